Background: an optimization exercise with open tools, aiming at small area, a short achievable clock period and few clock cycles. Do not read the settings as production practice.
Where RTL was checked, it was by simulation tests only, not by an equivalence proof against the original.
Order is by start time. A run may have started before the one above it ended, and the first run may already hold edits.
Not every run is shown, and edits may drop behaviour that the tests do not exercise.
Only the layout flow was run in runs 2 to 6; the RTL was not checked for function there.
Power is estimated from default activity; no workload was simulated.

==> design/flow/design.v <==
package score_pkg;
    localparam int score_width   = 16;
    localparam int num_digits    = 5;
    localparam int glyph_rows    = 10;
    localparam int glyph_width   = 28;
    localparam int digit_pitch   = 36;
    localparam int left_margin   = 12;   
    localparam int frame_width   = 192;
    localparam int words_per_row = 6;
    localparam int frame_base    = 16;   
    typedef logic [num_digits-1:0][3:0] bcd_digits_t;   
    typedef logic [glyph_width-1:0] glyph_row_t;
    typedef logic [frame_width-1:0] frame_row_t;
    typedef struct packed {
        logic        cyc;
        logic        stb;
        logic        we;
        logic [7:0]  adr;
        logic [31:0] dat;
    } wb_req_t;
    typedef struct packed {
        logic        ack;
        logic [31:0] dat;
    } wb_rsp_t;
    typedef struct packed {
        logic       valid;
        logic [3:0] row;
        logic [2:0] position;
        glyph_row_t glyph;
    } render_wr_t;
    typedef enum logic [1:0] {
        kind_score,
        kind_frame,
        kind_unmapped
    } addr_kind_e;
    typedef enum logic [2:0] {
        st_idle,
        st_convert,
        st_render,
        st_drain,
        st_ack
    } ctrl_state_e;
    function automatic glyph_row_t digit_font(input logic [3:0] digit, input logic [3:0] row);
        case ({digit, row})
            8'h01: digit_font = 28'h01ffe00;
            8'h02: digit_font = 28'h0e001c0;
            8'h03: digit_font = 28'h7e001f8;
            8'h04: digit_font = 28'h7e001f8;
            8'h05: digit_font = 28'h7e001f8;
            8'h06: digit_font = 28'h7e001f8;
            8'h07: digit_font = 28'h0e001c0;
            8'h08: digit_font = 28'h01ffe00;
            8'h11: digit_font = 28'h00ff000;
            8'h12: digit_font = 28'h07ff000;
            8'h13: digit_font = 28'h3e3f000;
            8'h14: digit_font = 28'h003f000;
            8'h15: digit_font = 28'h003f000;
            8'h16: digit_font = 28'h003f000;
            8'h17: digit_font = 28'h003f000;
            8'h18: digit_font = 28'h7fffff8;
            8'h21: digit_font = 28'h01ffe00;
            8'h22: digit_font = 28'h0fc0fc0;
            8'h23: digit_font = 28'h0e00fc0;
            8'h24: digit_font = 28'h0007e00;
            8'h25: digit_font = 28'h003f000;
            8'h26: digit_font = 28'h01f8000;
            8'h27: digit_font = 28'h0fc01c0;
            8'h28: digit_font = 28'h0ffffc0;
            8'h31: digit_font = 28'h07fff80;
            8'h32: digit_font = 28'h0e00fc0;
            8'h33: digit_font = 28'h0000fc0;
            8'h34: digit_font = 28'h0000e00;
            8'h35: digit_font = 28'h01fffc0;
            8'h36: digit_font = 28'h0000fc0;
            8'h37: digit_font = 28'h0e00fc0;
            8'h38: digit_font = 28'h01ffe00;
            8'h41: digit_font = 28'h0000e00;
            8'h42: digit_font = 28'h0007e00;
            8'h43: digit_font = 28'h0038e00;
            8'h44: digit_font = 28'h01c0e00;
            8'h45: digit_font = 28'h0e00e00;
            8'h46: digit_font = 28'h0fffff8;
            8'h47: digit_font = 28'h0000e00;
            8'h48: digit_font = 28'h0000e00;
            8'h51: digit_font = 28'h0ffffc0;
            8'h52: digit_font = 28'h0e000c0;
            8'h53: digit_font = 28'h0e00000;
            8'h54: digit_font = 28'h0ffffc0;
            8'h55: digit_font = 28'h0ffffc0;
            8'h56: digit_font = 28'h00001c0;
            8'h57: digit_font = 28'h0e001c0;
            8'h58: digit_font = 28'h0ffffc0;
            8'h61: digit_font = 28'h0ffff80;
            8'h62: digit_font = 28'h0e00180;
            8'h63: digit_font = 28'h0e00000;
            8'h64: digit_font = 28'h0e00000;
            8'h65: digit_font = 28'h0ffffc0;
            8'h66: digit_font = 28'h0e001c0;
            8'h67: digit_font = 28'h0e001c0;
            8'h68: digit_font = 28'h0ffffc0;
            8'h71: digit_font = 28'h0ffffc0;
            8'h72: digit_font = 28'h0e001c0;
            8'h73: digit_font = 28'h0e001c0;
            8'h74: digit_font = 28'h00001c0;
            8'h75: digit_font = 28'h00001c0;
            8'h76: digit_font = 28'h00001c0;
            8'h77: digit_font = 28'h00001c0;
            8'h78: digit_font = 28'h00001c0;
            8'h81: digit_font = 28'h01ffe00;
            8'h82: digit_font = 28'h0e001c0;
            8'h83: digit_font = 28'h0e001c0;
            8'h84: digit_font = 28'h01ffe00;
            8'h85: digit_font = 28'h0e001c0;
            8'h86: digit_font = 28'h0e001c0;
            8'h87: digit_font = 28'h0e001c0;
            8'h88: digit_font = 28'h01ffe00;
            8'h91: digit_font = 28'h0ffffc0;
            8'h92: digit_font = 28'h0e001c0;
            8'h93: digit_font = 28'h0e001c0;
            8'h94: digit_font = 28'h0ffffc0;
            8'h95: digit_font = 28'h00001c0;
            8'h96: digit_font = 28'h00001c0;
            8'h97: digit_font = 28'h0e001c0;
            8'h98: digit_font = 28'h0ffffc0;
            default: digit_font = '0;
        endcase
    endfunction
endpackage
`timescale 1ns/1ps
module bin_to_bcd #(
    parameter int SCORE_WIDTH = 16,
    parameter int NUM_DIGITS  = 5
) (
    input  logic                    clk,
    input  logic                    rst,
    input  logic                    start,
    input  logic [SCORE_WIDTH-1:0]  bin,
    output logic                    done,
    output score_pkg::bcd_digits_t  digits
);
    localparam int cnt_width = $clog2(SCORE_WIDTH + 1);
    logic [SCORE_WIDTH-1:0]      shift_q;
    logic [NUM_DIGITS-1:0][3:0]  bcd_q;
    logic [NUM_DIGITS-1:0][3:0]  bcd_adj;
    logic [cnt_width-1:0]        count_q;   
    logic                        busy_q;
    always_comb begin
        for (int i = 0; i < NUM_DIGITS; i++) begin
            bcd_adj[i] = (bcd_q[i] > 4'd4) ? bcd_q[i] + 4'd3 : bcd_q[i];
        end
    end
    always_ff @(posedge clk) begin
        if (rst) begin
            busy_q  <= 1'b0;
            done    <= 1'b0;
            count_q <= '0;
        end else begin
            done <= 1'b0;
            if (start) begin
                busy_q  <= 1'b1;
                count_q <= cnt_width'(SCORE_WIDTH);
            end else if (busy_q) begin
                if (count_q != '0) begin
                    count_q <= count_q - 1'b1;
                end else begin
                    busy_q <= 1'b0;
                    done   <= 1'b1;   
                end
            end
        end
    end
    always_ff @(posedge clk) begin
        if (start) begin
            shift_q <= bin;
            bcd_q   <= '0;
        end else if (busy_q && count_q != '0) begin
            {bcd_q, shift_q} <= {bcd_adj, shift_q} << 1;
        end
        if (busy_q && !start && count_q == '0) begin
            digits <= score_pkg::bcd_digits_t'(bcd_q);   
        end
    end
endmodule
`timescale 1ns/1ps
module score_ctrl #(
    parameter int SCORE_WIDTH = 16,
    parameter int NUM_DIGITS  = 5
) (
    input  logic                    clk,
    input  logic                    rst,
    input  score_pkg::wb_req_t      wb_req,
    output score_pkg::wb_rsp_t      wb_rsp,
    output logic                    conv_start,
    output logic [SCORE_WIDTH-1:0]  score,
    input  logic                    conv_done,
    input  score_pkg::bcd_digits_t  digits,
    output logic                    item_valid,
    output logic [3:0]              row,
    output logic [2:0]              position,
    output logic [3:0]              digit,
    output logic [3:0]              rd_row,
    output logic [2:0]              rd_word,
    input  logic [31:0]             rd_data
);
    localparam logic [7:0] frame_lo = 8'(score_pkg::frame_base);
    localparam logic [7:0] frame_hi = 8'(score_pkg::frame_base + 8 * score_pkg::glyph_rows);
    score_pkg::ctrl_state_e  state_q;
    score_pkg::addr_kind_e   kind;
    logic                    req;
    logic [7:0]              frame_off;
    logic [3:0]              row_q;
    logic [2:0]              pos_q;
    logic [SCORE_WIDTH-1:0]  score_q;
    logic                    start_q;
    logic [31:0]             rsp_dat_q;
    logic                    last_pos;
    logic                    last_row;
    logic [4*NUM_DIGITS-1:0] digits_flat;
    assign req       = wb_req.cyc && wb_req.stb;
    assign frame_off = wb_req.adr - frame_lo;
    assign rd_row    = frame_off[6:3];
    assign rd_word   = frame_off[2:0];
    always_comb begin
        if (wb_req.adr == 8'd0) begin
            kind = score_pkg::kind_score;
        end else if (wb_req.adr >= frame_lo && wb_req.adr < frame_hi &&
                     rd_word < 3'(score_pkg::words_per_row)) begin
            kind = score_pkg::kind_frame;
        end else begin
            kind = score_pkg::kind_unmapped;   
        end
    end
    assign last_pos = (pos_q == 3'(NUM_DIGITS - 1));
    assign last_row = (row_q == 4'(score_pkg::glyph_rows - 1));
    always_ff @(posedge clk) begin
        if (rst) begin
            state_q <= score_pkg::st_idle;
            start_q <= 1'b0;
            score_q <= '0;
            row_q   <= '0;
            pos_q   <= '0;
        end else begin
            start_q <= 1'b0;
            case (state_q)
                score_pkg::st_idle: begin
                    if (req && wb_req.we && kind == score_pkg::kind_score) begin
                        score_q <= wb_req.dat[SCORE_WIDTH-1:0];
                        start_q <= 1'b1;
                        state_q <= score_pkg::st_convert;
                    end else if (req) begin
                        state_q <= score_pkg::st_ack;   
                    end
                end
                score_pkg::st_convert: begin
                    if (conv_done) begin
                        row_q   <= '0;
                        pos_q   <= '0;
                        state_q <= score_pkg::st_render;
                    end
                end
                score_pkg::st_render: begin
                    if (last_pos) begin
                        pos_q <= '0;
                        row_q <= row_q + 4'd1;
                    end else begin
                        pos_q <= pos_q + 3'd1;
                    end
                    if (last_pos && last_row) begin
                        state_q <= score_pkg::st_drain;
                    end
                end
                score_pkg::st_drain: state_q <= score_pkg::st_ack;
                default:             state_q <= score_pkg::st_idle;
            endcase
        end
    end
    always_ff @(posedge clk) begin
        if (state_q == score_pkg::st_idle && req) begin
            case (kind)
                score_pkg::kind_score: rsp_dat_q <= {{(32-SCORE_WIDTH){1'b0}}, score_q};
                score_pkg::kind_frame: rsp_dat_q <= rd_data;
                default:               rsp_dat_q <= '0;
            endcase
        end
    end
    assign wb_rsp.ack = (state_q == score_pkg::st_ack) && req;
    assign wb_rsp.dat = rsp_dat_q;
    assign conv_start = start_q;
    assign score      = score_q;
    assign item_valid = (state_q == score_pkg::st_render);
    assign row        = row_q;
    assign position   = pos_q;
    assign digits_flat = digits;
    assign digit      = digits_flat[4 * pos_q +: 4];
endmodule
`timescale 1ns/1ps
module glyph_renderer (
    input  logic                  clk,
    input  logic                  rst,
    input  logic                  item_valid,
    input  logic [3:0]            row,
    input  logic [2:0]            position,
    input  logic [3:0]            digit,
    output score_pkg::render_wr_t wr
);
    score_pkg::glyph_row_t  glyph;
    score_pkg::glyph_row_t  glyph_q;
    logic                   valid_q;
    logic [3:0]             row_q;
    logic [2:0]             pos_q;
    always_comb begin
        glyph = score_pkg::digit_font(digit, row);
    end
    always_ff @(posedge clk) begin
        if (rst) begin
            valid_q <= 1'b0;
        end else begin
            valid_q <= item_valid;
        end
    end
    always_ff @(posedge clk) begin
        glyph_q <= glyph;
        row_q   <= row;
        pos_q   <= position;
    end
    assign wr.valid    = valid_q;
    assign wr.row      = row_q;
    assign wr.position = pos_q;
    assign wr.glyph    = glyph_q;
endmodule
`timescale 1ns/1ps
module frame_buffer (
    input  logic                  clk,
    input  logic                  rst,
    input  score_pkg::render_wr_t wr,
    input  logic [3:0]            rd_row,
    input  logic [2:0]            rd_word,
    output logic [31:0]           rd_data
);
    score_pkg::frame_row_t [score_pkg::glyph_rows-1:0] rows_q;
    always_ff @(posedge clk) begin
        if (rst) begin
            rows_q <= '0;
        end else begin
            for (int r = 0; r < score_pkg::glyph_rows; r++) begin
                for (int p = 0; p < score_pkg::num_digits; p++) begin
                    if (wr.valid && wr.row == 4'(r) && wr.position == 3'(p)) begin
                        rows_q[r][score_pkg::left_margin + p * score_pkg::digit_pitch
                                  +: score_pkg::glyph_width] <= wr.glyph;
                    end
                end
            end
        end
    end
    always_comb begin
        rd_data = '0;
        if (rd_row < 4'(score_pkg::glyph_rows) && rd_word < 3'(score_pkg::words_per_row)) begin
            rd_data = rows_q[rd_row][rd_word * 32 +: 32];   
        end
    end
endmodule
`timescale 1ns/1ps
module score_render_top (
    input  logic        clk,
    input  logic        rst,
    input  logic        wb_cyc_i,
    input  logic        wb_stb_i,
    input  logic        wb_we_i,
    input  logic [7:0]  wb_adr_i,
    input  logic [31:0] wb_dat_i,
    output logic        wb_ack_o,
    output logic [31:0] wb_dat_o
);
    score_pkg::wb_req_t wb_req;
    score_pkg::wb_rsp_t wb_rsp;
    assign wb_req.cyc = wb_cyc_i;
    assign wb_req.stb = wb_stb_i;
    assign wb_req.we  = wb_we_i;
    assign wb_req.adr = wb_adr_i;
    assign wb_req.dat = wb_dat_i;
    assign wb_ack_o = wb_rsp.ack;
    assign wb_dat_o = wb_rsp.dat;
    localparam int SCORE_WIDTH = score_pkg::score_width;
    localparam int NUM_DIGITS  = score_pkg::num_digits;
    logic                    conv_start;
    logic [SCORE_WIDTH-1:0]  score;
    logic                    conv_done;
    score_pkg::bcd_digits_t  digits;
    logic                    item_valid;
    logic [3:0]              row;
    logic [2:0]              position;
    logic [3:0]              digit;
    score_pkg::render_wr_t   wr;
    logic [3:0]              rd_row;
    logic [2:0]              rd_word;
    logic [31:0]             rd_data;
    score_ctrl #(
        .SCORE_WIDTH (SCORE_WIDTH),
        .NUM_DIGITS  (NUM_DIGITS)
    ) u_score_ctrl (
        .clk        (clk),
        .rst        (rst),
        .wb_req     (wb_req),
        .wb_rsp     (wb_rsp),
        .conv_start (conv_start),
        .score      (score),
        .conv_done  (conv_done),
        .digits     (digits),
        .item_valid (item_valid),
        .row        (row),
        .position   (position),
        .digit      (digit),
        .rd_row     (rd_row),
        .rd_word    (rd_word),
        .rd_data    (rd_data)
    );
    bin_to_bcd #(
        .SCORE_WIDTH (SCORE_WIDTH),
        .NUM_DIGITS  (NUM_DIGITS)
    ) u_bin_to_bcd (
        .clk    (clk),
        .rst    (rst),
        .start  (conv_start),
        .bin    (score),
        .done   (conv_done),
        .digits (digits)
    );
    glyph_renderer u_glyph_renderer (
        .clk        (clk),
        .rst        (rst),
        .item_valid (item_valid),
        .row        (row),
        .position   (position),
        .digit      (digit),
        .wr         (wr)
    );
    frame_buffer u_frame_buffer (
        .clk     (clk),
        .rst     (rst),
        .wr      (wr),
        .rd_row  (rd_row),
        .rd_word (rd_word),
        .rd_data (rd_data)
    );
endmodule
==> design/flow/run.sh <==
#!/bin/bash
# synth_recipe.tcl (not shown) runs the flow's synth.tcl, then flattens the netlist and writes it again
# the make line also repeats each setting of config.mk as NAME=value (left out here)
make -C /OpenROAD-flow-scripts/flow DESIGN_CONFIG=/design/flow/config.mk WORK_HOME=/design/flow/orfs CLKGATE_MAP_FILE= SYNTH_SCRIPT=/design/flow/synth_recipe.tcl finish
==> design/flow/config.mk <==
export PLATFORM = sky130hd
export DESIGN_NAME = score_render_top
export DESIGN_NICKNAME = score_render_top
export VERILOG_FILES = /design/flow/design.v
export SDC_FILE = /design/flow/constraint.sdc
export NUM_CORES = 4
export LEC_CHECK = 0
export CAP_MARGIN = 20
export CORE_MARGIN = 2
export CORE_UTILIZATION = 40
export SLEW_MARGIN = 20
export SYNTH_MEMORY_MAX_BITS = 8192
==> design/flow/constraint.sdc <==
create_clock -name core_clock -period 5.5 [get_ports {clk}]
set_input_delay 1.1000 -clock core_clock [delete_from_list [all_inputs] [get_ports {clk}]]
set_output_delay 1.1000 -clock core_clock [all_outputs]
set_load 0.01 [all_outputs]
==> notes.md, run 1 <==
Die X ~320 um; outcome complete, no violations; hold path depth 2; largest family of logic cells by synthesized area compound AO/OA/AOI/OAI gates; H-tree depth 3; commonest non-fill, non-tap cell in the layout nand2_1; dpl hpwl between 100 and 150 mm; CTS tree done; number of setup buffers added after CTS 0; hold path endpoint u_frame_buffer.rows_q[1225]; r2r startpoint u_glyph_renderer.row_q[0]; min-delay src u_frame_buffer.rows_q[1225]; DR vias around 43000; latest clock arrival within the worst-skew pair around 720 ps; ANT nets after route 0; CP Class primary input to flop; asr flop ratio synth 0%; final setup fails 0; Initial Util between 40% and 50%; NetSw approximately 5.2 mW; met2 WL 81.7 mm; top-area cell type share of the netlist area 36.2%; synth unique cells 99; critical path's slowest cell a211oi_2; Clk pin slew, worst setup/hold paths roughly 60 ps; gpl congestion about 1.0; hold_buf cts 0; first-pass GRT wire length about 280 mm; final-report hold violation count 0; worst hold slack 448 ps; Worst Setup SP wb_adr_i[4]; Post-Place Cell Area ~44000 um2; top sig layer met5; Die H 320 um; P_int between 10 and 15 mW; YS warnings 4; top cells by area, synth dfxtp_1, nand2_1, a21oi_1; Peak Freq approximately 200 MHz; syn nets ~5500; Setup crit end kind flop; Layout area overhead 17.0%; max-cap violations 0; CP max FO 13; Comb pwr share ~24%; antenna violations before repair 8; TritonRoute pass-1 iters 8; Final Skew between 30 and 40 ps; DR DRC count 0; pre-CTS setup slack -99.8 ps; core area between 90000 and 100000 um2; RSZ-0062 raised after global routing false; clock tree root driver cell clkbuf_16; crit path DAT 5640 ps; routed length on met1 just under 80 mm; Routed WL about 200 mm; # fillers between 9000 and 10000; post-DR wirelength/cell around 30 um; Slew Limit Fails 0; flop-to-flop setup slack 1900 ps; xor/xnor share of the synthesized area less than 1%; Yosys top cell by area dfxtp_1; CP Launch Type primary input; clock share of power 38.8%; r2r worst-path depth 5; Die Area between 100000 and 150000 um2; number of buffers created by CTS 91; final instance area approximately 47000 um2; number of diodes 0; Placed Cells incl. Taps about 6700; Multi-input gate area 21300 um2; Post-Syn Instances between 5000 and 6000; simple-gate share of the synthesized area between 20% and 30%; register area share after synthesis 41.3%; number of synthesized flops with an enable pin 68; total clock sinks slightly below 800; Final min period between 5000 and 6000 ps; crit share post-route between 90% and 100%; vias per std cell approximately 6.2; synthesized area between 40000 and 50000 um2; Rel. slew slack roughly 7.1%; Leak 15.9 nW; Main synth FF type dfxtp_1; final non-filler cell total ~7000; Worst R2R End u_frame_buffer.rows_q[1022]; Sw Share between 30% and 40%; mux contribution to synthesized area 5.31%; PwrDens 338 nW/um2; sequential cell area roughly 17000 um2; met3 wire len between 20 and 30 mm; worst-path cell chain clkdlybuf4s50_1 -> inv_1 -> ha_1 -> xor2_2 -> ha_1 -> xnor2_2 -> mux2i_2 -> a211oi_4 -> buf_4 -> a211oi_2 -> nand2_1 -> a21oi_1 -> a221oi_1 -> buf_4 -> nor4_1 -> buf_4; # port buffers just over 60; vias in the first global route approximately 40000; syn avg cell area between 7 and 8 um2; Post-CTS Resized 0; part of the power in registers a little under two fifths; row cnt approximately 120; Core Util, Final about 47%; CP Buf/Inv Count 5; post-synthesis compound-gate area fraction between 20% and 30%; Worst-Margin Slew 1390 ps; drt initial violations between 6000 and 7000; Worst EP required around 6000 ps; IO Pins 78; largest net degree at the start of global routing between 100 and 150; Hold Crit Class flop to flop; setup ws final roughly 430 ps; slowest stage delay, CP ~890 ps; most frequent cells in the layout nand2_1, a21oi_1, dfxtp_1; cell family with most CP delay compound AO/OA/AOI/OAI gates; Max VDD drop 0.225 mV; layout cell share with drive strength beyond 1 around an eighth; final net count 5549; gr ovfl total 0; Yosys reg bits 793; crit-path most repeated cell buf_4; Clock Tree Buf Depth 3; Adder-Cell Fraction of Synth Area less than 1%; GRT Total Usage approximately two fifths
## power by group through the flow
stage / registers, mW / logic (mW) / clock network, mW
floorplan: 5.98 / 1.44 / 0
global placement: 5.98 / 3.61 / 0
detailed placement: 5.98 / 3.59 / 0
CTS: 5.86 / 3.60 / 6.18
global route: 5.85 / 3.80 / 6.42
finish: 5.86 / 3.84 / 6.15
## layout make-up
class                      instances  share of cell area, %
inverter                          75                  0.604
sequential                       793                   35.4
multi-input combinational       4058                   45.6
clock buffer                     135                   5.58
timing repair buffer             456                   8.69
clock inverter                    34                  0.716
tap                             1298                   3.47
## synthesized netlist by cell type (8+ instances only)
library cell	count
a211o_1	8
a211oi_1	44
a21boi_0	13
a21o_1	21
a21oi_1	1024
a21oi_2	8
a221oi_1	33
a22o_1	12
a22oi_1	29
a311oi_1	8
a31oi_1	31
and2_1	14
and3_1	14
buf_1	55
buf_2	69
buf_4	9
clkbuf_1	356
dfxtp_1	725
edfxtp_1	68
ha_1	28
inv_1	73
mux2_2	59
mux2i_1	102
mux4_2	19
nand2_1	1670
nand2b_1	14
nand3_1	36
nand4_1	13
nor2_1	216
nor2b_1	41
nor3_1	61
nor4_1	15
o211ai_1	20
o21ai_0	222
o21ai_1	12
o221ai_1	21
o22ai_1	32
o311ai_0	13
o311ai_1	11
o31ai_1	18
o32ai_1	10
xnor2_1	20
## worst max path at each step
stage	to	slack [ps]	cells after the start
after floorplan	u_score_ctrl.score_q[0]	530	7
after global placement	u_score_ctrl.rsp_dat_q[8]	-320	18
after detailed placement	u_score_ctrl.rsp_dat_q[4]	-100	16
after CTS	u_score_ctrl.rsp_dat_q[4]	570	16
after global routing	u_score_ctrl.rsp_dat_q[23]	330	16
final	u_score_ctrl.rsp_dat_q[23]	430	16
## per-layer routing
metal / global-route usage, % / up-vias
met5: 0 / -
met4: 23.5 / 10
met3: 11.4 / 628
met2: 53.5 / 2924
met1: 51.1 / 20500
li1: - / 18700
## flip-flops by register name (all words and copies together), names as in the netlist, 4 cells and up
register,cells
u_glyph_renderer.row_q,4
u_bin_to_bcd.bcd_q,20
u_bin_to_bcd.digits,20
u_score_ctrl.score_q,16
u_bin_to_bcd.count_q,5
u_score_ctrl.rsp_dat_q,32
u_glyph_renderer.glyph_q,13
u_bin_to_bcd.shift_q,16
u_frame_buffer.rows_q,650
u_score_ctrl.row_q,4
## through the flow
stage | power, mW | TNS [ps]
floorplan | 7.42 | 0
global placement | 9.59 | -765
detailed placement | 9.57 | -167
CTS | 15.6 | 0
global route | 16.1 | 0
finish | 15.8 | 0
## worst register-to-register path, cell delays in order, from the launching register on
cell      delay [ps]
dfxtp_1          980
nand2b_1         390
nor2_1           780
nand2_1          930
nand2_1          280
a21oi_1           90
## kinds of logic after synthesis
family,count (synthesis)
and+or+nand+nor,2137
AOI/OAI and AO/OA,1684
DFF,793
buffers and inverters,569
muxes,181
adders and majority gates,29
xor gates and xnor gates,27
Testbench counts, summed over its fixed seeds: cycles 12,416.
==> inputs of run 2 (changes only) <==
==> design/flow/design.v (replaced) <==
package score_pkg;
    localparam int score_width   = 16;
    localparam int num_digits    = 5;
    localparam int glyph_rows    = 10;
    localparam int glyph_width   = 28;
    localparam int digit_pitch   = 36;
    localparam int left_margin   = 12;   
    localparam int frame_width   = 192;
    localparam int words_per_row = 6;
    localparam int frame_base    = 16;   
    typedef logic [glyph_width-1:0] glyph_row_t;
    typedef logic [frame_width-1:0] frame_row_t;
    function automatic glyph_row_t digit_font(input logic [3:0] digit, input logic [3:0] row);
        case ({digit, row})
            8'h01: digit_font = 28'h01ffe00;
            8'h02: digit_font = 28'h0e001c0;
            8'h03: digit_font = 28'h7e001f8;
            8'h04: digit_font = 28'h7e001f8;
            8'h05: digit_font = 28'h7e001f8;
            8'h06: digit_font = 28'h7e001f8;
            8'h07: digit_font = 28'h0e001c0;
            8'h08: digit_font = 28'h01ffe00;
            8'h11: digit_font = 28'h00ff000;
            8'h12: digit_font = 28'h07ff000;
            8'h13: digit_font = 28'h3e3f000;
            8'h14: digit_font = 28'h003f000;
            8'h15: digit_font = 28'h003f000;
            8'h16: digit_font = 28'h003f000;
            8'h17: digit_font = 28'h003f000;
            8'h18: digit_font = 28'h7fffff8;
            8'h21: digit_font = 28'h01ffe00;
            8'h22: digit_font = 28'h0fc0fc0;
            8'h23: digit_font = 28'h0e00fc0;
            8'h24: digit_font = 28'h0007e00;
            8'h25: digit_font = 28'h003f000;
            8'h26: digit_font = 28'h01f8000;
            8'h27: digit_font = 28'h0fc01c0;
            8'h28: digit_font = 28'h0ffffc0;
            8'h31: digit_font = 28'h07fff80;
            8'h32: digit_font = 28'h0e00fc0;
            8'h33: digit_font = 28'h0000fc0;
            8'h34: digit_font = 28'h0000e00;
            8'h35: digit_font = 28'h01fffc0;
            8'h36: digit_font = 28'h0000fc0;
            8'h37: digit_font = 28'h0e00fc0;
            8'h38: digit_font = 28'h01ffe00;
            8'h41: digit_font = 28'h0000e00;
            8'h42: digit_font = 28'h0007e00;
            8'h43: digit_font = 28'h0038e00;
            8'h44: digit_font = 28'h01c0e00;
            8'h45: digit_font = 28'h0e00e00;
            8'h46: digit_font = 28'h0fffff8;
            8'h47: digit_font = 28'h0000e00;
            8'h48: digit_font = 28'h0000e00;
            8'h51: digit_font = 28'h0ffffc0;
            8'h52: digit_font = 28'h0e000c0;
            8'h53: digit_font = 28'h0e00000;
            8'h54: digit_font = 28'h0ffffc0;
            8'h55: digit_font = 28'h0ffffc0;
            8'h56: digit_font = 28'h00001c0;
            8'h57: digit_font = 28'h0e001c0;
            8'h58: digit_font = 28'h0ffffc0;
            8'h61: digit_font = 28'h0ffff80;
            8'h62: digit_font = 28'h0e00180;
            8'h63: digit_font = 28'h0e00000;
            8'h64: digit_font = 28'h0e00000;
            8'h65: digit_font = 28'h0ffffc0;
            8'h66: digit_font = 28'h0e001c0;
            8'h67: digit_font = 28'h0e001c0;
            8'h68: digit_font = 28'h0ffffc0;
            8'h71: digit_font = 28'h0ffffc0;
            8'h72: digit_font = 28'h0e001c0;
            8'h73: digit_font = 28'h0e001c0;
            8'h74: digit_font = 28'h00001c0;
            8'h75: digit_font = 28'h00001c0;
            8'h76: digit_font = 28'h00001c0;
            8'h77: digit_font = 28'h00001c0;
            8'h78: digit_font = 28'h00001c0;
            8'h81: digit_font = 28'h01ffe00;
            8'h82: digit_font = 28'h0e001c0;
            8'h83: digit_font = 28'h0e001c0;
            8'h84: digit_font = 28'h01ffe00;
            8'h85: digit_font = 28'h0e001c0;
            8'h86: digit_font = 28'h0e001c0;
            8'h87: digit_font = 28'h0e001c0;
            8'h88: digit_font = 28'h01ffe00;
            8'h91: digit_font = 28'h0ffffc0;
            8'h92: digit_font = 28'h0e001c0;
            8'h93: digit_font = 28'h0e001c0;
            8'h94: digit_font = 28'h0ffffc0;
            8'h95: digit_font = 28'h00001c0;
            8'h96: digit_font = 28'h00001c0;
            8'h97: digit_font = 28'h0e001c0;
            8'h98: digit_font = 28'h0ffffc0;
            default: digit_font = '0;
        endcase
    endfunction
endpackage
`timescale 1ns/1ps
module bin_to_bcd (
    input  logic        clk,
    input  logic        rst,
    input  logic        start,      
    input  logic [15:0] bin_in,     
    input  logic [15:0] bin,        
    output logic        busy,
    output logic [18:0] digits      
);
    logic [2:0]  step_q;
    logic [2:0]  bits;
    logic [18:0] next;
    always_comb begin
        case (step_q)
            3'd0:    bits = bin[14:12];
            3'd1:    bits = bin[11:9];
            3'd2:    bits = bin[8:6];
            3'd3:    bits = bin[5:3];
            default: bits = bin[2:0];
        endcase
    end
    always_comb begin
        logic [3:0] d [4];
        logic [2:0] t;
        d[0] = digits[3:0];
        d[1] = digits[7:4];
        d[2] = digits[11:8];
        d[3] = digits[15:12];
        t    = digits[18:16];
        for (int k = 2; k >= 0; k--) begin
            for (int i = 0; i < 4; i++) begin
                if (d[i] > 4'd4) d[i] = d[i] + 4'd3;
            end
            t    = {t[1:0], d[3][3]};
            d[3] = {d[3][2:0], d[2][3]};
            d[2] = {d[2][2:0], d[1][3]};
            d[1] = {d[1][2:0], d[0][3]};
            d[0] = {d[0][2:0], bits[k]};
        end
        next = {t, d[3], d[2], d[1], d[0]};
    end
    always_ff @(posedge clk) begin
        if (rst) begin
            busy   <= 1'b0;
            digits <= {3'h7, 16'hffff};
        end else if (start) begin
            busy   <= 1'b1;
            step_q <= 3'd0;
            digits <= {18'd0, bin_in[15]};
        end else if (busy) begin
            digits <= next;
            step_q <= step_q + 3'd1;
            if (step_q == 3'd4) busy <= 1'b0;
        end
    end
endmodule
`timescale 1ns/1ps
module score_ctrl (
    input  logic        clk,
    input  logic        rst,
    input  logic        cyc,
    input  logic        stb,
    input  logic        we,
    input  logic [7:0]  adr,
    input  logic [31:0] dat,
    output logic        ack,
    output logic [31:0] rdat,
    output logic        start,      
    output logic [15:0] score,
    input  logic        busy,       
    output logic        rd_frame,
    output logic [3:0]  rd_row,
    output logic [2:0]  rd_word,
    input  logic [31:0] rd_data
);
    logic        req;
    logic        match;
    logic        hit;
    logic        waiting;
    logic        miss;
    logic        rv_ok;
    logic        load;
    logic [15:0] score_q;
    logic        v_q;
    logic [7:0]  pa_q;
    logic [7:0]  na_q;
    logic [7:0]  na_next;
    logic [31:0] data_q;
    logic [31:0] rv;
    assign req     = cyc && stb;
    assign match   = (adr == pa_q);
    assign hit     = req && !we && v_q && match;
    assign waiting = !v_q && (adr == na_q);
    assign miss    = req && !we && !(v_q && match) && !waiting;
    assign start   = req && we && (adr == 8'd0);
    assign ack   = req && (we || (v_q && match));
    assign rdat  = data_q;
    assign score = score_q;
    assign rd_frame = (na_q >= 8'd16) && (na_q < 8'd96) && (na_q[2:0] < 3'd6);
    assign rd_row   = na_q[6:3] - 4'd2;
    assign rd_word  = na_q[2:0];
    assign rv       = rd_data | {16'd0, score_q & {16{na_q == 8'd0}}};
    assign rv_ok = !busy || !((na_q >= 8'd24) && (na_q < 8'd88));
    assign load  = !start && !miss && (!v_q || hit) && rv_ok;
    always_comb begin
        if (na_q == 8'd0)            na_next = 8'd16;
        else if (na_q[2:0] == 3'd5)  na_next = {na_q[7:3] + 5'd1, 3'd0};
        else                         na_next = na_q + 8'd1;
    end
    always_ff @(posedge clk) begin
        if (rst) begin
            score_q <= '0;
            v_q     <= 1'b0;
            na_q    <= 8'd0;
        end else if (start) begin
            score_q <= dat[15:0];
            v_q     <= 1'b1;
            na_q    <= 8'd16;
        end else if (miss) begin
            v_q     <= 1'b0;
            na_q    <= adr;
        end else if (load) begin
            v_q     <= 1'b1;
            na_q    <= na_next;
        end else if (hit) begin
            v_q     <= 1'b0;
        end
    end
    always_ff @(posedge clk) begin
        if (start) begin
            pa_q   <= 8'd0;
            data_q <= {16'd0, dat[15:0]};
        end else if (load) begin
            pa_q   <= na_q;
            data_q <= rv;
        end
    end
endmodule
`timescale 1ns/1ps
module glyph_renderer (
    input  logic [3:0]              digit,
    input  logic [3:0]              row,
    output score_pkg::glyph_row_t   glyph
);
    always_comb begin
        glyph = score_pkg::digit_font(digit, row);
    end
endmodule
`timescale 1ns/1ps
module frame_buffer (
    input  logic [18:0] digits,    
    input  logic        rd_frame,  
    input  logic [3:0]  rd_row,
    input  logic [2:0]  rd_word,
    output logic [31:0] rd_data
);
    logic [score_pkg::num_digits-1:0][score_pkg::glyph_width-1:0] glyph;
    logic [score_pkg::frame_width-1:0]                             line;
    logic [3:0]                                        d4;
    assign d4 = (digits[18:16] == 3'h7) ? 4'hf : {1'b0, digits[18:16]};
    glyph_renderer u_g0 (.digit(digits[3:0]),   .row(rd_row), .glyph(glyph[0]));
    glyph_renderer u_g1 (.digit(digits[7:4]),   .row(rd_row), .glyph(glyph[1]));
    glyph_renderer u_g2 (.digit(digits[11:8]),  .row(rd_row), .glyph(glyph[2]));
    glyph_renderer u_g3 (.digit(digits[15:12]), .row(rd_row), .glyph(glyph[3]));
    glyph_renderer u_g4 (.digit(d4),            .row(rd_row), .glyph(glyph[4]));
    always_comb begin
        line = '0;
        for (int p = 0; p < score_pkg::num_digits; p++) begin
            line[score_pkg::left_margin + p * score_pkg::digit_pitch +: score_pkg::glyph_width]
                = glyph[p];
        end
    end
    always_comb begin
        case (rd_word)
            3'd0:    rd_data = line[31:0];
            3'd1:    rd_data = line[63:32];
            3'd2:    rd_data = line[95:64];
            3'd3:    rd_data = line[127:96];
            3'd4:    rd_data = line[159:128];
            3'd5:    rd_data = line[191:160];
            default: rd_data = '0;
        endcase
        if (!rd_frame) rd_data = '0;
    end
endmodule
`timescale 1ns/1ps
module score_render_top (
    input  logic        clk,
    input  logic        rst,
    input  logic        wb_cyc_i,
    input  logic        wb_stb_i,
    input  logic        wb_we_i,
    input  logic [7:0]  wb_adr_i,
    input  logic [31:0] wb_dat_i,
    output logic        wb_ack_o,
    output logic [31:0] wb_dat_o
);
    logic        start;
    logic [15:0] score;
    logic        busy;
    logic [18:0] digits;
    logic        rd_frame;
    logic [3:0]  rd_row;
    logic [2:0]  rd_word;
    logic [31:0] rd_data;
    score_ctrl u_score_ctrl (
        .clk      (clk),
        .rst      (rst),
        .cyc      (wb_cyc_i),
        .stb      (wb_stb_i),
        .we       (wb_we_i),
        .adr      (wb_adr_i),
        .dat      (wb_dat_i),
        .ack      (wb_ack_o),
        .rdat     (wb_dat_o),
        .start    (start),
        .score    (score),
        .busy     (busy),
        .rd_frame (rd_frame),
        .rd_row   (rd_row),
        .rd_word  (rd_word),
        .rd_data  (rd_data)
    );
    bin_to_bcd u_bin_to_bcd (
        .clk    (clk),
        .rst    (rst),
        .start  (start),
        .bin_in (wb_dat_i[15:0]),
        .bin    (score),
        .busy   (busy),
        .digits (digits)
    );
    frame_buffer u_frame_buffer (
        .digits   (digits),
        .rd_frame (rd_frame),
        .rd_row   (rd_row),
        .rd_word  (rd_word),
        .rd_data  (rd_data)
    );
endmodule
==> run 2 against run 1 <==
  * Register-to-register slack got worse by 910 ps
  * Clock power down about 90%
  * Cell area down 77%
  * Highest routed layer is now met4
==> notes.md, run 2 <==
outcome complete, no violations; Worst-Margin Slew 1200 ps (-188 ps); first-pass GRT wire length 64.9 mm (-77%); synthesized area 9700 um2 (-76%); vias per std cell 6.75 (+8.0%); register area share after synthesis 20.1% (-21 points); Final min period 4510 ps (-562 ps); overall power 2.18 mW (-86%); Routed WL 43.4 mm (-79%); Hold Crit Class flop to flop; layout cell share with drive strength beyond 1 8.22% (-4.5 points); DR vias 11400 (-73%); Die X 160 um (-50%); most frequent cells in the layout nand2_1, a21oi_1, nor2_1; top-area cell type share of the netlist area 14.2% (-22 points); number of synthesized flops with an enable pin 19 (-72%); Leak 3.93 nW (-75%); dpl hpwl 31.5 mm (-77%); vias in the first global route 10300 (-74%); asr flop ratio synth 0% (unchanged); CP Buf/Inv Count 2 (-3); max-cap violations 0 (unchanged); slowest stage delay, CP 800 ps (-90 ps); Rel. slew slack 19.5% (+12 points); GRT Total Usage 33.0% (-5.2 points); Max VDD drop 0.134 mV (-40%); PwrDens 200 nW/um2 (-41%); final setup fails 0 (unchanged); syn avg cell area 7.09 um2 (-4.1%); Worst EP required 5590 ps (-480 ps); Final Skew 12.4 ps (-21.5 ps); largest register by flop count u_score_ctrl.data_q; Setup crit end kind flop; total clock sinks 88 (-89%); Post-Syn Instances 1369 (-75%); post-synthesis compound-gate area fraction 34.6% (+10 points); worst-path cell chain inv_1 -> ha_1 -> buf_4 -> mux2_2 -> mux2i_2 -> o2111ai_1 -> nand4_1 -> o2111ai_1 -> a222oi_1 -> o21ai_1; Post-CTS Resized 0 (unchanged); final-report hold violation count 0 (unchanged); TritonRoute pass-1 iters 6 (-2); synth unique cells 90 (-9.1%); Main synth FF type dfxtp_1; H-tree depth 3 (unchanged); antenna violations before repair 0 (-8); number of diodes 0 (unchanged); Die Area 25500 um2 (-75%); core area 23600 um2 (-76%); syn nets 1451 (-74%); crit-path most repeated cell o2111ai_1; hold_buf cts 0 (unchanged); drt initial violations 1650 (-74%); largest family of logic cells by synthesized area compound AO/OA/AOI/OAI gates; max reg flops 32 (-95%); Layout area overhead 12.3%; mux contribution to synthesized area 5.12% (-0.19 points); number of buffers created by CTS 9 (-90%); largest net degree at the start of global routing 52 (-64%); CP Class flop to flop; # port buffers 61 (unchanged); final net count 1451 (-74%); post-DR wirelength/cell 25.6 um (-13%); number of setup buffers added after CTS 0 (unchanged); Synth top cells by count nand2_1, a21oi_1, nor2_1; gpl congestion 1.12 (+9.4%); clock tree root driver cell clkbuf_16; flop-to-flop setup slack 990 ps (-910 ps); crit path DAT 4600 ps (-1040 ps); cell family with most CP delay multiplexers; DR DRC count 0 (unchanged); CTS tree done; CP Launch Type flop; top cells by area, synth dfxtp_1, nand2_1, a21oi_1; commonest non-fill, non-tap cell in the layout nand2_1; CP max FO 51 (+38); YS warnings 5 (+1); Top Registers u_score_ctrl.data_q (32), u_bin_to_bcd.digits (19), u_score_ctrl.score_q (16); Initial Util 41.1% (+0.92 points); Peak Freq 222 MHz (+12%); Clk pin slew, worst setup/hold paths 80 ps (+20 ps); xor/xnor share of the synthesized area 3.04% (+2.3 points); most frequent cell after synthesis nand2_1; Adder-Cell Fraction of Synth Area 4.77% (+3.8 points); Yosys top cell by area dfxtp_1; row cnt 56 (-52%); Die H 160 um (-50%); simple-gate share of the synthesized area 25.7% (+4.3 points); setup_tns 0 ps (unchanged); ANT nets after route 0 (unchanged); crit share post-route 82.1% (-10 points); Slew Limit Fails 0 (unchanged); Clock Tree Buf Depth 2 (-1); gr ovfl total 0 (unchanged); IO Pins 78 (unchanged); Yosys reg bits 88 (-89%); critical path's slowest cell mux2i_2; RSZ-0062 raised after global routing false; latest clock arrival within the worst-skew pair 360 ps (-360 ps)
## run 2: final timing paths
path                                 from                       to  depth (start not counted)
hold reg to reg   u_score_ctrl.data_q[21]  u_score_ctrl.data_q[21]                          2
setup / recovery     u_score_ctrl.na_q[5]   u_score_ctrl.data_q[6]                         10
hold / removal    u_score_ctrl.data_q[21]  u_score_ctrl.data_q[21]                          2
setup reg to reg     u_score_ctrl.na_q[5]   u_score_ctrl.data_q[6]                         10
## run 2: final cells by class
class / instances / area, um2
Clock inverter: 6 / 50.0
Multi-Input combinational cell: 1125 / 7130
Tap cell: 319 / 399
Sequential cell: 88 / 1950
Inverter: 35 / 131
Clock buffer: 10 / 229
Fill cell: 2440 / 12700
Timing Repair Buffer: 110 / 1000
## run 2: worst min-delay path, delay by kind of cell, from the launching register on
family	cells	cell delay [ps]
AND/OR/NAND/NOR	2	90
flip-flops	1	310
## run 2: logic make-up after synthesis
family | count (synthesis)
buf+inv | 156
flops | 88
compound gates | 496
xor+xnor | 32
mux | 47
fa+ha+maj | 37
simple gates | 513
## run 2: per-stage QoR
step / instance area, um2 / std cells / util (%) / worst slack [ps] / hold slack [ps]
floorplan: 9700 / 1369 / - / 1750 / 437
global placement: 10600 / 1677 / 45.0 / 1220 / 431
detailed placement: 10600 / 1677 / 45.0 / 1250 / 436
CTS: 10900 / 1693 / 46.1 / 1230 / 446
global route: 10900 / 1693 / 46.1 / 775 / 470
finish: 10900 / 1693 / 46.1 / 987 / 442
## run 2: layer usage
metal  GRT usage [%]  vias up  share of wire (%)
met5               0        -                  0
met4            15.8        0                5.6
met3            8.29      157                 13
met2            47.4      747                 40
met1            45.8     5375                 41
li1                -     5143                  -
## run 2: power breakdown
| group | leakage, nW | internal [mW] | switching, mW |
|---|---|---|---|
| Sequential | 0.754 | 0.680 | 0.0253 |
| Combinational | 3.04 | 0.247 | 0.596 |
| Clock | 0.132 | 0.315 | 0.320 |
| Total | 3.93 | 1.24 | 0.942 |
==> inputs of run 3 (changes only) <==
--- a/design/flow/design.v
+++ b/design/flow/design.v
@@ -119,4 +119,10 @@
         endcase
     end
+    function automatic logic [3:0] add3(input logic [3:0] v);
+        add3[3] = v[3] | (v[2] & (v[1] | v[0]));
+        add3[2] = (v[2] & ~v[1] & ~v[0]) | (v[3] & v[0]);
+        add3[1] = (~v[2] & v[1]) | (v[1] & v[0]) | (v[3] & ~v[0]);
+        add3[0] = (~v[3] & ~v[2] & v[0]) | (v[2] & v[1] & ~v[0]) | (v[3] & ~v[0]);
+    endfunction
     always_comb begin
         logic [3:0] d [4];
@@ -128,7 +134,5 @@
         t    = digits[18:16];
         for (int k = 2; k >= 0; k--) begin
-            for (int i = 0; i < 4; i++) begin
-                if (d[i] > 4'd4) d[i] = d[i] + 4'd3;
-            end
+            for (int i = 0; i < 4; i++) d[i] = add3(d[i]);
             t    = {t[1:0], d[3][3]};
             d[3] = {d[3][2:0], d[2][3]};
@@ -148,7 +152,7 @@
             digits <= {18'd0, bin_in[15]};
         end else if (busy) begin
-            digits <= next;
+            if (step_q != 3'd5) digits <= next;
             step_q <= step_q + 3'd1;
-            if (step_q == 3'd4) busy <= 1'b0;
+            if (step_q == 3'd5) busy <= 1'b0;   
         end
     end
@@ -168,6 +172,5 @@
     output logic [15:0] score,
     input  logic        busy,       
-    output logic        rd_frame,
-    output logic [3:0]  rd_row,
+    output logic [7:0]  nxt_adr,    
     output logic [2:0]  rd_word,
     input  logic [31:0] rd_data
@@ -196,6 +199,4 @@
     assign rdat  = data_q;
     assign score = score_q;
-    assign rd_frame = (na_q >= 8'd16) && (na_q < 8'd96) && (na_q[2:0] < 3'd6);
-    assign rd_row   = na_q[6:3] - 4'd2;
     assign rd_word  = na_q[2:0];
     assign rv       = rd_data | {16'd0, score_q & {16{na_q == 8'd0}}};
@@ -207,4 +208,11 @@
         else                         na_next = na_q + 8'd1;
     end
+    always_comb begin
+        if (rst)        nxt_adr = 8'd0;
+        else if (start) nxt_adr = 8'd16;
+        else if (miss)  nxt_adr = adr;
+        else if (load)  nxt_adr = na_next;
+        else            nxt_adr = na_q;
+    end
     always_ff @(posedge clk) begin
         if (rst) begin
@@ -248,37 +256,55 @@
 `timescale 1ns/1ps
 module frame_buffer (
+    input  logic        clk,
     input  logic [18:0] digits,    
-    input  logic        rd_frame,  
-    input  logic [3:0]  rd_row,
-    input  logic [2:0]  rd_word,
-    output logic [31:0] rd_data
+    input  logic [7:0]  nxt_adr,   
+    input  logic [2:0]  rd_word,   
+    output logic [31:0] rd_data    
 );
-    logic [score_pkg::num_digits-1:0][score_pkg::glyph_width-1:0] glyph;
-    logic [score_pkg::frame_width-1:0]                             line;
-    logic [3:0]                                        d4;
-    assign d4 = (digits[18:16] == 3'h7) ? 4'hf : {1'b0, digits[18:16]};
-    glyph_renderer u_g0 (.digit(digits[3:0]),   .row(rd_row), .glyph(glyph[0]));
-    glyph_renderer u_g1 (.digit(digits[7:4]),   .row(rd_row), .glyph(glyph[1]));
-    glyph_renderer u_g2 (.digit(digits[11:8]),  .row(rd_row), .glyph(glyph[2]));
-    glyph_renderer u_g3 (.digit(digits[15:12]), .row(rd_row), .glyph(glyph[3]));
-    glyph_renderer u_g4 (.digit(d4),            .row(rd_row), .glyph(glyph[4]));
-    always_comb begin
-        line = '0;
-        for (int p = 0; p < score_pkg::num_digits; p++) begin
-            line[score_pkg::left_margin + p * score_pkg::digit_pitch +: score_pkg::glyph_width]
-                = glyph[p];
+    logic [3:0]                        dig [5];
+    logic [3:0]                        dh;     
+    logic [3:0]                        dl;     
+    logic [3:0]                        dh_q;
+    logic [3:0]                        dl_q;
+    logic [3:0]                        row_q;
+    logic [score_pkg::glyph_width-1:0] gh;
+    logic [score_pkg::glyph_width-1:0] gl;
+    assign dig[0] = digits[3:0];
+    assign dig[1] = digits[7:4];
+    assign dig[2] = digits[11:8];
+    assign dig[3] = digits[15:12];
+    assign dig[4] = (digits[18:16] == 3'h7) ? 4'hf : {1'b0, digits[18:16]};
+    always_comb begin
+        dh = 4'hf;
+        dl = 4'hf;
+        if (!nxt_adr[7]) begin
+            case (nxt_adr[2:0])
+                3'd0: begin dh = dig[0];                 end
+                3'd1: begin dh = dig[1]; dl = dig[0];    end
+                3'd2: begin dh = dig[2]; dl = dig[1];    end
+                3'd3: begin dh = dig[3]; dl = dig[2];    end
+                3'd4: begin dh = dig[4]; dl = dig[3];    end
+                3'd5: begin              dl = dig[4];    end
+                default: ;
+            endcase
         end
     end
+    always_ff @(posedge clk) begin
+        dh_q  <= dh;
+        dl_q  <= dl;
+        row_q <= nxt_adr[6:3] - 4'd2;
+    end
+    glyph_renderer u_gh (.digit(dh_q), .row(row_q), .glyph(gh));
+    glyph_renderer u_gl (.digit(dl_q), .row(row_q), .glyph(gl));
     always_comb begin
-        case (rd_word)
-            3'd0:    rd_data = line[31:0];
-            3'd1:    rd_data = line[63:32];
-            3'd2:    rd_data = line[95:64];
-            3'd3:    rd_data = line[127:96];
-            3'd4:    rd_data = line[159:128];
-            3'd5:    rd_data = line[191:160];
-            default: rd_data = '0;
-        endcase
-        if (!rd_frame) rd_data = '0;
+        rd_data = '0;
+        for (int j = 0; j < 32; j++) begin
+            for (int w = 0; w < 6; w++) begin
+                if (rd_word == 3'(w)) begin
+                    if (w <= 4 && j >= 12 + 4 * w) rd_data[j] = gh[j - 12 - 4 * w];
+                    if (w >= 1 && j < 4 + 4 * w)   rd_data[j] = gl[j + 24 - 4 * w];
+                end
+            end
+        end
     end
 endmodule
@@ -299,6 +325,5 @@
     logic        busy;
     logic [18:0] digits;
-    logic        rd_frame;
-    logic [3:0]  rd_row;
+    logic [7:0]  nxt_adr;
     logic [2:0]  rd_word;
     logic [31:0] rd_data;
@@ -316,6 +341,5 @@
         .score    (score),
         .busy     (busy),
-        .rd_frame (rd_frame),
-        .rd_row   (rd_row),
+        .nxt_adr  (nxt_adr),
         .rd_word  (rd_word),
         .rd_data  (rd_data)
@@ -331,7 +355,7 @@
     );
     frame_buffer u_frame_buffer (
+        .clk      (clk),
         .digits   (digits),
-        .rd_frame (rd_frame),
-        .rd_row   (rd_row),
+        .nxt_adr  (nxt_adr),
         .rd_word  (rd_word),
         .rd_data  (rd_data)
--- a/design/flow/config.mk
+++ b/design/flow/config.mk
@@ -6,7 +6,9 @@
 export NUM_CORES = 4
 export LEC_CHECK = 0
+export ABC_AREA = 1
 export CAP_MARGIN = 20
 export CORE_MARGIN = 2
 export CORE_UTILIZATION = 40
+export SETUP_SLACK_MARGIN = 2.3
 export SLEW_MARGIN = 20
 export SYNTH_MEMORY_MAX_BITS = 8192
==> run 3 against run 2 <==
  * Clock-buffer cell count stayed put
  * Combinational power is 23% higher
  * Largest cell class unchanged
  * Sequential cell count is 11 higher
  * Worst setup slack better by 1400 ps
  * Sequential power is 33% higher
  * Clock skew is 1.6 ps lower
  * Global-route usage is 8.5 points lower
  * Via count is 26% lower
  * Total power is 22% higher
  * Routed wire length is 42% lower
  * Clock power is 7.7% higher
==> notes.md, run 3 <==
outcome complete, no violations; Top Registers u_score_ctrl.data_q (32), u_bin_to_bcd.digits (19), u_score_ctrl.score_q (16); gpl congestion 0.953 (-15%); Final Skew 10.8 ps (-1.58 ps); latest clock arrival within the worst-skew pair 370 ps (about the same); CP Class primary input to output pin; first-pass GRT wire length 39.3 mm (-39%); # fillers 1984 (-19%); CP max FO 7 (-86%); Rel. slew slack 42.5% (+23 points); final net count 1379 (-5.0%); synthesized area 7630 um2 (-21%); Max VDD drop 0.192 mV (+43%); number of diodes 0 (unchanged); H-tree depth 3 (unchanged); largest net degree at the start of global routing 32 (-38%); Yosys top cell by area dfxtp_1; part of the power in registers 35.3% (+3.0 points); gr ovfl total 0 (unchanged); row cnt 50 (-11%); Worst EP required 4400 ps (-1190 ps); setup ws final 2380 ps (+1390 ps); Die H 142 um (-11%); Peak Freq 320 MHz (+45%); Worst-Margin Slew 855 ps (-349 ps); register area share after synthesis 28.5% (+8.3 points); drt initial violations 756 (-54%); dpl hpwl 19.1 mm (-39%); vias in the first global route 7692 (-25%); final non-filler cell total 1559 (-7.9%); Die X 142 um (-11%); Leak 4.38 nW (+11%); most frequent cell after synthesis nand2_1; ANT nets after route 0 (unchanged); Comb pwr share 39.1% (+0.5 points); max reg flops 32 (unchanged); Post-Syn Instances 1252 (-8.5%); Initial Util 40.8% (-0.29 points); Clk pin slew, worst setup/hold paths 70 ps (about the same); clock share of power 25.6% (-3.5 points); Clock Tree Buf Depth 2 (unchanged); TritonRoute pass-1 iters 7 (+1); core area 18700 um2 (-21%); final setup fails 0 (unchanged); Setup crit end kind output pin; total clock sinks 99 (+13%); Routed WL 25.0 mm (-42%); post-DR wirelength/cell 16.0 um (-37%); number of synthesized flops with an enable pin 19 (unchanged); P_int 1.58 mW (+27%); max-cap violations 0 (unchanged); CP Launch Type primary input; most frequent cells in the layout nand2_1, inv_1, o21ai_0; NetSw 1.09 mW (+16%); # port buffers 61 (unchanged); Die Area 20200 um2 (-21%); synth unique cells 54 (-40%); crit share post-route 56.8% (-25 points); antenna violations before repair 0 (unchanged); RSZ-0062 raised after global routing false; Sw Share 40.8% (-2.4 points); Placed Cells incl. Taps 1515 (-9.7%); CTS tree done; syn avg cell area 6.10 um2 (-14%); largest register by flop count u_score_ctrl.data_q; Synth top cells by count nand2_1, inv_1, o21ai_0; IO Pins 78 (unchanged); DR DRC count 0 (unchanged); setup_tns 0 ps (unchanged); overall power 2.67 mW (+22%); Slew Limit Fails 0 (unchanged); YS warnings 6 (+1); top-area cell type share of the netlist area 21.0% (+6.7 points); pre-CTS setup slack 1190 ps (-59.5 ps); GRT Total Usage 24.5% (-8.5 points); Final min period 3120 ps (-1390 ps); top cells by area, synth dfxtp_1, nand2_1, edfxtp_1; final-report hold violation count 0 (unchanged); vias per std cell 5.42 (-20%); Yosys reg bits 99 (+13%); PwrDens 296 nW/um2 (+48%); clock tree root driver cell clkbuf_16; syn nets 1311 (-9.6%); Hold Crit Class flop to flop; hold_buf cts 0 (unchanged); Main synth FF type dfxtp_1; Layout area overhead 18.2%; crit path DAT 2020 ps (-2580 ps); layout cell share with drive strength beyond 1 10.5% (+2.3 points); commonest non-fill, non-tap cell in the layout nand2_1; number of buffers created by CTS 9 (unchanged); asr flop ratio synth 0% (unchanged); DR vias 8451 (-26%)
## run 3: cell count changes in the layout (fill, tap and decap cells not counted), sizes merged, moves of 22 or more
cell   change
mux2i     -35
nor3      -31
a21oi     -51
xnor2     -22
nand2    +221
ha        -23
inv      +133
nand3     +49
## run 3: layout make-up
cell class	instances	area (um2)	area share, %
clock buffers	10	229	2.54
clock inverters	6	78.8	0.874
inverters	173	666	7.38
multi-input cells	939	4700	52.1
flip-flops and latches	99	2170	24.1
well taps	234	293	3.25
repair buffers	98	878	9.74
## run 3: cells by family (layout without fill, tap and decap cells)
family	after synthesis	in the layout	share of synthesized area, %
compound gates	268	268	20.1
simple gates	651	651	37.2
flops	99	99	28.5
fa+ha+maj	14	14	2.30
buf+inv	214	287	11.2
xor+xnor	6	6	0.787
## run 3: per-layer routing
metal	share of wire [%]	global-route usage, %	vias up
met2	47	41.7	263
met1	46	32.5	3895
li1	-	-	4254
met5	0	0	-
met3	4.7	3.20	39
met4	2.3	7.16	0
## run 3: worst max-delay path, stage by stage
cell and delay [ps]:
buf_2 160, xnor2_2 200, inv_2 40, nor2_1 130, nand3_2 90, a21oi_2 150, buf_2 140
## run 3: worst paths after layout
path	startpoint	endpoint	slack (ps)	cells past startpoint
max reg2reg	u_frame_buffer.row_q[0]	u_score_ctrl.data_q[3]	2520	18
max	wb_adr_i[1]	wb_ack_o	2380	7
min reg2reg	u_score_ctrl.data_q[24]	u_score_ctrl.data_q[24]	450	2
min	u_score_ctrl.data_q[24]	u_score_ctrl.data_q[24]	450	2
## run 3: through the flow
| stage | hold slack [ps] | area (um2) | utilization, % |
|---|---|---|---|
| floorplan | 442 | 7630 | - |
| global placement | 439 | 8400 | 44.9 |
| detailed placement | 440 | 8400 | 44.9 |
| CTS | 454 | 8840 | 47.3 |
| global route | 466 | 9020 | 48.2 |
| finish | 451 | 9020 | 48.2 |
## run 3: what timing repair did
item / CTS / global route
resized for setup: 46 / 28
setup buffers: 13 / 15
endpoints found under the setup margin: 35 / 35
pin swaps: 5 / 11
hold endpoints to repair: 0 / 0
## run 3: power groups by stage
stage / Sequential [mW] / Clock [mW] / Combinational [mW]
after CTS: 0.939 / 0.699 / 1.00
final: 0.942 / 0.684 / 1.04
after global routing: 0.953 / 0.718 / 1.15
after floorplan: 0.924 / 0 / 0.663
after detailed placement: 0.956 / 0 / 0.985
after global placement: 0.957 / 0 / 0.989
==> inputs of run 4 (changes only) <==
--- a/design/flow/design.v
+++ b/design/flow/design.v
@@ -174,72 +174,46 @@
     output logic [7:0]  nxt_adr,    
     output logic [2:0]  rd_word,
-    input  logic [31:0] rd_data
+    input  logic [31:0] rd_data     
 );
     logic        req;
     logic        match;
+    logic        ok;
     logic        hit;
-    logic        waiting;
     logic        miss;
-    logic        rv_ok;
-    logic        load;
     logic [15:0] score_q;
-    logic        v_q;
     logic [7:0]  pa_q;
-    logic [7:0]  na_q;
-    logic [7:0]  na_next;
-    logic [31:0] data_q;
-    logic [31:0] rv;
-    assign req     = cyc && stb;
-    assign match   = (adr == pa_q);
-    assign hit     = req && !we && v_q && match;
-    assign waiting = !v_q && (adr == na_q);
-    assign miss    = req && !we && !(v_q && match) && !waiting;
-    assign start   = req && we && (adr == 8'd0);
-    assign ack   = req && (we || (v_q && match));
-    assign rdat  = data_q;
+    logic        is0_q;
+    logic [7:0]  pa_next;
+    assign req   = cyc && stb;
+    assign match = (adr == pa_q);
+    assign ok    = !busy || !((pa_q >= 8'd24) && (pa_q < 8'd88));
+    assign hit   = req && !we && match && ok;
+    assign miss  = req && !we && !match;
+    assign start = req && we && (adr == 8'd0);
+    assign ack   = req && (we || (match && ok));
+    assign rdat  = rd_data | {16'd0, score_q & {16{is0_q}}};
     assign score = score_q;
-    assign rd_word  = na_q[2:0];
-    assign rv       = rd_data | {16'd0, score_q & {16{na_q == 8'd0}}};
-    assign rv_ok = !busy || !((na_q >= 8'd24) && (na_q < 8'd88));
-    assign load  = !start && !miss && (!v_q || hit) && rv_ok;
+    assign rd_word = pa_q[2:0];
     always_comb begin
-        if (na_q == 8'd0)            na_next = 8'd16;
-        else if (na_q[2:0] == 3'd5)  na_next = {na_q[7:3] + 5'd1, 3'd0};
-        else                         na_next = na_q + 8'd1;
+        if (pa_q == 8'd0)            pa_next = 8'd16;
+        else if (pa_q[2:0] == 3'd5)  pa_next = {pa_q[7:3] + 5'd1, 3'd0};
+        else                         pa_next = pa_q + 8'd1;
     end
     always_comb begin
-        if (rst)        nxt_adr = 8'd0;
-        else if (start) nxt_adr = 8'd16;
-        else if (miss)  nxt_adr = adr;
-        else if (load)  nxt_adr = na_next;
-        else            nxt_adr = na_q;
+        if (rst || start) nxt_adr = 8'd0;
+        else if (miss)    nxt_adr = adr;
+        else if (hit)     nxt_adr = pa_next;
+        else              nxt_adr = pa_q;
     end
     always_ff @(posedge clk) begin
         if (rst) begin
             score_q <= '0;
-            v_q     <= 1'b0;
-            na_q    <= 8'd0;
         end else if (start) begin
             score_q <= dat[15:0];
-            v_q     <= 1'b1;
-            na_q    <= 8'd16;
-        end else if (miss) begin
-            v_q     <= 1'b0;
-            na_q    <= adr;
-        end else if (load) begin
-            v_q     <= 1'b1;
-            na_q    <= na_next;
-        end else if (hit) begin
-            v_q     <= 1'b0;
         end
     end
     always_ff @(posedge clk) begin
-        if (start) begin
-            pa_q   <= 8'd0;
-            data_q <= {16'd0, dat[15:0]};
-        end else if (load) begin
-            pa_q   <= na_q;
-            data_q <= rv;
-        end
+        pa_q  <= nxt_adr;
+        is0_q <= (nxt_adr == 8'd0);
     end
 endmodule
==> run 4 against run 3 <==
  * Total power shrank 43%
  * Sequential power shrank 49%
  * Final cell count shrank 7.9%
  * First-iteration DRC count shrank 16%
  * Non-clock buffer count grew 42
  * Critical path depth grew 14
  * Routed wire length shrank 12%
  * Clock-buffer cell count grew 3
  * Hold slack gained 56 ps
  * Still clean
  * Clock skew shrank 3.2 ps
  * Critical path type is now flop to output pin
  * Worst setup slack lost 520 ps
==> notes.md, run 4 <==
setup ws final 1850 ps (-525 ps); CTS tree done; min-delay src u_bin_to_bcd.digits[17]; number of buffers created by CTS 9 (unchanged); syn nets 1186 (-9.5%); dpl hpwl 15.8 mm (-17%); crit share post-route 66.3% (+9.5 points); antenna violations before repair 1 (+1); register area share after synthesis 19.6% (-8.8 points); YS warnings 6 (unchanged); Clk pin slew, worst setup/hold paths 50 ps (-20 ps); Final min period 3650 ps (+525 ps); Peak Freq 274 MHz (-14%); Leak 4.36 nW (-0.33%); synth unique cells 55 (+1.9%); final setup fails 0 (unchanged); Layout area overhead 36.5%; row cnt 45 (-10%); most frequent cell after synthesis nand2_1; core area 15100 um2 (-19%); vias in the first global route 6888 (-10%); H-tree depth 3 (unchanged); largest register by flop count u_bin_to_bcd.digits; post-DR wirelength/cell 15.3 um (-4.3%); GRT Total Usage 26.1% (+1.6 points); commonest non-fill, non-tap cell in the layout nand2_1; final-report hold violation count 0 (unchanged); asr flop ratio synth 0% (unchanged); Placed Cells incl. Taps 1343 (-11%); ANT nets after route 0 (unchanged); Die H 128 um (-9.8%); total clock sinks 59 (-40%); CP max FO 4 (-3); worst hold slack 507 ps (+56.0 ps); Main synth FF type dfxtp_1; Final Skew 7.63 ps (-3.18 ps); CP Class flop to output pin; Post-Syn Instances 1126 (-10%); top-area cell type share of the netlist area 20.3% (-0.72 points); Die Area 16400 um2 (-19%); Yosys reg bits 59 (-40%); Worst-Margin Slew 626 ps (-230 ps); pre-CTS setup slack 1000 ps (-190 ps); Yosys top cell by area nand2_1; CP Launch Type flop; first-pass GRT wire length 34.5 mm (-12%); top cells by area, synth nand2_1, dfxtp_1, nor2_1; vias per std cell 5.40 (-0.32%); number of synthesized flops with an enable pin 3 (-16); Setup crit end kind output pin; final non-filler cell total 1436 (-7.9%); gpl congestion 0.974 (+2.1%); Slew Limit Fails 0 (unchanged); Worst EP required 4400 ps (about the same); Clock Tree Buf Depth 2 (unchanged); Die X 128 um (-9.8%); hold_buf cts 0 (unchanged); setup_tns 0 ps (unchanged); Rel. slew slack 58.2% (+16 points); Initial Util 40.7% (-0.086 points); r2r startpoint u_score_ctrl.pa_q[2]; DR vias 7759 (-8.2%); Worst Setup SP u_frame_buffer.row_q[0]; drt initial violations 636 (-16%); syn avg cell area 5.48 um2 (-10%); IO Pins 78 (unchanged); Top Registers u_bin_to_bcd.digits (19), u_score_ctrl.score_q (16), u_score_ctrl.pa_q (7); RSZ-0062 raised after global routing true; clock tree root driver cell clkbuf_16; TritonRoute pass-1 iters 7 (unchanged); Hold Crit Class flop to flop; latest clock arrival within the worst-skew pair 320 ps (-50 ps); gr ovfl total 0 (unchanged); DR DRC count 0 (unchanged); synthesized area 6170 um2 (-19%); layout cell share with drive strength beyond 1 26.6% (+16 points); PwrDens 180 nW/um2 (-39%); Routed WL 22.0 mm (-12%); crit path DAT 2550 ps (+530 ps); # port buffers 61 (unchanged); most frequent cells in the layout nand2_1, nor2_1, inv_1; # fillers 1544 (-22%); outcome complete, no violations; final net count 1302 (-5.6%); max-cap violations 0 (unchanged); Synth top cells by count nand2_1, nor2_1, inv_1; largest net degree at the start of global routing 22 (-31%); Max VDD drop 0.120 mV (-38%); max reg flops 19 (-41%)
==> run 4: kinds of logic (layout without fill, tap and decap cells) <==
kind of cell | after synthesis | in the layout | share of synthesized area, %
and+or+nand+nor | 637 | 638 | 44.0
DFF | 59 | 59 | 19.6
adders and majority gates | 15 | 15 | 3.04
AOI/OAI and AO/OA | 216 | 216 | 19.8
other | 0 | 1 | 0
buffers and inverters | 196 | 316 | 13.1
xor gates and xnor gates | 3 | 3 | 0.426
==> run 4: worst max-delay path: stages, from the launching register on <==
cell and delay [ps]:
dfxtp_4 370, inv_6 90, ha_4 170, nand3_4 140, buf_12 170, nand2_8 60
nand2_2 50, o21ai_2 70, o21ai_1 80, nand2_1 110, buf_6 110, buf_6 80
buf_6 80, nand2_2 40, nand2_2 60, nand3_2 80, nand2_1 80, nand2_1 60
nand2_1 60, nand2_1 50, o21ai_1 60, buf_2 140
==> run 4: final timing paths <==
| path | to | slack [ps] | cells after the start |
|---|---|---|---|
| min | u_bin_to_bcd.digits[17] | 510 | 2 |
| max | wb_dat_o[30] | 1850 | 21 |
| min reg2reg | u_bin_to_bcd.digits[17] | 510 | 2 |
| max reg2reg | u_score_ctrl.is0_q | 2690 | 20 |
==> run 4: power breakdown <==
group	internal (mW)	switching [mW]	leakage (nW)
Combinational	0.194	0.301	3.74
Sequential	0.445	0.0386	0.484
Clock	0.349	0.185	0.138
Total	0.988	0.525	4.36
==> run 4: layer usage <==
| layer | GRT usage (%) | share of wire (%) |
|---|---|---|
| met2 | 42.1 | 46 |
| met3 | 3.59 | 5.2 |
| met5 | 0 | 0 |
| met1 | 35.6 | 46 |
| met4 | 9.24 | 3.1 |
==> run 4: per-stage QoR <==
step	instance area, um2	utilization [%]	total power [mW]
after floorplan	6170	-	0.708
after global placement	6840	45.2	0.833
after detailed placement	6840	45.2	0.830
after CTS	7850	51.8	1.45
after global routing	8410	55.6	1.59
final	8420	55.6	1.51
==> run 4: timing repair <==
action	4_1_cts	5_1_grt
setup endpoints to repair	44	44
setup buffers	53	22
gates resized for setup	324	120
gates cloned	1	0
pin swaps	50	45
==> run 4: cell type report <==
class                   count  area [um2]  area share (%)
repair buffers            140        1110            13.1
clock inverters             3        40.0           0.476
diodes                      1        2.50          0.0297
inverters                 160         643            7.64
multi-input cells         872        4910            58.4
well taps                 188         235            2.79
clock buffers              13         240            2.85
flip-flops and latches     59        1240            14.7
==> inputs of run 5 (changes only) <==
--- a/design/flow/design.v
+++ b/design/flow/design.v
@@ -105,18 +105,24 @@
     input  logic [15:0] bin,        
     output logic        busy,
+    output logic        written,    
     output logic [18:0] digits      
 );
     logic [2:0]  step_q;
-    logic [2:0]  bits;
+    logic [1:0]  bits;
     logic [18:0] next;
+    logic [3:0]  top;
+    logic [7:0]  top_bcd;
     always_comb begin
         case (step_q)
-            3'd0:    bits = bin[14:12];
-            3'd1:    bits = bin[11:9];
-            3'd2:    bits = bin[8:6];
-            3'd3:    bits = bin[5:3];
-            default: bits = bin[2:0];
+            3'd0:    bits = bin[11:10];
+            3'd1:    bits = bin[9:8];
+            3'd2:    bits = bin[7:6];
+            3'd3:    bits = bin[5:4];
+            3'd4:    bits = bin[3:2];
+            default: bits = bin[1:0];
         endcase
     end
+    assign top     = bin_in[15:12];
+    assign top_bcd = (top > 4'd9) ? {4'd1, top - 4'd10} : {4'd0, top};
     function automatic logic [3:0] add3(input logic [3:0] v);
         add3[3] = v[3] | (v[2] & (v[1] | v[0]));
@@ -133,5 +139,5 @@
         d[3] = digits[15:12];
         t    = digits[18:16];
-        for (int k = 2; k >= 0; k--) begin
+        for (int k = 1; k >= 0; k--) begin
             for (int i = 0; i < 4; i++) d[i] = add3(d[i]);
             t    = {t[1:0], d[3][3]};
@@ -145,14 +151,20 @@
     always_ff @(posedge clk) begin
         if (rst) begin
-            busy   <= 1'b0;
-            digits <= {3'h7, 16'hffff};
+            busy    <= 1'b0;
+            written <= 1'b0;
         end else if (start) begin
-            busy   <= 1'b1;
+            busy    <= 1'b1;
+            written <= 1'b1;
+        end else if (busy && step_q == 3'd6) begin
+            busy    <= 1'b0;   
+        end
+    end
+    always_ff @(posedge clk) begin
+        if (start) begin
             step_q <= 3'd0;
-            digits <= {18'd0, bin_in[15]};
+            digits <= {11'd0, top_bcd};
         end else if (busy) begin
-            if (step_q != 3'd5) digits <= next;
+            if (step_q != 3'd6) digits <= next;
             step_q <= step_q + 3'd1;
-            if (step_q == 3'd5) busy <= 1'b0;   
         end
     end
@@ -225,5 +237,5 @@
 );
     always_comb begin
-        glyph = score_pkg::digit_font(digit, row);
+        glyph = score_pkg::digit_font(digit[3] ? {3'b100, digit[0]} : digit, row);
     end
 endmodule
@@ -231,4 +243,5 @@
 module frame_buffer (
     input  logic        clk,
+    input  logic        written,   
     input  logic [18:0] digits,    
     input  logic [7:0]  nxt_adr,   
@@ -248,24 +261,19 @@
     assign dig[2] = digits[11:8];
     assign dig[3] = digits[15:12];
-    assign dig[4] = (digits[18:16] == 3'h7) ? 4'hf : {1'b0, digits[18:16]};
+    assign dig[4] = {1'b0, digits[18:16]};
     always_comb begin
-        dh = 4'hf;
-        dl = 4'hf;
-        if (!nxt_adr[7]) begin
-            case (nxt_adr[2:0])
-                3'd0: begin dh = dig[0];                 end
-                3'd1: begin dh = dig[1]; dl = dig[0];    end
-                3'd2: begin dh = dig[2]; dl = dig[1];    end
-                3'd3: begin dh = dig[3]; dl = dig[2];    end
-                3'd4: begin dh = dig[4]; dl = dig[3];    end
-                3'd5: begin              dl = dig[4];    end
-                default: ;
-            endcase
-        end
+        case (nxt_adr[2:0])
+            3'd0:    begin dh = dig[0]; dl = dig[4]; end
+            3'd1:    begin dh = dig[1]; dl = dig[0]; end
+            3'd2:    begin dh = dig[2]; dl = dig[1]; end
+            3'd3:    begin dh = dig[3]; dl = dig[2]; end
+            3'd4:    begin dh = dig[4]; dl = dig[3]; end
+            default: begin dh = dig[0]; dl = dig[4]; end
+        endcase
     end
     always_ff @(posedge clk) begin
         dh_q  <= dh;
         dl_q  <= dl;
-        row_q <= nxt_adr[6:3] - 4'd2;
+        row_q <= (written && !nxt_adr[7]) ? nxt_adr[6:3] - 4'd2 : 4'd0;
     end
     glyph_renderer u_gh (.digit(dh_q), .row(row_q), .glyph(gh));
@@ -298,4 +306,5 @@
     logic [15:0] score;
     logic        busy;
+    logic        written;
     logic [18:0] digits;
     logic [7:0]  nxt_adr;
@@ -325,9 +334,11 @@
         .bin_in (wb_dat_i[15:0]),
         .bin    (score),
-        .busy   (busy),
-        .digits (digits)
+        .busy    (busy),
+        .written (written),
+        .digits  (digits)
     );
     frame_buffer u_frame_buffer (
         .clk      (clk),
+        .written  (written),
         .digits   (digits),
         .nxt_adr  (nxt_adr),
--- a/design/flow/config.mk
+++ b/design/flow/config.mk
@@ -10,5 +10,5 @@
 export CORE_MARGIN = 2
 export CORE_UTILIZATION = 40
-export SETUP_SLACK_MARGIN = 2.3
+export SETUP_SLACK_MARGIN = 2.0
 export SLEW_MARGIN = 20
 export SYNTH_MEMORY_MAX_BITS = 8192
==> run 5 against run 4 <==
  * Still clean
  * Cell area fell by 0.49%
  * Combinational power rose by 5.9%
  * Routed wire length fell by 0.54%
  * Final cell count fell by 3.6%
  * Clock power rose by 12%
  * Sequential power rose by 8.9%
  * Clock skew rose by 0.65 ps
  * Core utilization fell by 0.27 points
  * Sequential share of layout area rose by 1.2 points
  * Non-clock buffer count fell by 13
  * Total power rose by 9.1%
  * Synthesized cell count fell by 3.7%
  * Largest cell class unchanged
==> notes.md, run 5 <==
simple-gate share of the synthesized area 45.1% (+1.1 points); register area share after synthesis 21.0% (+1.4 points); Final Skew 8.28 ps (+0.654 ps); Slew Limit Fails 0 (unchanged); largest family of logic cells by synthesized area simple AND/OR/NAND/NOR gates; r2r worst-path depth 13 (-35%); YS warnings 6 (unchanged); post-synthesis compound-gate area fraction 18.0% (-1.8 points); syn avg cell area 5.71 um2 (+4.3%); gr ovfl total 0 (unchanged); IO Pins 78 (unchanged); most frequent cell after synthesis nand2_1; ANT nets after route 0 (unchanged); Sw Share 34.6% (-0.15 points); layout cell share with drive strength beyond 1 29.3% (+2.7 points); commonest non-fill, non-tap cell in the layout nand2_1; final non-filler cell total 1384 (-3.6%); number of buffers created by CTS 9 (unchanged); DR vias 7561 (-2.6%); Worst-Margin Slew 911 ps (+286 ps); mux contribution to synthesized area 0% (unchanged); max-cap violations 0 (unchanged); Multi-input gate area 4880 um2 (-0.59%); top-area cell type share of the netlist area 19.8% (-0.44 points); max reg flops 19 (unchanged); Yosys reg bits 61 (+3.4%); clock tree root driver cell clkbuf_16; outcome complete, no violations; vias in the first global route 7004 (+1.7%); Top Registers u_bin_to_bcd.digits (19), u_score_ctrl.score_q (16), u_score_ctrl.pa_q (8); latest clock arrival within the worst-skew pair 330 ps (about the same); Setup crit end kind output pin; syn nets 1145 (-3.5%); Rel. slew slack 39.1% (-19 points); top cells by area, synth nand2_1, dfxtp_1, nor2_1; row cnt 45 (unchanged); synthesized area 6190 um2 (+0.39%); final setup fails 0 (unchanged); asr flop ratio synth 0% (unchanged); Leak 4.17 nW (-4.5%); synth unique cells 54 (-1.8%); CP Launch Type flop; setup_tns 0 ps (unchanged); part of the power in registers 31.9% (about the same); worst hold slack 457 ps (-50.9 ps); NetSw 0.570 mW (+8.6%); sequential cell area 1330 um2 (+7.8%); most frequent cells in the layout nand2_1, inv_1, nor2_1; Comb pwr share 31.8% (-0.9 points); GRT Total Usage 25.6% (-0.50 points); TritonRoute pass-1 iters 6 (-1); clock share of power 36.3% (+1.0 points); crit path DAT 2500 ps (-50 ps); drt initial violations 734 (+15%); Main synth FF type dfxtp_1; Layout area overhead 35.3%; # fillers 1495 (-3.2%); xor/xnor share of the synthesized area 0.566% (+0.14 points); Post-Syn Instances 1084 (-3.7%); Die X 128 um (+0.19%); Die H 128 um (+0.19%); CTS tree done; PwrDens 197 nW/um2 (+9.6%); r2r startpoint u_score_ctrl.pa_q[1]; largest register by flop count u_bin_to_bcd.digits; CP max FO 5 (+1); flop-to-flop setup slack 2690 ps (about the same); Hold Crit Class flop to flop; hold path depth 2 (unchanged); number of diodes 0 (-1); Worst EP required 4400 ps (about the same); CP Class flop to output pin; first-pass GRT wire length 34.1 mm (-1.1%); number of synthesized flops with an enable pin 8 (+5); vias per std cell 5.46 (+1.1%); Initial Util 40.9% (+0.16 points); H-tree depth 3 (unchanged); final-report hold violation count 0 (unchanged); P_int 1.08 mW (+9.3%); final net count 1252 (-3.8%); DR DRC count 0 (unchanged); Yosys top cell by area nand2_1; dpl hpwl 15.5 mm (-2.3%); min-delay src u_score_ctrl.score_q[13]; Die Area 16500 um2 (+0.38%); Placed Cells incl. Taps 1302 (-3.1%); post-DR wirelength/cell 15.8 um (+3.2%); antenna violations before repair 0 (-1); # port buffers 61 (unchanged); Final min period 3600 ps (-45.5 ps); total clock sinks 61 (+3.4%); hold_buf cts 0 (unchanged); Routed WL 21.9 mm (-0.54%); crit share post-route 65.5% (-0.83 points); largest net degree at the start of global routing 28 (+27%); Synth top cells by count nand2_1, nor2_1, inv_1; core area 15100 um2 (unchanged); Adder-Cell Fraction of Synth Area 3.23% (+0.19 points); RSZ-0062 raised after global routing true; Clk pin slew, worst setup/hold paths 50 ps (about the same); gpl congestion 0.928 (-4.7%); Max VDD drop 0.155 mV (+29%); Clock Tree Buf Depth 2 (unchanged); Peak Freq 278 MHz (+1.3%); Worst Setup SP u_frame_buffer.row_q[0]
## run 5: cell count changes after synthesis, moves of 14 or more
| cell | delta |
|---|---|
| o21ai_0 | -31 |
| nand2_2 | +14 |
| nor2_1 | -33 |
| inv_2 | +18 |
| inv_1 | -32 |
| o21ai_1 | +24 |
## run 5: logic make-up (layout without fill, tap and decap cells)
logic type,Yosys count,count (layout)
compound gates,196,196
xor+xnor,4,4
fa+ha+maj,16,16
buf+inv,180,291
flops,61,61
simple gates,627,628
## run 5: power groups by stage
stage                     combinational [mW]  sequential (mW)  clock [mW]
after global routing                   0.576            0.530       0.629
after global placement                 0.420            0.536           0
after detailed placement               0.418            0.535           0
after CTS                              0.452            0.530       0.610
after floorplan                        0.303            0.505           0
final                                  0.524            0.527       0.599
## run 5: routing by layer
layer	part of all wire, %	track usage [%]	wire [um]
met3	6.2	4.74	1350
met4	3.4	9.76	739
met1	44	33.6	9570
met5	0	0	0
met2	47	41.8	10300
## run 5: layout make-up
class	instances	area share (%)
Multi-Input combinational cell	844	58.3
Sequential cell	61	15.9
Timing Repair Buffer	127	11.9
Inverter	147	7.19
Clock buffer	14	3.41
Tap cell	188	2.81
Clock inverter	2	0.448
Timing Repair inverter	1	0.0598
## run 5: final timing paths
check / endpoint
worst max-delay path: wb_dat_o[14]
worst min-delay path: u_score_ctrl.score_q[13]
worst max register to register: u_frame_buffer.row_q[3]
worst min register to register: u_score_ctrl.score_q[13]
## run 5: per-stage QoR
stage | setup WS (ps) | utilization [%] | total power, mW | area (um2)
finish | 1900 | 55.3 | 1.65 | 8380
global route | 1750 | 55.3 | 1.74 | 8380
CTS | 1870 | 51.6 | 1.59 | 7810
detailed placement | 1330 | 45.3 | 0.953 | 6860
global placement | 1310 | 45.3 | 0.956 | 6860
floorplan | 2410 | - | 0.808 | 6190
## run 5: critical path: stages (launching register included)
cell	delay, ps
dfxtp_4	370
inv_6	80
ha_4	170
nand3_4	180
nand2_8	170
nand2_4	60
o21ai_2	140
nand3_2	120
nand3_2	90
nand2_2	60
nand2_4	100
buf_6	100
nand2_1	50
o21ai_1	90
nand2_1	60
o211ai_1	150
buf_2	190
## run 5: timing repair
item,4_1_cts,5_1_grt
endpoints found under the setup margin,33,42
resized for setup,257,136
gates cloned,1,1
setup buffers,46,18
pin swaps,30,48
==> inputs of run 6 (changes only) <==
--- a/design/flow/config.mk
+++ b/design/flow/config.mk
@@ -10,5 +10,5 @@
 export CORE_MARGIN = 2
 export CORE_UTILIZATION = 40
-export SETUP_SLACK_MARGIN = 2.0
+export SETUP_SLACK_MARGIN = 1.5
 export SLEW_MARGIN = 20
 export SYNTH_MEMORY_MAX_BITS = 8192
==> run 6 against run 5 <==
  * Non-clock buffer count fell by 46
  * Fmax fell by 10%
  * Final cell count fell by 3.5%
  * Worst setup slack got worse by 400 ps
  * Die area did not move
  * Via count fell by 6.0%
==> notes.md, run 6 <==
Peak Freq 250 MHz (-10%); Worst R2R End u_frame_buffer.row_q[3]; Worst-Margin Slew 956 ps (+44.4 ps); final-report hold violation count 0 (unchanged); max-cap violations 0 (unchanged); final net count 1204 (-3.8%); IO Pins 78 (unchanged); CTS tree done; # port buffers 61 (unchanged); Synth top cells by count nand2_1, nor2_1, inv_1; final setup fails 0 (unchanged); post-synthesis compound-gate area fraction 18.0% (unchanged); Worst Setup SP u_frame_buffer.row_q[1]; Top Registers u_bin_to_bcd.digits (19), u_score_ctrl.score_q (16), u_score_ctrl.pa_q (8); Main synth FF type dfxtp_1; H-tree depth 3 (unchanged); number of diodes 0 (unchanged); dpl hpwl 15.5 mm (unchanged); gpl congestion 0.928 (unchanged); worst hold slack 459 ps (+2.13 ps); Clock Tree Buf Depth 2 (unchanged); register area share after synthesis 21.0% (unchanged); Final min period 4000 ps (+400 ps); synthesized area 6190 um2 (unchanged); RSZ-0062 raised after global routing true; max reg flops 19 (unchanged); Yosys top cell by area nand2_1; number of synthesized flops with an enable pin 8 (unchanged); top cells by area, synth nand2_1, dfxtp_1, nor2_1; Layout area overhead 21.8%; Slew Limit Fails 0 (unchanged); GRT Total Usage 24.3% (-1.3 points); drt initial violations 730 (-0.54%); syn nets 1145 (unchanged); Final Skew 7.16 ps (-1.13 ps); top-area cell type share of the netlist area 19.8% (unchanged); largest family of logic cells by synthesized area simple AND/OR/NAND/NOR gates; Die Area 16500 um2 (unchanged); Adder-Cell Fraction of Synth Area 3.23% (unchanged); Leak 3.92 nW (-5.9%); most frequent cells in the layout nand2_1, inv_1, nor2_1; outcome complete, no violations; latest clock arrival within the worst-skew pair 330 ps (about the same); r2r worst-path depth 14 (+1); PwrDens 209 nW/um2 (+6.0%); CP endpoint wb_dat_o[8]; CP max FO 6 (+1); row cnt 45 (unchanged); core area 15100 um2 (unchanged); most frequent cell after synthesis nand2_1; asr flop ratio synth 0% (unchanged); DR DRC count 0 (unchanged); first-pass GRT wire length 32.4 mm (-5.0%); setup_tns 0 ps (unchanged); vias per std cell 5.32 (-2.6%); r2r startpoint u_score_ctrl.pa_q[2]; Post-Syn Instances 1084 (unchanged); largest register by flop count u_bin_to_bcd.digits; gr ovfl total 0 (unchanged); largest net degree at the start of global routing 28 (unchanged); number of buffers created by CTS 9 (unchanged); DR vias 7109 (-6.0%); Clk pin slew, worst setup/hold paths 50 ps (about the same); synth unique cells 54 (unchanged); Die H 128 um (unchanged); simple-gate share of the synthesized area 45.1% (unchanged); commonest non-fill, non-tap cell in the layout nand2_1; total clock sinks 61 (unchanged); Initial Util 40.9% (unchanged); Die X 128 um (unchanged); Max VDD drop 0.154 mV (-0.43%); vias in the first global route 6599 (-5.8%); CP Class flop to output pin; Rel. slew slack 36.2% (-3.0 points); crit share post-route 72.8% (+7.3 points); clock tree root driver cell clkbuf_16; ANT nets after route 0 (unchanged); TritonRoute pass-1 iters 5 (-1); mux contribution to synthesized area 0% (unchanged); Setup crit end kind output pin; Routed WL 19.9 mm (-9.1%); syn avg cell area 5.71 um2 (unchanged); layout cell share with drive strength beyond 1 14.2% (-15 points); Worst EP required 4400 ps (about the same); YS warnings 6 (unchanged); post-DR wirelength/cell 14.9 um (-5.8%); hold_buf cts 0 (unchanged); Yosys reg bits 61 (unchanged); CP Launch Type flop; crit path DAT 2900 ps (+400 ps); xor/xnor share of the synthesized area 0.566% (unchanged); flop-to-flop setup slack 2610 ps (-80 ps); Hold Crit Class flop to flop; antenna violations before repair 0 (unchanged)
run 6: changes by cell type in the layout (fill, tap and decap cells not counted), sizes merged:
cell           before  now
dlygate4sd2         7    8
clkdlybuf4s15       2    0
dlymetal6s2s        0   13
nand3              90   89
inv               139  140
clkbuf             16   15
clkinvlp            6    4
clkdlybuf4s50      20   39
buf                96   20
run 6: cells by family (layout without fill, tap and decap cells):
kind of cell | after synthesis | in the layout
AND/OR/NAND/NOR | 627 | 627
AO/OA/AOI/OAI | 196 | 196
buffers and inverters | 180 | 244
flip-flops | 61 | 61
adder cells (fa/ha/maj) | 16 | 16
XOR/XNOR | 4 | 4
run 6: worst min-delay path by stage:
stage                             start                  endpoint  cells past startpoint
2_1_floorplan  u_score_ctrl.score_q[15]  u_score_ctrl.score_q[15]                      2
4_1_cts        u_score_ctrl.score_q[13]  u_score_ctrl.score_q[13]                      2
3_3_place_gp   u_score_ctrl.score_q[13]  u_score_ctrl.score_q[13]                      2
5_1_grt        u_score_ctrl.score_q[13]  u_score_ctrl.score_q[13]                      2
6_report       u_score_ctrl.score_q[13]  u_score_ctrl.score_q[13]                      2
3_5_place_dp   u_score_ctrl.score_q[13]  u_score_ctrl.score_q[13]                      2
run 6: power breakdown:
part           internal [mW]  total (mW)  switching (mW)
clock                  0.403       0.597           0.194
sequential             0.477       0.531          0.0534
combinational          0.174       0.447           0.272
run 6: layout make-up:
type	count	area, um2
Sequential cell	61	1320
Tap cell	188	235
Fill cell	1598	7610
Timing Repair Buffer	81	776
Clock buffer	14	285
Clock inverter	2	37.5
Multi-Input combinational cell	843	4310
Inverter	147	572
run 6: metrics by stage:
| step | area (um2) | setup slack (ps) | total power [mW] | util, % | std cells |
|---|---|---|---|---|---|
| 2_1_floorplan | 6190 | 2410 | 0.808 | - | 1084 |
| 4_1_cts | 7300 | 1410 | 1.56 | 48.2 | 1322 |
| 6_report | 7540 | 1500 | 1.57 | 49.8 | 1336 |
| 5_1_grt | 7540 | 1340 | 1.66 | 49.8 | 1336 |
| 3_5_place_dp | 6860 | 1330 | 0.953 | 45.3 | 1302 |
| 3_3_place_gp | 6860 | 1310 | 0.956 | 45.3 | 1302 |
run 6: critical path, cell delays in order, from the launching register on:
cell and delay (ps):
dfxtp_4 360, inv_4 80, ha_4 150, nand3_4 130, buf_2 200, o21ai_2 110
nand2_2 100, o21ai_1 120, nand2_1 90, clkinv_1 60, nor2_1 40, o21ai_1 80
nand2_1 70, nand2_1 140, inv_2 80, o21ai_1 120, nand2_1 60, nand2_1 70
clkdlybuf4s50_1 530
run 6: layer usage:
layer	up-vias	global-route usage (%)	wire, um
li1	3661	-	-
met2	216	39.1	9050
met4	0	8.40	533
met3	39	3.99	975
met5	-	0	0
met1	3193	33.1	9370
run 6: timing repair:
item                       in CTS  in global routing
setup endpoints to repair      33                 31
pin swaps                       2                  7
resized for setup              44                 51
setup buffers                   4                 14
==> inputs of run 7 (changes only) <==
--- a/design/flow/design.v
+++ b/design/flow/design.v
@@ -156,5 +156,5 @@
             busy    <= 1'b1;
             written <= 1'b1;
-        end else if (busy && step_q == 3'd6) begin
+        end else if (busy && step_q == 3'd5) begin
             busy    <= 1'b0;   
         end
@@ -165,5 +165,5 @@
             digits <= {11'd0, top_bcd};
         end else if (busy) begin
-            if (step_q != 3'd6) digits <= next;
+            digits <= next;
             step_q <= step_q + 3'd1;
         end
@@ -184,27 +184,31 @@
     output logic [15:0] score,
     input  logic        busy,       
-    output logic [7:0]  nxt_adr,    
+    output logic [7:0]  fa,         
+    output logic        load,       
     output logic [2:0]  rd_word,
+    output logic        rd_frame,
     input  logic [31:0] rd_data     
 );
     logic        req;
     logic        match;
-    logic        ok;
     logic        hit;
     logic        miss;
+    logic        fa_ok;
     logic [15:0] score_q;
     logic [7:0]  pa_q;
+    logic        v_q;
     logic        is0_q;
     logic [7:0]  pa_next;
+    logic [7:0]  pa_d;
     assign req   = cyc && stb;
     assign match = (adr == pa_q);
-    assign ok    = !busy || !((pa_q >= 8'd24) && (pa_q < 8'd88));
-    assign hit   = req && !we && match && ok;
+    assign hit   = req && !we && match && v_q;
     assign miss  = req && !we && !match;
     assign start = req && we && (adr == 8'd0);
-    assign ack   = req && (we || (match && ok));
+    assign ack   = req && (we || (match && v_q));
     assign rdat  = rd_data | {16'd0, score_q & {16{is0_q}}};
     assign score = score_q;
-    assign rd_word = pa_q[2:0];
+    assign rd_word  = pa_q[2:0];
+    assign rd_frame = !is0_q;
     always_comb begin
         if (pa_q == 8'd0)            pa_next = 8'd16;
@@ -212,9 +216,12 @@
         else                         pa_next = pa_q + 8'd1;
     end
+    assign fa    = v_q ? pa_next : pa_q;
+    assign fa_ok = !busy || !((fa >= 8'd24) && (fa < 8'd88));
+    assign load  = v_q ? hit : !miss;
     always_comb begin
-        if (rst || start) nxt_adr = 8'd0;
-        else if (miss)    nxt_adr = adr;
-        else if (hit)     nxt_adr = pa_next;
-        else              nxt_adr = pa_q;
+        if (rst || start) pa_d = 8'd0;
+        else if (miss)    pa_d = adr;
+        else if (hit)     pa_d = pa_next;
+        else              pa_d = pa_q;
     end
     always_ff @(posedge clk) begin
@@ -226,6 +233,15 @@
     end
     always_ff @(posedge clk) begin
-        pa_q  <= nxt_adr;
-        is0_q <= (nxt_adr == 8'd0);
+        pa_q  <= pa_d;
+        is0_q <= (pa_d == 8'd0);
+    end
+    always_ff @(posedge clk) begin
+        if (rst || start) begin
+            v_q <= 1'b1;   
+        end else if (miss) begin
+            v_q <= 1'b0;
+        end else if (load) begin
+            v_q <= fa_ok;
+        end
     end
 endmodule
@@ -237,5 +253,5 @@
 );
     always_comb begin
-        glyph = score_pkg::digit_font(digit[3] ? {3'b100, digit[0]} : digit, row);
+        glyph = score_pkg::digit_font(digit, row);
     end
 endmodule
@@ -245,6 +261,8 @@
     input  logic        written,   
     input  logic [18:0] digits,    
-    input  logic [7:0]  nxt_adr,   
+    input  logic [7:0]  fa,        
+    input  logic        load,      
     input  logic [2:0]  rd_word,   
+    input  logic        rd_frame,  
     output logic [31:0] rd_data    
 );
@@ -252,9 +270,9 @@
     logic [3:0]                        dh;     
     logic [3:0]                        dl;     
-    logic [3:0]                        dh_q;
-    logic [3:0]                        dl_q;
-    logic [3:0]                        row_q;
+    logic [3:0]                        row;
     logic [score_pkg::glyph_width-1:0] gh;
     logic [score_pkg::glyph_width-1:0] gl;
+    logic [score_pkg::glyph_width-1:0] gh_q;
+    logic [score_pkg::glyph_width-1:0] gl_q;
     assign dig[0] = digits[3:0];
     assign dig[1] = digits[7:4];
@@ -263,5 +281,5 @@
     assign dig[4] = {1'b0, digits[18:16]};
     always_comb begin
-        case (nxt_adr[2:0])
+        case (fa[2:0])
             3'd0:    begin dh = dig[0]; dl = dig[4]; end
             3'd1:    begin dh = dig[1]; dl = dig[0]; end
@@ -272,18 +290,32 @@
         endcase
     end
+    assign row = (written && !fa[7]) ? fa[6:3] - 4'd2 : 4'd0;
+    glyph_renderer u_gh (.digit(dh), .row(row), .glyph(gh));
+    glyph_renderer u_gl (.digit(dl), .row(row), .glyph(gl));
     always_ff @(posedge clk) begin
-        dh_q  <= dh;
-        dl_q  <= dl;
-        row_q <= (written && !nxt_adr[7]) ? nxt_adr[6:3] - 4'd2 : 4'd0;
+        if (load) begin
+            gh_q <= gh;
+            gl_q <= gl;
+        end
     end
-    glyph_renderer u_gh (.digit(dh_q), .row(row_q), .glyph(gh));
-    glyph_renderer u_gl (.digit(dl_q), .row(row_q), .glyph(gl));
+    function automatic int rep(input int i);
+        case (i)
+            4, 5:     rep = 3;
+            10, 11:   rep = 9;
+            13, 14:   rep = 12;
+            16, 17:   rep = 15;
+            19:       rep = 18;
+            22:       rep = 21;
+            25:       rep = 24;
+            default:  rep = i;
+        endcase
+    endfunction
     always_comb begin
         rd_data = '0;
         for (int j = 0; j < 32; j++) begin
             for (int w = 0; w < 6; w++) begin
-                if (rd_word == 3'(w)) begin
-                    if (w <= 4 && j >= 12 + 4 * w) rd_data[j] = gh[j - 12 - 4 * w];
-                    if (w >= 1 && j < 4 + 4 * w)   rd_data[j] = gl[j + 24 - 4 * w];
+                if (rd_word == 3'(w) && rd_frame) begin
+                    if (w <= 4 && j >= 12 + 4 * w) rd_data[j] = gh_q[rep(j - 12 - 4 * w)];
+                    if (w >= 1 && j < 4 + 4 * w)   rd_data[j] = gl_q[rep(j + 24 - 4 * w)];
                 end
             end
@@ -308,5 +340,7 @@
     logic        written;
     logic [18:0] digits;
-    logic [7:0]  nxt_adr;
+    logic [7:0]  fa;
+    logic        load;
+    logic        rd_frame;
     logic [2:0]  rd_word;
     logic [31:0] rd_data;
@@ -324,6 +358,8 @@
         .score    (score),
         .busy     (busy),
-        .nxt_adr  (nxt_adr),
+        .fa       (fa),
+        .load     (load),
         .rd_word  (rd_word),
+        .rd_frame (rd_frame),
         .rd_data  (rd_data)
     );
@@ -342,6 +378,8 @@
         .written  (written),
         .digits   (digits),
-        .nxt_adr  (nxt_adr),
+        .fa       (fa),
+        .load     (load),
         .rd_word  (rd_word),
+        .rd_frame (rd_frame),
         .rd_data  (rd_data)
     );
--- a/design/flow/config.mk
+++ b/design/flow/config.mk
@@ -10,5 +10,5 @@
 export CORE_MARGIN = 2
 export CORE_UTILIZATION = 40
-export SETUP_SLACK_MARGIN = 1.5
+export SETUP_SLACK_MARGIN = 2.6
 export SLEW_MARGIN = 20
 export SYNTH_MEMORY_MAX_BITS = 8192
==> run 7 against run 6 <==
  * Still clean on timing, DRC and antenna
  * Critical path depth is 7 lower
  * Sequential cell count is 10 higher
  * First-iteration DRC count is 12% higher
  * Clock skew is 3.8 ps higher
  * Worst setup slack better by 750 ps
  * Sequential power is 16% higher
  * Area after synthesis is 8.8% higher
  * Register-to-register slack worse by 150 ps
  * Sequential share of layout area is 0.83 points lower
  * Clock power is 2% lower
  * Combinational power is 110% higher
  * Largest cell class unchanged
  * Largest power group is now combinational cells
==> notes.md, run 7 <==
outcome complete, no violations; CP Launch Type flop; gpl congestion 0.932 (+0.37%); pre-CTS setup slack 1390 ps (+56.5 ps); RSZ-0062 raised after global routing true; antenna violations before repair 0 (unchanged); worst-path cell chain inv_6 -> nand2_2 -> nor2_4 -> clkinvlp_4 -> buf_6 -> nor2_1 -> inv_1 -> nor2_1 -> o21ai_1 -> nand3_1 -> buf_2; TritonRoute pass-1 iters 6 (+1); critical path's slowest cell dfxtp_4; slowest stage delay, CP 400 ps (-130 ps); CP max FO 6 (unchanged); number of buffers created by CTS 9 (unchanged); most frequent cell after synthesis nand2_1; P_int 1.30 mW (+23%); Yosys top cell by area nand2_1; max reg flops 19 (unchanged); Slew Limit Fails 0 (unchanged); dpl hpwl 16.8 mm (+8.6%); gr ovfl total 0 (unchanged); register area share after synthesis 25.4% (+4.4 points); Clock Tree Buf Depth 2 (unchanged); crit share post-route 59.2% (-14 points); clock tree root driver cell clkbuf_16; asr flop ratio synth 0% (unchanged); part of the power in registers 28.6% (-5.1 points); setup ws final 2240 ps (+745 ps); top-area cell type share of the netlist area 21.4% (+1.6 points); Final min period 3260 ps (-745 ps); Layout area overhead 54.6%; Max VDD drop 0.217 mV (+41%); syn nets 1191 (+4.0%); Routed WL 27.0 mm (+36%); synthesized area 6740 um2 (+8.8%); synth unique cells 55 (+1.9%); clock share of power 27.2% (-11 points); vias in the first global route 7633 (+16%); Final Skew 10.9 ps (+3.76 ps); worst hold slack 479 ps (+20.7 ps); Main synth FF type dfxtp_1; Placed Cells incl. Taps 1387 (+6.5%); drt initial violations 818 (+12%); total clock sinks 71 (+16%); row cnt 47 (+4.4%); overall power 2.16 mW (+37%); commonest non-fill, non-tap cell in the layout nand2_1; Peak Freq 307 MHz (+23%); Die Area 17900 um2 (+8.5%); top cells by area, synth nand2_1, edfxtp_1, dfxtp_1; largest register by flop count u_bin_to_bcd.digits; vias per std cell 5.51 (+3.5%); IO Pins 78 (unchanged); Die H 134 um (+4.2%); Comb pwr share 44.2% (+16 points); number of diodes 0 (unchanged); max-cap violations 0 (unchanged); ANT nets after route 0 (unchanged); layout cell share with drive strength beyond 1 39.1% (+25 points); Rel. slew slack 41.5% (+5.3 points); post-DR wirelength/cell 17.2 um (+15%); Leak 5.00 nW (+28%); latest clock arrival within the worst-skew pair 350 ps (+20 ps); most frequent cells in the layout nand2_1, buf_4, inv_1; Top Registers u_bin_to_bcd.digits (19), u_score_ctrl.score_q (16), u_frame_buffer.gl_q (13); Yosys reg bits 71 (+16%); PwrDens 207 nW/um2 (-0.78%); Hold Crit Class flop to flop; Post-Syn Instances 1133 (+4.5%); # port buffers 61 (unchanged); hold_buf cts 0 (unchanged); GRT Total Usage 26.8% (+2.5 points); core area 16500 um2 (+9.1%); final net count 1402 (+16%); Sw Share 40.0% (+7.0 points); DR vias 8642 (+22%); final non-filler cell total 1569 (+17%); CP Class flop to output pin; final-report hold violation count 0 (unchanged); crit path DAT 2160 ps (-740 ps); Worst EP required 4400 ps (about the same); first-pass GRT wire length 38.7 mm (+19%); Worst-Margin Slew 875 ps (-80.5 ps); setup_tns 0 ps (unchanged); final setup fails 0 (unchanged); Initial Util 40.8% (-0.11 points); crit-path most repeated cell nor2_1; syn avg cell area 5.94 um2 (+4.1%); number of synthesized flops with an enable pin 29 (+21); Synth top cells by count nand2_1, inv_1, nor2_1; Die X 134 um (+4.2%); largest net degree at the start of global routing 28 (unchanged); Clk pin slew, worst setup/hold paths 60 ps (about the same); CTS tree done; YS warnings 6 (unchanged); DR DRC count 0 (unchanged); NetSw 0.863 mW (+66%); Setup crit end kind output pin; H-tree depth 3 (unchanged)
[run 7: logic make-up after synthesis]
kind of cell | synth area share (%)
AO/OA/AOI/OAI | 17.0
XOR/XNOR | 0.520
buffers and inverters | 10.9
AND/OR/NAND/NOR | 43.7
flip-flops | 25.4
adder cells (fa/ha/maj) | 2.42
[run 7: per-stage QoR]
stage	cell area [um2]	utilization (%)
6_report	10400	63.0
5_1_grt	10400	63.0
4_1_cts	8900	53.9
3_5_place_dp	7490	45.3
3_3_place_gp	7490	45.3
2_1_floorplan	6740	-
[run 7: final timing paths]
kind                                 start                        to  slack [ps]  cells past startpoint
setup / recovery      u_score_ctrl.pa_q[0]               wb_dat_o[2]        2240                     11
hold / removal    u_score_ctrl.score_q[13]  u_score_ctrl.score_q[13]         480                      2
setup reg to reg      u_score_ctrl.pa_q[1]   u_frame_buffer.gl_q[11]        2460                     24
hold reg to reg   u_score_ctrl.score_q[13]  u_score_ctrl.score_q[13]         480                      2
[run 7: cell type report]
class                   instances  area [um2]
clock buffers                  10         250
clock inverters                 6        47.5
fillers                      1466        6110
inverters                     151         643
multi-input cells             884        5510
flip-flops and latches         71        1740
well taps                     220         275
repair buffers                226        1940
repair inverters                1        5.00
[run 7: metal layers]
metal  vias up  wire length, um  track usage [%]
met5         -                0                0
met4         0              796             7.27
met3        81             1890             4.38
met2       413            13100             45.0
met1      3991            11200             35.7
li1       4157                -                -
[run 7: timing repair]
item | in CTS | in global routing
gates resized for setup | 355 | 255
setup endpoints to repair | 82 | 76
gates cloned | 1 | 4
setup buffers | 90 | 71
pin swaps | 51 | 105
[run 7: power by group through the flow]
stage | logic, mW | clock network [mW] | registers [mW]
global placement | 0.653 | 0 | 0.625
floorplan | 0.479 | 0 | 0.611
global route | 1.03 | 0.622 | 0.620
CTS | 0.753 | 0.601 | 0.612
detailed placement | 0.653 | 0 | 0.626
finish | 0.954 | 0.588 | 0.617
[run 7: critical path, delay by kind of cell (launching register included)]
kind	cells	cell delay [ps]
DFF	1	400
and+or+nand+nor	5	700
AOI/OAI and AO/OA	1	120
buffers and inverters	5	580
Testbench counts for the RTL of run 7, summed over its fixed seeds: cycles 3,968.
==> inputs of run 8 (changes only) <==
--- a/design/flow/config.mk
+++ b/design/flow/config.mk
@@ -10,5 +10,5 @@
 export CORE_MARGIN = 2
 export CORE_UTILIZATION = 40
-export SETUP_SLACK_MARGIN = 2.6
+export SETUP_SLACK_MARGIN = 1.9
 export SLEW_MARGIN = 20
 export SYNTH_MEMORY_MAX_BITS = 8192
==> run 8 against run 7 <==
  * Clock power about the same
  * Final cell count decreased by 9.3%
  * Global-route usage decreased by 2.2 points
  * Total power decreased by 13%
  * Combinational power decreased by about 30%
  * Via count decreased by 12%
  * Critical path depth decreased by 3
  * Largest cell class unchanged
  * Critical endpoint is now wb_dat_o[7]
  * Sequential share of layout area increased by 4.7 points
  * Sequential cell count unchanged
  * Still clean
  * Register-to-register slack got worse by 260 ps
  * Cell area decreased by 23%
==> notes.md, run 8 <==
number of buffers created by CTS 9 (unchanged); hold_buf cts 0 (unchanged); CP Class flop to output pin; Max VDD drop 0.183 mV (-16%); Die H 134 um (unchanged); # port buffers 61 (unchanged); setup_tns 0 ps (unchanged); vias per std cell 5.36 (-2.7%); Post-Place Cell Area 7510 um2 (+0.20%); final setup fails 0 (unchanged); core area 16500 um2 (unchanged); CP Launch Type flop; number of diodes 0 (unchanged); max reg flops 19 (unchanged); synth unique cells 55 (unchanged); layout cell share with drive strength beyond 1 10.9% (-28 points); number of synthesized flops with an enable pin 29 (unchanged); final instance area 8070 um2 (-23%); register area share after synthesis 25.4% (unchanged); gr ovfl total 0 (unchanged); Core Util, Final 48.8% (-14 points); min-delay src u_score_ctrl.score_q[15]; Setup crit end kind output pin; row cnt 47 (unchanged); GRT Total Usage 24.6% (-2.2 points); PwrDens 232 nW/um2 (+12%); most frequent cell after synthesis nand2_1; crit share post-route 65.2% (+5.9 points); crit path DAT 2480 ps (+320 ps); Final Skew 10.6 ps (-0.304 ps); Worst EP required 4400 ps (about the same); Clock Tree Buf Depth 2 (unchanged); RSZ-0062 raised after global routing true; TritonRoute pass-1 iters 5 (-1); YS warnings 6 (unchanged); max-cap violations 0 (unchanged); Layout area overhead 19.7%; outcome complete, no violations; Placed Cells incl. Taps 1389 (+0.14%); Yosys top cell by area nand2_1; IO Pins 78 (unchanged); Peak Freq 279 MHz (-9.1%); flop-to-flop setup slack 2200 ps (-260 ps); final net count 1256 (-10%); CTS tree done; Routed WL 21.7 mm (-20%); top-area cell type share of the netlist area 21.4% (unchanged); syn avg cell area 5.94 um2 (unchanged); synthesized area 6740 um2 (unchanged); Post-Syn Instances 1133 (unchanged); dpl hpwl 16.9 mm (+0.56%); Die X 134 um (unchanged); r2r startpoint u_score_ctrl.pa_q[0]; Final min period 3580 ps (+327 ps); syn nets 1191 (unchanged); Main synth FF type dfxtp_1; DR vias 7626 (-12%); hold path endpoint u_score_ctrl.score_q[15]; Worst R2R End u_frame_buffer.gl_q[8]; most frequent cells in the layout nand2_1, inv_1, nor2_1; final non-filler cell total 1423 (-9.3%); Synth top cells by count nand2_1, inv_1, nor2_1; gpl congestion 0.930 (-0.15%); Initial Util 40.8% (unchanged); ANT nets after route 0 (unchanged); clock tree root driver cell clkbuf_16; post-DR wirelength/cell 15.3 um (-11%); H-tree depth 3 (unchanged); DR DRC count 0 (unchanged); drt initial violations 584 (-29%); latest clock arrival within the worst-skew pair 350 ps (about the same); Top Registers u_bin_to_bcd.digits (19), u_score_ctrl.score_q (16), u_frame_buffer.gl_q (13); r2r worst-path depth 21 (-13%); hold path depth 2 (unchanged); Leak 4.14 nW (-17%); Die Area 17900 um2 (unchanged); total clock sinks 71 (unchanged); vias in the first global route 6904 (-9.6%); Worst-Margin Slew 990 ps (+115 ps); commonest non-fill, non-tap cell in the layout nand2_1; first-pass GRT wire length 35.5 mm (-8.2%); Hold Crit Class flop to flop; Rel. slew slack 33.9% (-7.5 points); asr flop ratio synth 0% (unchanged); Clk pin slew, worst setup/hold paths 60 ps (about the same); final-report hold violation count 0 (unchanged); largest register by flop count u_bin_to_bcd.digits; antenna violations before repair 0 (unchanged); top cells by area, synth nand2_1, edfxtp_1, dfxtp_1; Slew Limit Fails 0 (unchanged); largest net degree at the start of global routing 29 (+3.6%); CP max FO 9 (+3); Yosys reg bits 71 (unchanged)
run 8: kinds of logic after synthesis:
logic type | count (synthesis) | share of synthesized area (%)
buffers and inverters | 181 | 10.9
adder cells (fa/ha/maj) | 13 | 2.42
flip-flops | 71 | 25.4
AND/OR/NAND/NOR | 678 | 43.7
XOR/XNOR | 4 | 0.520
AO/OA/AOI/OAI | 186 | 17.0
run 8: final cells by class:
type / instances / area (um2)
timing repair buffer: 83 / 803
multi-input combinational: 881 / 4350
fill: 1762 / 8460
clock inverter: 6 / 47.5
clock buffer: 10 / 250
timing repair inverter: 1 / 7.51
tap: 220 / 275
inverter: 151 / 603
sequential: 71 / 1730
run 8: worst max-delay path, stage by stage, from the launching register on:
cell and delay [ps]:
dfxtp_4 410, nor2_2 80, nand2_1 140, nor2_1 70
buf_4 170, nor2_1 310, inv_1 100, o2111ai_1 260
clkdlybuf4s50_1 580
run 8: per-layer routing:
| metal | wire length, um | part of all wire, % | GRT usage [%] |
|---|---|---|---|
| met1 | 9990 | 46 | 34.4 |
| met4 | 476 | 2.2 | 6.44 |
| met3 | 1560 | 7.2 | 4.03 |
| met5 | 0 | 0 | 0 |
| met2 | 9710 | 45 | 39.5 |
run 8: power breakdown:
group          switching, mW  internal (mW)
logic                  0.437          0.230
clock network          0.248          0.339
registers             0.0346          0.582
total                  0.720           1.15
run 8: repair_timing:
action                                  in CTS  in global routing
gates cloned                                 1                  0
resized for setup                           27                 34
pin swaps                                    1                  3
setup buffers                                5                 12
endpoints found under the setup margin      33                 62
run 8: worst max-delay path by stage:
stage / startpoint / endpoint / slack (ps) / cells after the start
after CTS: u_score_ctrl.pa_q[2] / wb_dat_o[2] / 1880 / 11
after floorplan: wb_adr_i[2] / u_frame_buffer.gh[19] / 2570 / 7
final: u_score_ctrl.pa_q[0] / wb_dat_o[7] / 1920 / 8
after global placement: u_score_ctrl.pa_q[2] / wb_dat_o[2] / 1370 / 11
after detailed placement: u_score_ctrl.pa_q[2] / wb_dat_o[2] / 1420 / 11
after global routing: u_score_ctrl.pa_q[2] / wb_dat_o[7] / 1790 / 9
run 8: stage by stage:
step / hold slack, ps / setup WS, ps / total power [mW]
3_5_place_dp: 460 / 1420 / 1.28
5_1_grt: 502 / 1790 / 1.99
3_3_place_gp: 448 / 1370 / 1.28
4_1_cts: 475 / 1880 / 1.87
2_1_floorplan: 428 / 2570 / 1.09
6_report: 470 / 1920 / 1.87
==> inputs of run 9 (changes only) <==
--- a/design/flow/config.mk
+++ b/design/flow/config.mk
@@ -10,5 +10,5 @@
 export CORE_MARGIN = 2
 export CORE_UTILIZATION = 40
-export SETUP_SLACK_MARGIN = 1.9
+export SETUP_SLACK_MARGIN = 2.3
 export SLEW_MARGIN = 20
 export SYNTH_MEMORY_MAX_BITS = 8192
==> run 9 against run 8 <==
  * Core utilization is 3.9 points higher
  * Still clean
  * Sequential power fell by 0.6%
  * Sequential cell count is the same
==> notes.md, run 9 <==
outcome complete, no violations; Top Registers u_bin_to_bcd.digits (19), u_score_ctrl.score_q (16), u_frame_buffer.gl_q (13); # port buffers 61 (unchanged); Post-Syn Instances 1133 (unchanged); post-DR wirelength/cell 15.7 um (+2.7%); met3 wire len 1.62 mm (+4.0%); CP max FO 10 (+1); top-area cell type share of the netlist area 21.4% (unchanged); r2r worst-path depth 22 (+4.8%); Routed WL 23.1 mm (+6.5%); register area share after synthesis 25.4% (unchanged); Setup crit end kind output pin; flop-to-flop setup slack 2430 ps (+230 ps); setup ws final 2370 ps (+452 ps); ANT nets after route 0 (unchanged); dpl hpwl 16.9 mm (unchanged); row cnt 47 (unchanged); final setup fails 0 (unchanged); drt initial violations 640 (+9.6%); hold path depth 2 (unchanged); largest register by flop count u_bin_to_bcd.digits; top sig layer met4; Die X 134 um (unchanged); Yosys top cell by area nand2_1; gpl congestion 0.930 (unchanged); Worst EP required 4400 ps (about the same); Clk pin slew, worst setup/hold paths 60 ps (about the same); PwrDens 224 nW/um2 (-3.5%); max reg flops 19 (unchanged); GRT Total Usage 25.3% (+0.63 points); synthesized area 6740 um2 (unchanged); synth unique cells 55 (unchanged); pre-CTS setup slack 1420 ps (unchanged); CP Class flop to output pin; gr ovfl total 0 (unchanged); setup_tns 0 ps (unchanged); most frequent cell after synthesis nand2_1; Die H 134 um (unchanged); number of synthesized flops with an enable pin 29 (unchanged); number of buffers created by CTS 9 (unchanged); H-tree depth 3 (unchanged); most frequent cells in the layout nand2_1, inv_1, nor2_1; r2r startpoint u_score_ctrl.pa_q[2]; routed length on met1 10.5 mm (+4.7%); worst hold slack 465 ps (-5.04 ps); CP Launch Type flop; met2 WL 10.5 mm (+8.1%); Worst R2R End u_frame_buffer.gl_q[20]; Main synth FF type dfxtp_1; CTS tree done; Slew Limit Fails 0 (unchanged); min-delay src u_score_ctrl.score_q[15]; Die Area 17900 um2 (unchanged); syn avg cell area 5.94 um2 (unchanged); top cells by area, synth nand2_1, edfxtp_1, dfxtp_1; Yosys reg bits 71 (unchanged); antenna violations before repair 0 (unchanged); Max VDD drop 0.182 mV (-0.28%); latest clock arrival within the worst-skew pair 350 ps (about the same); Hold Crit Class flop to flop; Final min period 3130 ps (-452 ps); Clock Tree Buf Depth 2 (unchanged); commonest non-fill, non-tap cell in the layout nand2_1; Rel. slew slack 47.4% (+13 points); RSZ-0062 raised after global routing true; vias per std cell 5.40 (+0.71%); largest net degree at the start of global routing 29 (unchanged); syn nets 1191 (unchanged); clock tree root driver cell clkbuf_16; TritonRoute pass-1 iters 6 (+1); number of diodes 0 (unchanged); Final Skew 11.2 ps (+0.632 ps); Initial Util 40.8% (unchanged); final-report hold violation count 0 (unchanged); Layout area overhead 29.2%; Worst-Margin Slew 787 ps (-203 ps); crit path DAT 2030 ps (-450 ps); core area 16500 um2 (unchanged); Synth top cells by count nand2_1, inv_1, nor2_1; crit share post-route 56.9% (-8.2 points); hold path endpoint u_score_ctrl.score_q[15]; max-cap violations 0 (unchanged); layout cell share with drive strength beyond 1 20.8% (+9.9 points); total clock sinks 71 (unchanged); DR vias 7966 (+4.5%); first-pass GRT wire length 36.4 mm (+2.3%); Leak 4.33 nW (+4.8%); DR DRC count 0 (unchanged); IO Pins 78 (unchanged); vias in the first global route 7127 (+3.2%); YS warnings 6 (unchanged); Peak Freq 319 MHz (+14%); final net count 1309 (+4.2%); asr flop ratio synth 0% (unchanged)
run 9: cell types whose count changed in the layout (fill, tap and decap cells not counted), moves of 13 or more:
cell,change
buf_4,+43
clkdlybuf4s50_1,-18
nand2_1,-14
nor2_1,-14
dlymetal6s2s_1,-13
run 9: critical path, cell delays in order (launching register included):
cell and delay [ps]:
dfxtp_4 380, buf_4 140, inv_2 100, ha_4 180, nand2_8 80, inv_8 90
nand2_1 90, nor2_1 120, o21ai_0 100, o211ai_1 130, clkdlybuf4s15_2 260
run 9: how the worst max path moves through the flow:
stage | start | endpoint | slack [ps] | depth (start not counted)
2_1_floorplan | wb_adr_i[2] | u_frame_buffer.gh[19] | 2570 | 7
3_3_place_gp | u_score_ctrl.pa_q[2] | wb_dat_o[2] | 1370 | 11
3_5_place_dp | u_score_ctrl.pa_q[2] | wb_dat_o[2] | 1420 | 11
4_1_cts | u_score_ctrl.pa_q[1] | wb_dat_o[2] | 2160 | 12
5_1_grt | u_score_ctrl.pa_q[2] | wb_dat_o[2] | 2270 | 12
6_report | u_score_ctrl.pa_q[2] | wb_dat_o[12] | 2370 | 10
run 9: logic make-up (layout without fill, tap and decap cells):
logic type,Yosys count,after routing,synth area share [%]
XOR/XNOR,4,4,0.520
flip-flops,71,71,25.4
AO/OA/AOI/OAI,186,186,17.0
buffers and inverters,181,303,10.9
AND/OR/NAND/NOR,678,679,43.7
adder cells (fa/ha/maj),13,13,2.42
run 9: power breakdown:
| group | switching (mW) | internal [mW] | total [mW] |
|---|---|---|---|
| logic | 0.481 | 0.270 | 0.751 |
| registers | 0.0304 | 0.581 | 0.612 |
| clock network | 0.246 | 0.339 | 0.585 |
| total | 0.757 | 1.19 | 1.95 |
run 9: layer usage:
metal / up-vias / track usage (%)
li1: 3964 / -
met3: 57 / 4.45
met1: 3606 / 34.7
met5: - / 0
met2: 339 / 40.5
met4: 0 / 7.68
run 9: layout make-up:
type                       count  area (um2)
clock buffer                  10         250
clock inverter                 6        47.5
fill                        1715        7820
inverter                     151         627
multi-input combinational    882        4610
sequential                    71        1730
tap                          220         275
timing repair buffer         135        1150
timing repair inverter         1        7.51
run 9: per-stage QoR:
stage / util (%) / area [um2] / power (mW) / std cells
global route: 52.7 / 8700 / 2.07 / 1476
global placement: 45.4 / 7510 / 1.28 / 1389
CTS: 49.0 / 8100 / 1.88 / 1432
detailed placement: 45.4 / 7510 / 1.28 / 1389
floorplan: - / 6740 / 1.09 / 1133
finish: 52.7 / 8700 / 1.95 / 1476
run 9: repair_timing:
action / in CTS / in global routing
hold buffers: 0 / 0
gates cloned: 1 / 3
setup buffers: 26 / 41
resized for setup: 149 / 106
setup endpoints to repair: 75 / 71
pin swaps: 18 / 32
==> inputs of run 10 (changes only) <==
--- a/design/flow/config.mk
+++ b/design/flow/config.mk
@@ -6,8 +6,9 @@
 export NUM_CORES = 4
 export LEC_CHECK = 0
-export ABC_AREA = 1
+export ABC_AREA = 0
 export CAP_MARGIN = 20
 export CORE_MARGIN = 2
 export CORE_UTILIZATION = 40
+export CTS_BUF_LIST = sky130_fd_sc_hd__clkbuf_4 sky130_fd_sc_hd__clkbuf_8
 export SETUP_SLACK_MARGIN = 2.3
 export SLEW_MARGIN = 20
==> run 10 against run 9 <==
  * Total power decreased by 1.1%
  * Die area is 1.5% higher
  * Critical endpoint is now u_frame_buffer.gl_q[7]
  * Hold slack lost 2.1 ps
  * Cell area rose by 14%
  * Largest cell class unchanged
  * Fmax shrank 11%
  * Final cell count shrank 11%
  * Non-clock buffer count rose by 67
  * Largest power group unchanged
  * Routed wire length rose by 11%
  * Clock skew increased by 5.2 ps
  * Clock-buffer cell count decreased by 1
  * Critical path depth increased by 8
==> notes.md, run 10 <==
Final Skew 16.4 ps (+5.16 ps); worst-path cell chain ha_4 -> nor2b_1 -> mux2_4 -> o21ai_4 -> nand2_4 -> inv_8 -> ha_4 -> xor2_4 -> nor3_4 -> buf_6 -> o21ai_4 -> buf_12 -> buf_4 -> a21oi_1 -> nor3_1 -> a211oi_1 -> a221oi_2 -> nand2_1; setup_tns 0 ps (unchanged); drt initial violations 853 (+33%); gpl congestion 0.996 (+7.1%); Hold Crit Class flop to flop; crit path DAT 3660 ps (+1630 ps); vias per std cell 6.30 (+17%); synthesized area 6840 um2 (+1.6%); cell family with most CP delay compound AO/OA/AOI/OAI gates; DR DRC count 0 (unchanged); critical path's slowest cell dfxtp_4; row cnt 47 (unchanged); Top Registers u_bin_to_bcd.digits (19), u_score_ctrl.score_q (16), u_frame_buffer.gl_q (13); first-pass GRT wire length 38.6 mm (+6.2%); asr flop ratio synth 0% (unchanged); synth unique cells 86 (+56%); overall power 1.93 mW (-1.1%); DR vias 8296 (+4.1%); IO Pins 78 (unchanged); Die X 135 um (+0.76%); CP Class flop to flop; number of synthesized flops with an enable pin 29 (unchanged); worst hold slack 462 ps (-2.14 ps); syn avg cell area 7.19 um2 (+21%); antenna violations before repair 0 (unchanged); RSZ-0062 raised after global routing true; top cells by area, synth edfxtp_1, dfxtp_1, nand2_1; YS warnings 6 (unchanged); GRT Total Usage 26.3% (+1.0 points); r2r worst-path depth 18 (-18%); crit share post-route 64.3% (+7.3 points); Clk pin slew, worst setup/hold paths 90 ps (+30 ps); cell depth of the worst setup path 18 (+8); outcome complete, no violations; P_int 1.13 mW (-5.2%); # port buffers 61 (unchanged); Leak 3.68 nW (-15%); CP Buf/Inv Count 4 (unchanged); Yosys reg bits 71 (unchanged); gr ovfl total 0 (unchanged); final-report hold violation count 0 (unchanged); Routed WL 25.8 mm (+11%); layout cell share with drive strength beyond 1 34.7% (+14 points); CTS tree done; max-cap violations 0 (unchanged); min-delay src u_score_ctrl.score_q[15]; largest register by flop count u_bin_to_bcd.digits; NetSw 0.797 mW (+5.3%); final non-filler cell total 1317 (-11%); part of the power in registers 32.6% (+1.2 points); H-tree depth 3 (unchanged); Die H 135 um (+0.76%); Rel. slew slack 31.6% (-16 points); latest clock arrival within the worst-skew pair 380 ps (+30 ps); Sw Share 41.4% (+2.5 points); Setup crit end kind flop; most frequent cells in the layout nand2_1, buf_4, nor2_1; Main synth FF type dfxtp_1; TritonRoute pass-1 iters 8 (+2); final net count 1150 (-12%); Worst EP required 5620 ps (+1220 ps); Die Area 18200 um2 (+1.5%); hold_buf cts 0 (unchanged); Worst-Margin Slew 1020 ps (+235 ps); max reg flops 19 (unchanged); vias in the first global route 7293 (+2.3%); Final min period 3540 ps (+404 ps); r2r startpoint u_score_ctrl.pa_q[4]; clock share of power 21.3% (-8.7 points); hold path depth 2 (unchanged); final setup fails 0 (unchanged); CP Launch Type flop; number of diodes 0 (unchanged); Placed Cells incl. Taps 1174 (-15%); Yosys top cell by area edfxtp_1; Clock Tree Buf Depth 2 (unchanged); largest net degree at the start of global routing 32 (+10%); Worst Setup SP u_score_ctrl.pa_q[4]; dpl hpwl 15.8 mm (-6.4%); clock tree root driver cell clkbuf_8; ANT nets after route 0 (unchanged); commonest non-fill, non-tap cell in the layout nand2_1; Initial Util 41.1% (+0.35 points); number of buffers created by CTS 9 (unchanged); Synth top cells by count nand2_1, nor2_1, a21oi_1; syn nets 1010 (-15%); slowest stage delay, CP 360 ps (-20 ps); top-area cell type share of the netlist area 12.7% (-8.7 points); post-DR wirelength/cell 19.6 um (+25%); total clock sinks 71 (unchanged); Comb pwr share 46.1% (+7.5 points); PwrDens 194 nW/um2 (-13%); Max VDD drop 0.176 mV (-3.4%); register area share after synthesis 25.0% (-0.40 points); Peak Freq 283 MHz (-11%); Layout area overhead 45.0%; CP max FO 4 (-6); core area 16600 um2 (+0.71%); most frequent cell after synthesis nand2_1; Post-Syn Instances 952 (-16%); Slew Limit Fails 0 (unchanged)
-- run 10: worst reg2reg max path: stages, from the launching register on --
cell      delay [ps]
dfxtp_4          360
ha_4             220
nor2b_1          120
mux2_4           290
o21ai_4          150
nand2_4          100
inv_8             80
ha_4             180
xor2_4           190
nor3_4            70
buf_6            130
o21ai_4          240
buf_12           160
buf_4            110
a21oi_1          100
nor3_1           290
a211oi_1         120
a221oi_2         260
nand2_1          100
-- run 10: cell type report --
| cell class | count | area, um2 |
|---|---|---|
| fillers | 1434 | 6730 |
| multi-input cells | 784 | 5750 |
| repair buffers | 202 | 1850 |
| flip-flops and latches | 71 | 1740 |
| well taps | 220 | 275 |
| clock buffers | 9 | 124 |
| inverters | 24 | 118 |
| clock inverters | 7 | 65.1 |
-- run 10: per-stage QoR --
stage               area, um2  worst slack, ps  util, %
floorplan                7050             2050        -
global placement         7680             1100     46.1
detailed placement       7680             1050     46.1
CTS                      9290             2050     55.8
global route             9920             1850     59.6
finish                   9920             1960     59.6
-- run 10: worst paths after layout --
check	endpoint	slack, ps
worst min register to register	u_score_ctrl.score_q[15]	460
worst max-delay path	u_frame_buffer.gl_q[7]	1960
worst min-delay path	u_score_ctrl.score_q[15]	460
worst max register to register	u_frame_buffer.gl_q[7]	1960
-- run 10: routing by layer --
| metal | GRT usage, % | routed length [um] | vias to the layer above | share of wire, % |
|---|---|---|---|---|
| li1 | - | - | 3870 | - |
| met1 | 34.9 | 10700 | 3881 | 42 |
| met2 | 42.9 | 12000 | 441 | 47 |
| met3 | 4.54 | 2040 | 104 | 7.9 |
| met4 | 9.42 | 1020 | 0 | 4.0 |
| met5 | 0 | 0 | - | 0 |
-- run 10: power groups by stage --
| stage | clock network (mW) | logic, mW | registers [mW] |
|---|---|---|---|
| final | 0.411 | 0.888 | 0.627 |
| after global placement | 0 | 0.631 | 0.638 |
| after CTS | 0.419 | 0.792 | 0.625 |
| after global routing | 0.443 | 0.949 | 0.633 |
| after floorplan | 0 | 0.489 | 0.602 |
| after detailed placement | 0 | 0.632 | 0.639 |
-- run 10: logic make-up after synthesis --
kind of cell | Yosys count | share of synthesized area, %
flip-flops | 71 | 25.0
multiplexers | 19 | 2.87
adder cells (fa/ha/maj) | 13 | 2.38
AND/OR/NAND/NOR | 376 | 26.0
buffers and inverters | 99 | 6.31
AO/OA/AOI/OAI | 356 | 35.1
XOR/XNOR | 18 | 2.30
-- run 10: what timing repair did --
action / in CTS / in global routing
gates cloned: 4 / 1
setup endpoints to repair: 93 / 54
pin swaps: 64 / 56
resized for setup: 281 / 113
setup buffers: 84 / 38
==> inputs of run 11 (changes only) <==
--- a/design/flow/design.v
+++ b/design/flow/design.v
@@ -186,6 +186,5 @@
     output logic [7:0]  fa,         
     output logic        load,       
-    output logic [2:0]  rd_word,
-    output logic        rd_frame,
+    output logic [5:0]  rd_sel,     
     input  logic [31:0] rd_data     
 );
@@ -199,4 +198,5 @@
     logic        v_q;
     logic        is0_q;
+    logic [5:0]  sel_q;
     logic [7:0]  pa_next;
     logic [7:0]  pa_d;
@@ -209,6 +209,5 @@
     assign rdat  = rd_data | {16'd0, score_q & {16{is0_q}}};
     assign score = score_q;
-    assign rd_word  = pa_q[2:0];
-    assign rd_frame = !is0_q;
+    assign rd_sel = sel_q;
     always_comb begin
         if (pa_q == 8'd0)            pa_next = 8'd16;
@@ -235,4 +234,5 @@
         pa_q  <= pa_d;
         is0_q <= (pa_d == 8'd0);
+        for (int w = 0; w < 6; w++) sel_q[w] <= (pa_d[2:0] == 3'(w)) && (pa_d != 8'd0);
     end
     always_ff @(posedge clk) begin
@@ -263,6 +263,5 @@
     input  logic [7:0]  fa,        
     input  logic        load,      
-    input  logic [2:0]  rd_word,   
-    input  logic        rd_frame,  
+    input  logic [5:0]  rd_sel,    
     output logic [31:0] rd_data    
 );
@@ -315,5 +314,5 @@
         for (int j = 0; j < 32; j++) begin
             for (int w = 0; w < 6; w++) begin
-                if (rd_word == 3'(w) && rd_frame) begin
+                if (rd_sel[w]) begin
                     if (w <= 4 && j >= 12 + 4 * w) rd_data[j] = gh_q[rep(j - 12 - 4 * w)];
                     if (w >= 1 && j < 4 + 4 * w)   rd_data[j] = gl_q[rep(j + 24 - 4 * w)];
@@ -342,6 +341,5 @@
     logic [7:0]  fa;
     logic        load;
-    logic        rd_frame;
-    logic [2:0]  rd_word;
+    logic [5:0]  rd_sel;
     logic [31:0] rd_data;
     score_ctrl u_score_ctrl (
@@ -360,6 +358,5 @@
         .fa       (fa),
         .load     (load),
-        .rd_word  (rd_word),
-        .rd_frame (rd_frame),
+        .rd_sel   (rd_sel),
         .rd_data  (rd_data)
     );
@@ -380,6 +377,5 @@
         .fa       (fa),
         .load     (load),
-        .rd_word  (rd_word),
-        .rd_frame (rd_frame),
+        .rd_sel   (rd_sel),
         .rd_data  (rd_data)
     );
--- a/design/flow/config.mk
+++ b/design/flow/config.mk
@@ -6,5 +6,5 @@
 export NUM_CORES = 4
 export LEC_CHECK = 0
-export ABC_AREA = 0
+export ABC_AREA = 1
 export CAP_MARGIN = 20
 export CORE_MARGIN = 2
==> run 11 against run 10 <==
  * Critical path type is now flop to output pin
  * Die area rose by 1.5%
  * Sequential power rose by 6.5%
  * Total power fell by 5.5%
  * Largest cell class unchanged
==> notes.md, run 11 <==
P_int 1.09 mW (-3.2%); Yosys top cell by area nand2_1; Max VDD drop 0.130 mV (-26%); final-report hold violation count 0 (unchanged); Routed WL 21.0 mm (-18%); top-area cell type share of the netlist area 20.2% (+7.4 points); synthesized area 6950 um2 (+1.5%); ANT nets after route 0 (unchanged); Die Area 18400 um2 (+1.5%); Leak 4.11 nW (+12%); drt initial violations 610 (-28%); Core Util, Final 48.3% (-11 points); antenna violations before repair 0 (unchanged); number of buffers created by CTS 9 (unchanged); GRT Total Usage 22.6% (-3.6 points); commonest non-fill, non-tap cell in the layout nand2_1; post-DR wirelength/cell 14.8 um (-24%); CTS tree done; vias per std cell 5.29 (-16%); Rel. slew slack 49.6% (+18 points); hold_buf cts 0 (unchanged); core area 17100 um2 (+2.8%); Comb pwr share 37.8% (-8.3 points); number of synthesized flops with an enable pin 29 (unchanged); syn avg cell area 6.17 um2 (-14%); largest register by flop count u_bin_to_bcd.digits; gpl congestion 0.946 (-5.1%); CP max FO 7 (+3); asr flop ratio synth 0% (unchanged); final non-filler cell total 1418 (+7.7%); clock share of power 25.5% (+4.2 points); max-cap violations 0 (unchanged); Peak Freq 317 MHz (+12%); Multi-input gate area 4550 um2 (-21%); register area share after synthesis 26.4% (+1.4 points); r2r startpoint u_score_ctrl.pa_q[3]; Top Registers u_bin_to_bcd.digits (19), u_score_ctrl.score_q (16), u_frame_buffer.gl_q (13); dpl hpwl 16.1 mm (+2.1%); final instance area 8270 um2 (-17%); gr ovfl total 0 (unchanged); Hold Crit Class flop to flop; max reg flops 19 (unchanged); min-delay src u_score_ctrl.score_q[14]; CP Launch Type flop; number of diodes 0 (unchanged); crit share post-route 57.3% (-7.0 points); DR DRC count 0 (unchanged); layout cell share with drive strength beyond 1 14.3% (-20 points); first-pass GRT wire length 33.3 mm (-14%); synth unique cells 61 (-29%); row cnt 48 (+2.1%); total clock sinks 77 (+8.5%); Clk pin slew, worst setup/hold paths 100 ps (about the same); Initial Util 40.6% (-0.52 points); clock tree root driver cell clkbuf_8; latest clock arrival within the worst-skew pair 370 ps (about the same); final net count 1249 (+8.6%); PwrDens 220 nW/um2 (+13%); Placed Cells incl. Taps 1377 (+17%); crit path DAT 2050 ps (-1610 ps); # fillers 1805 (+26%); # port buffers 61 (unchanged); NetSw 0.727 mW (-8.8%); final setup fails 0 (unchanged); hold path endpoint u_score_ctrl.score_q[14]; Final min period 3150 ps (-384 ps); Worst-Margin Slew 752 ps (-269 ps); Sw Share 40.0% (-1.5 points); Final Skew 21.5 ps (+5.11 ps); part of the power in registers 36.7% (+4.1 points); syn nets 1187 (+18%); IO Pins 78 (unchanged); Synth top cells by count nand2_1, inv_1, nor2_1; Slew Limit Fails 0 (unchanged); vias in the first global route 6607 (-9.4%); Main synth FF type dfxtp_1; worst hold slack 489 ps (+27.0 ps); Die H 136 um (+0.74%); CP Class flop to output pin; top cells by area, synth nand2_1, dfxtp_1, edfxtp_1; YS warnings 6 (unchanged); Post-Syn Instances 1126 (+18%); Setup crit end kind output pin; flop-to-flop setup slack 2480 ps (+520 ps); DR vias 7499 (-9.6%); r2r worst-path depth 18 (unchanged); Post-Place Cell Area 7630 um2 (-0.57%); Die X 136 um (+0.74%); H-tree depth 3 (unchanged); hold path depth 2 (unchanged); most frequent cell after synthesis nand2_1; largest net degree at the start of global routing 26 (-19%); Clock Tree Buf Depth 2 (unchanged); Worst R2R End u_frame_buffer.gh_q[6]; outcome complete, no violations; sequential cell area 1870 um2 (+7.6%); most frequent cells in the layout nand2_1, inv_1, nand3_1; Yosys reg bits 77 (+8.5%); setup_tns 0 ps (unchanged); Layout area overhead 19.0%; Worst EP required 4400 ps (-1220 ps); RSZ-0062 raised after global routing true; TritonRoute pass-1 iters 9 (+1)
run 11: cell count changes in the layout (fill, tap and decap cells not counted), moves of 15 or more:
cell             change
a21oi_1             -20
buf_2               -21
buf_4               -72
buf_6               -26
clkdlybuf4s50_1     +23
inv_1              +105
nand2_1            +231
nand3_1             +74
o21ai_1             -16
o22ai_1             +15
run 11: timing repair:
item                       in CTS  in global routing
pin swaps                       2                 19
setup buffers                  10                 14
setup endpoints to repair      56                 52
gates resized for setup        47                 73
run 11: kinds of logic after synthesis:
group,synth area share [%]
simple gates,41.9
compound gates,16.8
buf+inv,11.1
flops,26.4
fa+ha+maj,2.88
xor+xnor,1.01
run 11: cell type report:
cell class | instances | area share [%]
well taps | 225 | 3.40
clock buffers | 9 | 1.50
repair buffers | 89 | 9.77
inverters | 143 | 6.61
clock inverters | 7 | 1.09
flip-flops and latches | 77 | 22.6
multi-input cells | 868 | 55.0
run 11: worst max-delay path by stage:
stage                     startpoint                endpoint  slack [ps]  depth (start not counted)
2_1_floorplan   u_score_ctrl.pa_q[3]  u_frame_buffer.gh_q[7]        2600                         20
3_3_place_gp             wb_adr_i[3]                wb_ack_o        1560                          8
3_5_place_dp             wb_adr_i[3]                wb_ack_o        1570                          8
4_1_cts                  wb_adr_i[3]                wb_ack_o        2120                          8
5_1_grt        u_score_ctrl.sel_q[3]            wb_dat_o[28]        2240                          7
6_report       u_score_ctrl.sel_q[3]             wb_dat_o[0]        2350                          6
run 11: metal layers:
metal	vias to the layer above	wire length, um	share of wire [%]	GRT usage, %
met5	-	0	0	0
met4	0	529	2.5	7.64
met3	37	1100	5.2	2.96
met2	236	9340	44	36.3
met1	3388	10100	48	31.4
li1	3838	-	-	-
run 11: power groups by stage:
stage               clock [mW]  sequential (mW)  combinational (mW)
CTS                      0.475            0.668               0.667
floorplan                    0            0.660               0.511
detailed placement           0            0.683               0.654
finish                   0.464            0.668               0.687
global route             0.499            0.674               0.765
global placement             0            0.683               0.654
run 11: metrics by stage:
step	setup WS, ps	total power [mW]
after CTS	2120	1.81
after global placement	1560	1.34
after detailed placement	1570	1.34
after floorplan	2600	1.17
after global routing	2240	1.94
final	2350	1.82
run 11: critical path, cell delays in order (launching register included):
cell             delay [ps]
dfxtp_4                 400
nor2_2                  250
inv_1                   140
o221ai_1                200
nand2_1                  90
nand3_1                  80
clkdlybuf4s50_1         540

separate check: timing with driven ports:
The results above use ideal ports. As a check the final layouts listed here were re-extracted and re-timed, cells and wires unchanged. Step 1: set_driving_cell puts a clkbuf_16 on clk and a buf_2 on each other input, an assumption about the parent block. Step 2 adds t to the input delays and takes it off the output delays; t is the mean of the earliest and latest rising clock arrival at the registers after step 1. Input paths then give back, and output paths get back, about the clock's delay inside the block. Three values: ideal ports, drivers, drivers and shift; two values: the first two.
run | shift t [ns] | setup WS [ns] | hold WS [ns]
run 1 | 0.772 | 0.425 / 0.467 / -0.305 | 0.448 / 0.448 / 0.448
run 2 | 0.407 | 0.987 / 0.987 / 0.987 | 0.442 / 0.442 / 0.442
run 3 | 0.406 | 2.377 / 2.356 / 2.119 | 0.451 / 0.451 / 0.451
run 4 | 0.359 | 1.852 / 1.812 / 2.084 | 0.507 / 0.507 / 0.507
run 5 | 0.362 | 1.898 / 1.859 / 1.779 | 0.457 / 0.457 / 0.457
run 6 | 0.362 | 1.497 / 1.457 / 1.724 | 0.459 / 0.459 / 0.459
run 7 | 0.387 | 2.243 / 2.199 / 2.327 | 0.479 / 0.479 / 0.479
run 8 | 0.388 | 1.916 / 1.873 / 1.909 | 0.470 / 0.470 / 0.470
run 9 | 0.387 | 2.368 / 2.326 / 2.052 | 0.465 / 0.465 / 0.465
run 10 | 0.410 | 1.965 / 1.944 / 1.965 | 0.462 / 0.462 / 0.462
run 11 | 0.394 | 2.349 / 2.310 / 2.026 | 0.489 / 0.489 / 0.489
Met with ideal ports but missed after step 2: setup timing in run 1. The setup slack of run 1, which loses most, moves by +0.042 ns with the drivers and by -0.730 ns with both steps.
